Context: an optimization exercise on an open-source flow, tuned for small area, a short achievable clock period and few clock cycles per item. The choices shown serve that exercise and are no tape-out recipe.
At most, simulation tests tie the RTL to the original design; equivalence was not proved.
Runs are listed by start time; runs that overlapped did not see each other's results, and the first one shown may already differ from the original design.
The series may have gaps, and a smaller design here may also do less where the tests do not look.
The RTL of run 3 was laid out without a check of its function.

$ cat run.sh
#!/bin/bash
# synth_recipe.tcl (not shown) runs the flow's synth.tcl, then flattens the netlist and writes it again
# the make line also repeats each setting of config.mk as NAME=value (left out here)
make -C /OpenROAD-flow-scripts/flow DESIGN_CONFIG=/design/flow/config.mk WORK_HOME=/design/flow/orfs CLKGATE_MAP_FILE= SYNTH_SCRIPT=/design/flow/synth_recipe.tcl finish
$ cat config.mk
export PLATFORM = sky130hd
export DESIGN_NAME = rational_arithmetic_unit
export DESIGN_NICKNAME = rational_arithmetic_unit
export VERILOG_FILES = /design/flow/design.v
export SDC_FILE = /design/flow/constraint.sdc
export NUM_CORES = 4
export LEC_CHECK = 0
export CAP_MARGIN = 20
export CORE_MARGIN = 2
export CORE_UTILIZATION = 40
export PLACE_DENSITY = 0.6
export SLEW_MARGIN = 20
$ cat constraint.sdc
create_clock -name core_clock -period 12.0 [get_ports {clk_i}]
set_input_delay 2.4000 -clock core_clock [delete_from_list [all_inputs] [get_ports {clk_i}]]
set_output_delay 2.4000 -clock core_clock [all_outputs]
set_load 0.01 [all_outputs]
$ cat design.v
package rau_pkg;
  localparam int unsigned ValueWidth = 32;
  localparam logic [2:0] FUNC_ADD = 3'd0;
  localparam logic [2:0] FUNC_SUB = 3'd1;
  localparam logic [2:0] FUNC_MUL = 3'd2;
  localparam logic [2:0] FUNC_DIV = 3'd3;
  localparam logic [2:0] FUNC_NEG = 3'd4;
  localparam logic [2:0] FUNC_EQ  = 3'd5;
  localparam logic [1:0] ST_OK       = 2'd0;
  localparam logic [1:0] ST_ZERO_DEN = 2'd1;
  localparam logic [1:0] ST_DIV_ZERO = 2'd2;
  localparam logic [1:0] ST_OVERFLOW = 2'd3;
endpackage
module rau_front (
  input  logic [31:0] v_i,
  output logic        neg_o,
  output logic [31:0] mag_o
);
  assign neg_o = v_i[31];
  assign mag_o = v_i[31] ? (32'd0 - v_i) : v_i;
endmodule
module rau_gcd (
  input  logic [63:0] v_i,
  output logic [6:0]  lz_o
);
  always_comb begin
    lz_o = 7'd64;
    for (int i = 0; i < 64; i++) begin
      if (v_i[i]) lz_o = 7'(63 - i);
    end
  end
endmodule
module rau_back (
  input  logic        clk_i,
  input  logic        rst_ni,
  input  logic        in_valid_i,
  output logic        in_ready_o,
  input  logic [2:0]  func_i,
  input  logic [31:0] ln_i,
  input  logic [31:0] ld_i,
  input  logic [31:0] rn_i,
  input  logic [31:0] rd_i,
  output logic        out_valid_o,
  input  logic        out_ready_i,
  output logic [31:0] num_o,
  output logic [30:0] den_o,
  output logic        eq_o,
  output logic [1:0]  status_o
);
  typedef enum logic [2:0] {
    S_IDLE, S_MUL, S_COMB, S_ALIGN, S_QUOT, S_FIN, S_OUT
  } state_e;
  state_e      st_q;
  logic [2:0]  func_q;
  logic        sa_q, sb_q, rneg_q, eq_q, sticky_q;
  logic [1:0]  status_q;
  logic [5:0]  cnt_q;
  logic        pb1_q, pb2_q;
  logic [31:0] ra_q, rb_q;
  logic [34:0] h1_q, h2_q, h3_q;
  logic [31:0] l1_q, l2_q, l3_q;
  logic [31:0] re_q, rf_q;
  logic        ln_s, ld_s, rn_s, rd_s;
  logic [31:0] ln_m, ld_m, rn_m, rd_m;
  rau_front u_fln (.v_i(ln_i), .neg_o(ln_s), .mag_o(ln_m));
  rau_front u_fld (.v_i(ld_i), .neg_o(ld_s), .mag_o(ld_m));
  rau_front u_frn (.v_i(rn_i), .neg_o(rn_s), .mag_o(rn_m));
  rau_front u_frd (.v_i(rd_i), .neg_o(rd_s), .mag_o(rd_m));
  logic       early;
  logic [1:0] early_st;
  always_comb begin
    early    = 1'b1;
    early_st = rau_pkg::ST_OK;
    if (func_i > rau_pkg::FUNC_EQ) begin
      early_st = rau_pkg::ST_OK;
    end else if (ld_i == '0 || (func_i != rau_pkg::FUNC_NEG && rd_i == '0)) begin
      early_st = rau_pkg::ST_ZERO_DEN;
    end else if (func_i == rau_pkg::FUNC_DIV && rn_i == '0) begin
      early_st = rau_pkg::ST_DIV_ZERO;
    end else begin
      early = 1'b0;
    end
  end
  logic        last_mul;
  logic [2:0]  dg1, dg2;
  logic [31:0] m1, m2;
  logic [34:0] s1, s2, s3;
  function automatic logic [34:0] booth_pp(input logic [31:0] m, input logic [2:0] dg);
    case (dg)
      3'b001, 3'b010: booth_pp = {3'b000, m};
      3'b011:         booth_pp = {2'b00, m, 1'b0};
      3'b100:         booth_pp = ~{2'b00, m, 1'b0} + 35'd1;
      3'b101, 3'b110: booth_pp = ~{3'b000, m} + 35'd1;
      default:        booth_pp = '0;
    endcase
  endfunction
  assign last_mul = (cnt_q == 6'd16);
  assign dg1 = last_mul ? {2'b00, pb1_q} : {l1_q[1:0], pb1_q};
  assign dg2 = last_mul ? {2'b00, pb2_q} : {l2_q[1:0], pb2_q};
  assign m1  = (func_q == rau_pkg::FUNC_MUL) ? rb_q : ra_q;
  assign m2  = (func_q == rau_pkg::FUNC_MUL) ? ra_q : rb_q;
  assign s1  = h1_q + booth_pp(m1, dg1);
  assign s2  = h2_q + booth_pp(m2, dg2);
  assign s3  = h3_q + booth_pp(rb_q, dg1);
  logic [63:0] a_v, b_v;
  logic        addsub_sub;
  logic [64:0] addsub;
  logic        qb;
  logic [6:0]  za, zb;
  logic [6:0]  kdiff;
  logic [32:0] tn, sn;
  logic [33:0] xt, xs;
  logic        ebn;
  assign a_v = {h1_q[31:0], l1_q};
  assign b_v = {h2_q[31:0], l2_q};
  assign ebn = sb_q ^ (func_q == rau_pkg::FUNC_SUB);
  assign addsub_sub = !(st_q == S_COMB && func_q[2:1] == 2'b00 && sa_q == ebn);
  assign addsub = {1'b0, a_v} + ({1'b0, b_v} ^ {65{addsub_sub}}) + {64'd0, addsub_sub};
  assign qb = ~addsub[64];
  rau_gcd u_lza (.v_i(a_v), .lz_o(za));
  rau_gcd u_lzb (.v_i(b_v), .lz_o(zb));
  assign kdiff = zb - za;
  assign tn = {1'b0, l3_q} + {1'b0, re_q};
  assign sn = {1'b0, h3_q[31:0]} + {1'b0, rf_q};
  assign xt = {1'b0, re_q, 1'b0} + {2'b00, qb ? ra_q : 32'd0};
  assign xs = {1'b0, rf_q, 1'b0} + {2'b00, qb ? rb_q : 32'd0};
  logic t_big, s_big;
  assign t_big = tn > 33'h0_8000_0000;
  assign s_big = sn >= 33'h0_8000_0000;
  assign in_ready_o  = (st_q == S_IDLE);
  assign out_valid_o = (st_q == S_OUT);
  assign num_o       = ra_q;
  assign den_o       = rb_q[30:0];
  assign eq_o        = eq_q;
  assign status_o    = status_q;
  always_ff @(posedge clk_i or negedge rst_ni) begin
    if (!rst_ni) begin
      st_q <= S_IDLE;
    end else begin
      case (st_q)
        S_IDLE:  if (in_valid_i) st_q <= early ? S_OUT :
                                          (func_i == rau_pkg::FUNC_NEG) ? S_ALIGN : S_MUL;
        S_MUL:   if (last_mul) st_q <= S_COMB;
        S_COMB: begin
          if (func_q == rau_pkg::FUNC_EQ) st_q <= S_OUT;
          else if (func_q == rau_pkg::FUNC_MUL || func_q == rau_pkg::FUNC_DIV) st_q <= S_ALIGN;
          else if (sa_q == ebn || qb) st_q <= S_ALIGN;
        end
        S_ALIGN: begin
          if (sticky_q || t_big || s_big || b_v == '0) st_q <= S_FIN;
          else if (!kdiff[6]) st_q <= S_QUOT;
        end
        S_QUOT:  if (cnt_q == '0 || xt[33:32] != '0 || xs[33:32] != '0) st_q <= S_ALIGN;
        S_FIN:   st_q <= S_OUT;
        S_OUT:   if (out_ready_i) st_q <= S_IDLE;
        default: st_q <= S_IDLE;
      endcase
    end
  end
  always_ff @(posedge clk_i) begin
    case (st_q)
      S_IDLE: begin
        func_q   <= func_i;
        sa_q     <= ln_s ^ ld_s;
        sb_q     <= rn_s ^ rd_s;
        rneg_q   <= ~(ln_s ^ ld_s);
        status_q <= early_st;
        eq_q     <= 1'b0;
        sticky_q <= 1'b0;
        cnt_q    <= '0;
        pb1_q    <= 1'b0;
        pb2_q    <= 1'b0;
        h1_q     <= '0;
        h2_q     <= '0;
        h3_q     <= '0;
        re_q     <= '0;
        rf_q     <= '0;
        if (early) begin
          ra_q <= '0;
          rb_q <= '0;
        end else if (func_i == rau_pkg::FUNC_NEG) begin
          l1_q <= ln_m;
          l2_q <= ld_m;
          l3_q <= 32'd1;
          ra_q <= 32'd0;
          rb_q <= 32'd1;
        end else begin
          ra_q <= ln_m;
          rb_q <= ld_m;
          l1_q <= rd_m;
          l2_q <= rn_m;
          l3_q <= '0;
        end
      end
      S_MUL: begin
        cnt_q <= cnt_q + 6'd1;
        if (!last_mul) begin
          h1_q  <= {{2{s1[34]}}, s1[34:2]};
          h2_q  <= {{2{s2[34]}}, s2[34:2]};
          h3_q  <= {{2{s3[34]}}, s3[34:2]};
          l1_q  <= {s1[1:0], l1_q[31:2]};
          l2_q  <= {s2[1:0], l2_q[31:2]};
          l3_q  <= {s3[1:0], l3_q[31:2]};
          pb1_q <= l1_q[1];
          pb2_q <= l2_q[1];
        end else begin
          h1_q <= s1;
          h2_q <= s2;
          h3_q <= s3;
        end
      end
      S_COMB: begin
        l3_q <= 32'd1;
        ra_q <= 32'd0;
        re_q <= 32'd0;
        h3_q <= '0;
        rb_q <= 32'd1;
        rf_q <= 32'd0;
        case (func_q)
          rau_pkg::FUNC_MUL: begin
            {h1_q[31:0], l1_q} <= b_v;
            {h2_q[31:0], l2_q} <= a_v;
            rneg_q <= sa_q ^ sb_q;
          end
          rau_pkg::FUNC_DIV: rneg_q <= sa_q ^ sb_q;
          rau_pkg::FUNC_EQ: begin
            eq_q <= (addsub[63:0] == '0) && (sa_q == sb_q || a_v == '0);
            ra_q <= '0;
            rb_q <= '0;
          end
          default: begin
            if (sa_q == ebn || qb) begin
              {h1_q[31:0], l1_q} <= addsub[63:0];
              {h2_q[31:0], l2_q} <= {h3_q[31:0], l3_q};
              rneg_q <= sa_q;
            end else begin
              {h1_q[31:0], l1_q} <= b_v;
              {h2_q[31:0], l2_q} <= a_v;
              sa_q <= ebn;
              sb_q <= sa_q ^ (func_q == rau_pkg::FUNC_SUB);
              l3_q <= l3_q;
              h3_q <= h3_q;
            end
          end
        endcase
      end
      S_ALIGN: begin
        l3_q <= ra_q;
        ra_q <= tn[31:0];
        h3_q <= {3'b000, rb_q};
        rb_q <= sn[31:0];
        re_q <= '0;
        rf_q <= '0;
        if (sticky_q || t_big || s_big) begin
          status_q <= rau_pkg::ST_OVERFLOW;
        end else if (b_v != '0) begin
          if (kdiff[6]) begin
            {h1_q[31:0], l1_q} <= b_v;
            {h2_q[31:0], l2_q} <= a_v;
          end else begin
            {h2_q[31:0], l2_q} <= b_v << kdiff[5:0];
            cnt_q <= kdiff[5:0];
          end
        end
      end
      S_QUOT: begin
        re_q <= xt[31:0];
        rf_q <= xs[31:0];
        if (xt[33:32] != '0 || xs[33:32] != '0) sticky_q <= 1'b1;
        if (cnt_q != '0) begin
          if (qb) {h1_q[31:0], l1_q} <= addsub[63:0];
          {h2_q[31:0], l2_q} <= b_v >> 1;
          cnt_q <= cnt_q - 6'd1;
        end else begin
          {h1_q[31:0], l1_q} <= b_v;
          {h2_q[31:0], l2_q} <= qb ? addsub[63:0] : a_v;
        end
      end
      S_FIN: begin
        if (status_q != rau_pkg::ST_OK) begin
          ra_q <= '0;
          rb_q <= '0;
        end else if (ra_q[31] && !rneg_q) begin
          status_q <= rau_pkg::ST_OVERFLOW;
          ra_q <= '0;
          rb_q <= '0;
        end else if (rneg_q) begin
          ra_q <= 32'd0 - ra_q;
        end
      end
      default: ;
    endcase
  end
endmodule
module rational_arithmetic_unit (
  input  logic        clk_i,
  input  logic        rst_ni,
  input  logic        in_valid,
  output logic        in_ready,
  input  logic [2:0]  in_func,
  input  logic [31:0] in_left_numerator,
  input  logic [31:0] in_left_denominator,
  input  logic [31:0] in_right_numerator,
  input  logic [31:0] in_right_denominator,
  output logic        out_valid,
  input  logic        out_ready,
  output logic [31:0] out_result_numerator,
  output logic [30:0] out_result_denominator,
  output logic        out_is_equal,
  output logic [1:0]  out_status
);
  rau_back u_back (
    .clk_i      (clk_i),
    .rst_ni     (rst_ni),
    .in_valid_i (in_valid),
    .in_ready_o (in_ready),
    .func_i     (in_func),
    .ln_i       (in_left_numerator),
    .ld_i       (in_left_denominator),
    .rn_i       (in_right_numerator),
    .rd_i       (in_right_denominator),
    .out_valid_o(out_valid),
    .out_ready_i(out_ready),
    .num_o      (out_result_numerator),
    .den_o      (out_result_denominator),
    .eq_o       (out_is_equal),
    .status_o   (out_status)
  );
endmodule
==> results of run 1 <==
[worst max-delay path, delay by kind of cell, from the launching register on]
family	cells	cell delay, ns
fa+ha+maj	2	0.62
xor+xnor	2	0.35
compound gates	19	5.16
simple gates	6	1.27
buf+inv	5	1.71
flops	1	0.90
[metrics by stage]
step           instance area, sq um  instances  setup WS [ns]  utilization [%]
6_report                      55320       8127          1.739            44.57
5_1_grt                       55300       8119          1.219            44.55
4_1_cts                       55260       8117          1.845            44.52
3_5_place_dp                  53660       8032          1.912            43.23
3_3_place_gp                  53650       8032          1.983            43.22
2_1_floorplan                 50180       6549          3.372                -
[final cells by class]
class                      count  area (sq um)  share of cell area (%)
sequential                   350         10500                   18.98
multi-input combinational   5541         37390                   67.59
inverter                     150         563.0                   1.018
timing repair buffer         356          3193                   5.772
clock inverter                32         385.4                  0.6967
tap                         1637          2048                   3.703
antenna                        8         20.02                 0.03619
clock buffer                  53          1220                   2.205
[metal layers]
metal  up-vias  part of all wire [%]  GRT usage (%)  wire length, microns
li1      24380                     -              -                     -
met1     26170                    38          48.59                 94970
met2      3672                    41          54.12                102600
met3       675                    13          9.132                 31310
met4        14                   7.7          24.73                 19200
met5         -                 0.037              0                    91
[flip-flops by register name, summed over array words and instances, names as in the netlist, 6 cells and up]
register	cells
u_back.l1_q	32
u_back.h1_q	35
u_back.rf_q	32
u_back.l2_q	32
u_back.cnt_q	6
u_back.l3_q	32
u_back.rb_q	32
u_back.re_q	32
u_back.h3_q	35
u_back.ra_q	32
u_back.h2_q	35
[path summary, 6_finish.rpt]
check,from,to,slack (ns),depth (start not counted)
max in group asynchronous,rst_ni,u_back.st_q[1],9.68,1
setup / recovery,u_back.st_q[1],u_back.st_q[0],1.74,34
hold / removal,u_back.cnt_q[0],u_back.cnt_q[0],0.69,1
setup reg to reg,u_back.st_q[1],u_back.st_q[0],1.74,34
min in group asynchronous,rst_ni,u_back.st_q[0],2.02,1
hold reg to reg,u_back.cnt_q[0],u_back.cnt_q[0],0.69,1
[cell families (layout without fill, tap and decap cells)]
kind of cell,Yosys count,in the layout,synth area share [%]
compound gates,2261,2261,29.60
xor+xnor,543,543,9.522
fa+ha+maj,319,319,8.103
buf+inv,658,591,5.248
flops,350,350,20.91
mux,293,293,6.879
other cells,0,8,0
simple gates,2125,2125,19.74
[cells in the mapped netlist, drive strengths merged (74+ instances only)]
| cell type | number | area [sq um] |
|---|---|---|
| nand2 | 753 | 2826 |
| a21oi | 630 | 3161 |
| nor2 | 578 | 2170 |
| o21ai | 521 | 2611 |
| clkbuf | 415 | 1559 |
| edfxtp | 347 | 10420 |
| xnor2 | 326 | 2855 |
| ha | 309 | 3866 |
| mux2i | 241 | 2416 |
| xor2 | 216 | 1899 |
| nor3 | 154 | 780.8 |
| inv | 148 | 555.5 |
| a21o | 138 | 1036 |
| a221oi | 97 | 855.8 |
| buf | 93 | 511.7 |
| nand3 | 90 | 450.4 |
| and2 | 88 | 551.8 |
| o221ai | 85 | 744.5 |
| nor4 | 77 | 496.7 |
| nand2b | 74 | 462.9 |
==> metrics.cfg, run 1 <==
[timing]
fin_setup_tns_ns=0
hold_slack_ns=0.6908
setup_viol=0
fin_crit_ns=10.26
slew-limit-headroom_pct=22.52
rsz0062_at_grt=no
worstMarginPinSlew_ns=1.144
fin_skew_ns=0.03380
max_freq_ghz=0.09746
finalMaxSlewViolations=0
hold_violations=0
period_share_pct=85.51

[routing]
vias=54910
wl_per_cell_microns=30.54
drc=0
ant_nets=0
dr.pass1.iters=9
finalWirelength_mm=248.2
vias_per_cell=6.757
drt_iter0_drc=7637

[place]
hpwl_mm=190.8
place_congestion=1.027
port_buffers=202

[worst_setup_path]
cp.arrival_ns=10.81
critPathMaxStageDelay_ns=0.90
cp-end-kind=flip-flop
crit_type=reg2reg
worstSetupStartpointType=flip-flop
cp_max_fo=56
slowest_stage=dfrtp_4
required_ns=12.55
crit_top_cell=buf_4

[clocking]
cts_inserted_buffers=48
cts_tree=built
cts_resized=0
clock_path_buffers=3
cts-root-buf=clkbuf_16
cts_setup_buffers=0
clk_latency_ns=0.67
cts_sinks=350
holdBufCountCts=0
htree_levels=2
path_clk_slew_ns=0.07

[synthesis]
synth_cell_types=113
postSynthCellCount=6549
ys_seq_area_share_pct=20.91
synth-main-ff-cell=edfxtp_1
yosysWarnings=2
synth-edff-count=347
synthArstFlopShare_pct=0.8571
syn_area_per_cell_sq_um=7.663
ys_seq_elements=350
syn_nets=7003
syn_area_sq_um=50180

[layout]
layout-drive-gt1-share_pct=6.156
n_fill_cell=12440
layout_commonest_cell=nand2_1
final_cell_mix=nand2_1 (746), a21oi_1 (625), nor2_1 (568), o21ai_0 (509), edfxtp_1 (347)
fin_nets=6901
area_growth_pct=10.23

[floorplanning]
die_h_microns=358.2
rows=129
die_area_sq_um=128300
ios=203
core_area_sq_um=124100
initial_core_util_pct=40.43
die_w_microns=358.2

[grt]
grt_usage_pct=37.17
grt_pass1_wl_mm=351.9
grt_pass1_vias=49500
antenna_found_initial=23
grt_max_degree=75
gr-total-overflow=0

[run_status]
status=finished clean

[min_path]
hold_class=reg2reg

[flow_run]
maxCapViolCount=0

Testbench counts, summed over its fixed seeds: cycles 70,695, items 1,280.
Power of run 1 is not shown: default switching activity piles up to over one toggle a cycle in this logic, so the estimate is an artifact.
==> run 2, diff against run 1 <==
==> design.v (replaced) <==
package rau_pkg;
  localparam int unsigned ValueWidth = 32;
  localparam logic [2:0] FUNC_ADD = 3'd0;
  localparam logic [2:0] FUNC_SUB = 3'd1;
  localparam logic [2:0] FUNC_MUL = 3'd2;
  localparam logic [2:0] FUNC_DIV = 3'd3;
  localparam logic [2:0] FUNC_NEG = 3'd4;
  localparam logic [2:0] FUNC_EQ  = 3'd5;
  localparam logic [1:0] ST_OK       = 2'd0;
  localparam logic [1:0] ST_ZERO_DEN = 2'd1;
  localparam logic [1:0] ST_DIV_ZERO = 2'd2;
  localparam logic [1:0] ST_OVERFLOW = 2'd3;
endpackage
module rau_gcd (
  input  logic [63:0] v_i,
  output logic [6:0]  lz_o
);
  logic [15:0] z4;
  logic [1:0]  c4 [16];
  for (genvar g = 0; g < 16; g++) begin : g_l4
    logic [3:0] n;
    assign n      = v_i[4*g+3:4*g];
    assign z4[g]  = (n == 4'd0);
    assign c4[g]  = n[3] ? 2'd0 : n[2] ? 2'd1 : n[1] ? 2'd2 : 2'd3;
  end
  logic [3:0] z16;
  logic [3:0] c16 [4];
  for (genvar g = 0; g < 4; g++) begin : g_l16
    assign z16[g] = &z4[4*g+3:4*g];
    assign c16[g] = !z4[4*g+3] ? {2'd0, c4[4*g+3]} :
                    !z4[4*g+2] ? {2'd1, c4[4*g+2]} :
                    !z4[4*g+1] ? {2'd2, c4[4*g+1]} : {2'd3, c4[4*g]};
  end
  assign lz_o = !z16[3] ? {3'd0, c16[3]} :
                !z16[2] ? {3'd1, c16[2]} :
                !z16[1] ? {3'd2, c16[1]} :
                !z16[0] ? {3'd3, c16[0]} : 7'd64;
endmodule
module rau_back (
  input  logic        clk_i,
  input  logic        rst_ni,
  input  logic        in_valid_i,
  output logic        in_ready_o,
  input  logic [2:0]  func_i,
  input  logic [31:0] ln_i,
  input  logic [31:0] ld_i,
  input  logic [31:0] rn_i,
  input  logic [31:0] rd_i,
  output logic        out_valid_o,
  input  logic        out_ready_i,
  output logic [31:0] num_o,
  output logic [30:0] den_o,
  output logic        eq_o,
  output logic [1:0]  status_o
);
  logic        s_idle_q, s_early_q, s_mul_q, s_comb_q, s_i1_q, s_i2_q, s_align_q, s_quot_q;
  logic        f_mul_q, f_div_q, f_md_q, f_mdn_q, f_eq_q, f_neg_q, f_sub_q, f_as_q;
  logic        sa_q, sb_q, fa_q, fb_q, fc_q, add_q, rneg_q, nfirst_q;
  logic        sticky_q, ov_q, eq_q, last_q, mlast_q;
  logic [1:0]  status_q, pst_q;
  logic [5:0]  cnt_q;
  logic [6:0]  z1_q;
  logic [5:0]  bud_q;
  logic        pb1_q, pb2_q;
  logic [31:0] ra_q, rb_q;
  logic [34:0] h1_q, h2_q, h3_q;
  logic [31:0] l1_q, l2_q, l3_q;
  logic [31:0] t_q, s_q;
  logic        ln_s, ld_s, rn_s, rd_s;
  assign ln_s = ln_i[31];
  assign ld_s = ld_i[31];
  assign rn_s = rn_i[31];
  assign rd_s = rd_i[31];
  logic       early, in_neg;
  logic [1:0] early_st;
  assign in_neg = (func_i == rau_pkg::FUNC_NEG);
  always_comb begin
    early    = 1'b1;
    early_st = rau_pkg::ST_OK;
    if (func_i > rau_pkg::FUNC_EQ) begin
      early_st = rau_pkg::ST_OK;
    end else if (ld_i == '0 || (!in_neg && rd_i == '0)) begin
      early_st = rau_pkg::ST_ZERO_DEN;
    end else if (func_i == rau_pkg::FUNC_DIV && rn_i == '0) begin
      early_st = rau_pkg::ST_DIV_ZERO;
    end else begin
      early = 1'b0;
    end
  end
  logic [31:0] m1, m2;
  logic [34:0] s1, s2, s3;
  function automatic logic [35:0] booth_pp(input logic [31:0] m, input logic [2:0] dg,
                                           input logic flip);
    logic [34:0] v;
    logic        n;
    case (dg)
      3'b001, 3'b010, 3'b101, 3'b110: v = {{3{m[31]}}, m};
      3'b011, 3'b100:                 v = {{2{m[31]}}, m, 1'b0};
      default:                        v = '0;
    endcase
    n = (dg[2] & ~(dg[1] & dg[0])) ^ (flip & (dg != 3'b000) & (dg != 3'b111));
    booth_pp = {v ^ {35{n}}, n};
  endfunction
  function automatic logic [34:0] booth_add(input logic [34:0] h, input logic [35:0] pp);
    logic [35:0] t;
    t = {h, 1'b1} + pp;
    booth_add = t[35:1];
  endfunction
  assign m1  = f_mdn_q ? rb_q : ra_q;
  assign m2  = f_mdn_q ? ra_q : rb_q;
  assign s1  = booth_add(h1_q, booth_pp(m1, {l1_q[1:0], pb1_q}, fa_q));
  logic [64:0] a_v;
  logic [63:0] b_v;
  logic [65:0] addsub;
  logic        qb;
  logic [64:0] asel;
  logic [6:0]  zb;
  logic [63:0] bsh;
  logic [33:0] tsum, ssum;
  logic [33:0] xt_n, xs_n;
  logic        t_fit, s_fit, xt_fit, xs_fit;
  logic        b_zero, ovf, done;
  assign a_v = {h1_q[32:0], l1_q};
  assign b_v = {h2_q[31:0], l2_q};
  assign addsub = {1'b0, a_v} + ({2'b00, b_v} ^ {66{!add_q}}) + {65'd0, !add_q};
  assign qb   = ~addsub[65];
  logic selq;
  assign selq = (qb | add_q) & !(s_i1_q | s_i2_q);
  assign asel = selq ? addsub[64:0] : a_v;
  rau_gcd u_lzb (.v_i(b_v), .lz_o(zb));
  assign bsh = b_v << zb[5:0];
  logic [35:0] pp2, pp3;
  logic [35:0] topa, topb, sopa, sopb;
  logic [35:0] tsum36, ssum36;
  assign pp2 = booth_pp(m2,   {l2_q[1:0], pb2_q}, fb_q);
  assign pp3 = booth_pp(rb_q, {l1_q[1:0], pb1_q}, fc_q);
  always_comb begin
    if (s_mul_q) begin
      topa = {h2_q[34], h2_q};
      topb = {pp2[35], pp2[35:1]};
      sopa = {h3_q[34], h3_q};
      sopb = {pp3[35], pp3[35:1]};
    end else if (s_align_q) begin
      topa = {{4{l3_q[31]}}, l3_q};
      topb = {{4{ra_q[31]}}, ra_q};
      sopa = {{4{h3_q[31]}}, h3_q[31:0]};
      sopb = {{4{rb_q[31]}}, rb_q};
    end else begin
      topa = {{3{l3_q[31]}}, l3_q, 1'b0};
      topb = {{4{t_q[31]}}, t_q};
      sopa = {{3{h3_q[31]}}, h3_q[31:0], 1'b0};
      sopb = {{4{s_q[31]}}, s_q};
    end
  end
  assign tsum36 = topa + topb + {35'd0, s_mul_q & pp2[0]};
  assign ssum36 = sopa + sopb + {35'd0, s_mul_q & pp3[0]};
  assign s2   = tsum36[34:0];
  assign s3   = ssum36[34:0];
  assign tsum = tsum36[33:0];
  assign ssum = ssum36[33:0];
  assign xt_n = qb ? tsum : topa[33:0];
  assign xs_n = qb ? ssum : sopa[33:0];
  function automatic logic fits32(input logic [33:0] v);
    fits32 = (v[33:31] == 3'b000) || (v[33:31] == 3'b111);
  endfunction
  assign t_fit  = fits32(tsum);
  assign s_fit  = fits32(ssum);
  assign xt_fit = fits32(xt_n);
  assign xs_fit = fits32(xs_n);
  assign b_zero = (b_v == '0);
  assign ovf    = sticky_q || !t_fit || !s_fit || (!b_zero && (zb >= {1'b0, bud_q}));
  assign done   = ovf || b_zero;
  logic [6:0] kd;
  assign kd   = zb - z1_q;
  logic [6:0] kk;
  assign kk   = nfirst_q ? kd : 7'd0 - kd;
  assign in_ready_o  = s_idle_q;
  assign out_valid_o = ov_q;
  assign num_o       = t_q;
  assign den_o       = s_q[30:0];
  assign eq_o        = eq_q;
  assign status_o    = status_q;
  logic comb_go, comb_fin, comb_swap, i1_zero, align_fin, fin, quot_exit;
  assign comb_go   = s_comb_q & !ov_q & !f_eq_q & (!f_as_q | add_q | qb);
  assign comb_swap = s_comb_q & !ov_q & f_as_q & !add_q & !qb;
  assign comb_fin  = s_comb_q & !ov_q & f_eq_q;
  assign i1_zero   = s_i1_q & !ov_q & b_zero;
  assign align_fin = s_align_q & done;
  assign fin       = (s_early_q & !ov_q) | comb_fin | align_fin | i1_zero;
  assign quot_exit = s_quot_q & (last_q | sticky_q | !xt_fit | !xs_fit);
  always_ff @(posedge clk_i or negedge rst_ni) begin
    if (!rst_ni) begin
      s_idle_q  <= 1'b1;
      s_early_q <= 1'b0;
      s_mul_q   <= 1'b0;
      s_comb_q  <= 1'b0;
      s_i1_q    <= 1'b0;
      s_i2_q    <= 1'b0;
      s_align_q <= 1'b0;
      s_quot_q  <= 1'b0;
      ov_q      <= 1'b0;
    end else begin
      if (out_ready_i) ov_q <= 1'b0;
      if (fin) ov_q <= 1'b1;
      if (s_idle_q && in_valid_i) begin
        s_idle_q  <= 1'b0;
        s_early_q <= early;
        s_mul_q   <= !early;
      end
      if (s_early_q && !ov_q) begin
        s_early_q <= 1'b0;
        s_idle_q  <= 1'b1;
      end
      if (s_mul_q && mlast_q) begin
        s_mul_q  <= 1'b0;
        s_comb_q <= !f_mdn_q;
        s_i1_q   <= f_mdn_q;
      end
      if (comb_fin) begin
        s_comb_q <= 1'b0;
        s_idle_q <= 1'b1;
      end
      if (comb_go) begin
        s_comb_q <= 1'b0;
        s_i1_q   <= 1'b1;
      end
      if (s_i1_q && !ov_q) begin
        s_i1_q   <= 1'b0;
        s_idle_q <= b_zero;
        s_i2_q   <= !b_zero;
      end
      if (s_i2_q) begin
        s_i2_q   <= 1'b0;
        s_quot_q <= 1'b1;
      end
      if (s_align_q) begin
        s_align_q <= 1'b0;
        s_idle_q  <= done;
        s_quot_q  <= !done;
      end
      if (quot_exit) begin
        s_quot_q  <= 1'b0;
        s_align_q <= 1'b1;
      end
    end
  end
  always_ff @(posedge clk_i) begin
    if (s_idle_q) begin
      f_mul_q  <= (func_i == rau_pkg::FUNC_MUL);
      f_div_q  <= (func_i == rau_pkg::FUNC_DIV);
      f_md_q   <= (func_i[2:1] == 2'b01);
      f_mdn_q  <= (func_i[2:1] == 2'b01) || in_neg;
      rneg_q   <= in_neg ? ~(ln_s ^ ld_s) : (ln_s ^ ld_s ^ rn_s ^ rd_s);
      f_eq_q   <= (func_i == rau_pkg::FUNC_EQ);
      f_neg_q  <= in_neg;
      f_sub_q  <= (func_i == rau_pkg::FUNC_SUB);
      f_as_q   <= (func_i[2:1] == 2'b00);
      sa_q     <= ln_s ^ ld_s;
      sb_q     <= rn_s ^ rd_s;
      fa_q     <= in_neg ? ld_s : (func_i[2:1] == 2'b01) ? (ld_s ^ ((func_i == rau_pkg::FUNC_DIV) ? rn_s : rd_s))
                                                        : (ln_s ^ rd_s);
      fb_q     <= in_neg ? ln_s : (func_i[2:1] == 2'b01) ? (ln_s ^ ((func_i == rau_pkg::FUNC_DIV) ? rd_s : rn_s))
                                                        : (ld_s ^ rn_s);
      fc_q     <= ld_s ^ rd_s;
      add_q    <= 1'b0;
      pst_q    <= early_st;
      sticky_q <= 1'b0;
      cnt_q    <= '0;
      pb1_q    <= 1'b0;
      pb2_q    <= 1'b0;
      h1_q     <= '0;
      h2_q     <= '0;
      h3_q     <= '0;
      ra_q     <= ln_i;
      rb_q     <= ld_i;
      l3_q     <= '0;
      l1_q     <= in_neg ? 32'd1 : (func_i == rau_pkg::FUNC_DIV) ? rn_i : rd_i;
      l2_q     <= in_neg ? 32'd1 : (func_i == rau_pkg::FUNC_DIV) ? rd_i : rn_i;
      mlast_q  <= in_neg;
    end
    if (fin) begin
      status_q <= s_early_q ? pst_q : (align_fin && ovf) ? rau_pkg::ST_OVERFLOW : rau_pkg::ST_OK;
      eq_q     <= comb_fin && (addsub[63:0] == '0) && (sa_q == sb_q || a_v == '0);
      if (!s_align_q) begin
        t_q <= '0;
        s_q <= i1_zero ? 32'd1 : '0;
      end
    end
    if (s_mul_q) begin
      cnt_q   <= cnt_q + 6'd1;
      mlast_q <= (cnt_q == 6'd14);
      h1_q    <= {{2{s1[34]}}, s1[34:2]};
      h2_q    <= {{2{s2[34]}}, s2[34:2]};
      h3_q    <= {{2{s3[34]}}, s3[34:2]};
      l1_q    <= {s1[1:0], l1_q[31:2]};
      l2_q    <= {s2[1:0], l2_q[31:2]};
      l3_q    <= {s3[1:0], l3_q[31:2]};
      pb1_q   <= l1_q[1];
      pb2_q   <= l2_q[1];
      if (mlast_q) add_q <= f_as_q && (sa_q == (sb_q ^ f_sub_q));
    end
    if (comb_go) begin
      {h2_q[31:0], l2_q} <= asel[63:0];
      {h1_q[32:0], l1_q} <= {1'b0, h3_q[31:0], l3_q};
      rneg_q <= sa_q;
      add_q  <= 1'b0;
    end
    if (comb_swap) begin
      {h1_q[32:0], l1_q} <= {1'b0, b_v};
      {h2_q[31:0], l2_q} <= asel[63:0];
      sa_q <= sb_q ^ f_sub_q;
      sb_q <= sa_q ^ f_sub_q;
    end
    if (s_i1_q && !ov_q) begin
      {h1_q[32:0], l1_q} <= {1'b0, bsh};
      {h2_q[31:0], l2_q} <= asel[63:0];
      z1_q <= zb;
      nfirst_q <= !qb;
    end
    if (s_i2_q) begin
      if (nfirst_q) begin
        {h2_q[31:0], l2_q} <= bsh;
        cnt_q  <= kd[5:0];
        last_q <= (kd[5:0] == 6'd0);
      end else begin
        {h1_q[32:0], l1_q} <= {1'b0, bsh};
        {h2_q[31:0], l2_q} <= asel[63:0];
        cnt_q  <= 6'd0 - kd[5:0];
        last_q <= (kd[5:0] == 6'd0);
      end
      bud_q <= 6'd32 - kk[5:0];
      if (kk[6] || kk[5]) sticky_q <= 1'b1;
      ra_q <= nfirst_q ? 32'd0 : rneg_q ? '1 : 32'd1;
      t_q  <= nfirst_q ? (rneg_q ? '1 : 32'd1) : 32'd0;
      rb_q <= nfirst_q ? 32'd1 : 32'd0;
      s_q  <= nfirst_q ? 32'd0 : 32'd1;
      l3_q <= '0;
      h3_q <= '0;
    end
    if (s_align_q) begin
      ra_q <= t_q;
      t_q  <= ovf ? '0 : tsum[31:0];
      rb_q <= s_q;
      s_q  <= ovf ? '0 : ssum[31:0];
      l3_q <= '0;
      h3_q <= '0;
      {h2_q[31:0], l2_q} <= bsh;
      cnt_q  <= zb[5:0];
      last_q <= (zb[5:0] == 6'd0);
      bud_q  <= bud_q - zb[5:0];
    end
    if (s_quot_q) begin
      l3_q <= xt_n[31:0];
      h3_q <= {3'b000, xs_n[31:0]};
      if (!xt_fit || !xs_fit) sticky_q <= 1'b1;
      if (!last_q) begin
        {h1_q[32:0], l1_q} <= {asel[63:0], 1'b0};
        cnt_q  <= cnt_q - 6'd1;
        last_q <= (cnt_q == 6'd1);
      end else begin
        {h1_q[32:0], l1_q} <= {1'b0, b_v};
        {h2_q[31:0], l2_q} <= asel[63:0];
      end
    end
  end
endmodule
module rational_arithmetic_unit (
  input  logic        clk_i,
  input  logic        rst_ni,
  input  logic        in_valid,
  output logic        in_ready,
  input  logic [2:0]  in_func,
  input  logic [31:0] in_left_numerator,
  input  logic [31:0] in_left_denominator,
  input  logic [31:0] in_right_numerator,
  input  logic [31:0] in_right_denominator,
  output logic        out_valid,
  input  logic        out_ready,
  output logic [31:0] out_result_numerator,
  output logic [30:0] out_result_denominator,
  output logic        out_is_equal,
  output logic [1:0]  out_status
);
  rau_back u_back (
    .clk_i      (clk_i),
    .rst_ni     (rst_ni),
    .in_valid_i (in_valid),
    .in_ready_o (in_ready),
    .func_i     (in_func),
    .ln_i       (in_left_numerator),
    .ld_i       (in_left_denominator),
    .rn_i       (in_right_numerator),
    .rd_i       (in_right_denominator),
    .out_valid_o(out_valid),
    .out_ready_i(out_ready),
    .num_o      (out_result_numerator),
    .den_o      (out_result_denominator),
    .eq_o       (out_is_equal),
    .status_o   (out_status)
  );
endmodule
--- a/config.mk
+++ b/config.mk
@@ -9,4 +9,5 @@
 export CORE_MARGIN = 2
 export CORE_UTILIZATION = 40
 export PLACE_DENSITY = 0.6
+export SETUP_SLACK_MARGIN = 5
 export SLEW_MARGIN = 20
==> metrics.cfg, run 2 <==
[run_status]
status=finished clean

[flow_run]
maxCapViolCount=0  ; unchanged

[timing]
worstMarginPinSlew_ns=1.280  ; +0.1355 ns
fin_setup_tns_ns=0  ; unchanged
rsz0062_at_grt=no
fin_skew_ns=0.04076  ; +0.006957 ns
fin_crit_ns=7.054  ; -3.207 ns
slew-limit-headroom_pct=12.25  ; -10 points
hold_violations=0  ; unchanged
max_freq_ghz=0.1418  ; +45%
finalMaxSlewViolations=0  ; unchanged
period_share_pct=58.79  ; -27 points
setup_viol=0  ; unchanged

[worst_setup_path]
crit_family=simple AND/OR/NAND/NOR gates
critPathMaxStageDelay_ns=0.99  ; +0.09 ns
crit_top_cell=nor3_1
path_buf_inv=1  ; -4
reg2reg_to=u_back.eq_q
path_cells=xnor2_1, ha_1, nand2_1, nor3_1, nand4b_1, nor3_1, or2_1, o21ai_0, a221o_1, or4_1, nor4_1, nand4_1, nor4_2, buf_4
cp-end-kind=flip-flop
crit_type=reg2reg
cp_max_fo=10  ; -82%
slowest_stage=nor3_1
required_ns=12.45  ; -0.10 ns
r2r_start=u_back.h2_q[7]
r2r_cells=14  ; -59%
cp.arrival_ns=7.50  ; -3.31 ns
regToRegSetupSlack_ns=4.95  ; +3.21 ns
worstSetupStartpointType=flip-flop

[synthesis]
yosys.area_share.simple_pct=15.85  ; -3.9 points
synthArstFlopShare_pct=2.406  ; +1.5 points
synth_compound_area_share_pct=31.51  ; +1.9 points
synth-main-ff-cell=edfxtp_1
muxShareOfSynthArea_pct=11.01  ; +4.1 points
synth_area_leaders=edfxtp_1 (16%), dfxtp_1 (6.5%), mux2i_1 (5.8%), ha_1 (5.4%), mux2_2 (5.2%)
synth_common_cells=nand2_1 (496), o21ai_0 (424), a21oi_1 (378), clkbuf_1 (341), nor2_1 (329)
synth-edff-count=226  ; -35%
ys_seq_area_share_pct=22.89  ; +2.0 points
yosysMostFrequentCell=nand2_1
syn_area_sq_um=42790  ; -15%
synth_cell_types=105  ; -7.1%
yosysWarnings=4  ; +2
syn_nets=5688  ; -19%
synth-adder-area-share_pct=5.766  ; -2.3 points
ys_seq_elements=374  ; +6.9%
yosysTopAreaCell=edfxtp_1
synth_comb_area_leader=compound AO/OA/AOI/OAI gates
syn_area_per_cell_sq_um=7.984  ; +4.2%
postSynthCellCount=5360  ; -18%
synth_top_area_share_pct=15.86  ; -4.9 points
synth-xor-area-share_pct=6.693  ; -2.8 points

[layout]
layout-drive-gt1-share_pct=11.63  ; +5.5 points
multi_input_area_sq_um=30710  ; -18%
regArea_sq_um=9822  ; -6.4%
n_fill_cell=10630  ; -15%
max_flop_register=u_back.h1_q
final_util_pct=45.48  ; +0.91 points
top_regs=u_back.h1_q (34), u_back.h2_q (33), u_back.h3_q (33)
layout_commonest_cell=nand2_1
final_cell_mix=nand2_1 (489), o21ai_0 (416), a21oi_1 (375), nor2_1 (319), mux2i_1 (246)
largest_reg_flops=34
area_growth_pct=12.35
fin_nets=5618  ; -19%
final_area_sq_um=48080  ; -13%

[floorplanning]
die_w_microns=331.1  ; -7.6%
die_area_sq_um=109600  ; -15%
rows=119  ; -7.8%
die_h_microns=331.1  ; -7.6%
ios=203  ; unchanged
core_area_sq_um=105700  ; -15%
initial_core_util_pct=40.48  ; +0.047 points

[routing]
wl_per_cell_microns=37.35  ; +22%
dr.pass1.iters=8  ; -1
ant_nets=0  ; unchanged
vias_per_cell=7.047  ; +4.3%
vias=47390  ; -14%
finalWirelength_mm=251.2  ; +1.2%
drc=0  ; unchanged
drt_iter0_drc=6794  ; -11%

[grt]
grt_max_degree=140  ; +87%
grt_pass1_vias=43350  ; -12%
gr-total-overflow=0  ; unchanged
grt_usage_pct=44.20  ; +7.0 points
grt_pass1_wl_mm=345.0  ; -2.0%
antenna_found_initial=14  ; -39%

[clocking]
htree_levels=2  ; unchanged
path_clk_slew_ns=0.06  ; about the same
holdBufCountCts=0  ; unchanged
cts_sinks=374  ; +6.9%
clk_latency_ns=0.67  ; about the same
clock_path_buffers=3  ; unchanged
cts_inserted_buffers=49  ; +2.1%
cts-root-buf=clkbuf_16
cts_tree=built

[place]
place_area_sq_um=45910  ; -14%
port_buffers=202  ; unchanged
hpwl_mm=194.7  ; +2.0%
place_congestion=1.055  ; +2.8%

[min_path]
holdPathEnd=u_back.h3_q[33]
min_path_cells=2  ; +1
hold_class=reg2reg
min_from=u_back.h3_q[33]

-- run 2: how the worst max path moves through the flow --
stage | startpoint | to | slack [ns] | depth (start not counted)
floorplan | u_back.add_q | u_back.l2_q[16] | 5.94 | 26
global placement | u_back.add_q | u_back.l2_q[8] | 3.00 | 26
detailed placement | u_back.add_q | u_back.l2_q[8] | 2.94 | 26
CTS | u_back.l2_q[6] | u_back.h2_q[11] | 5.03 | 27
global route | u_back.add_q | u_back.h2_q[29] | 5.04 | 28
finish | u_back.h2_q[7] | u_back.eq_q | 4.95 | 14
-- run 2: per-layer routing --
layer  GRT usage [%]  share of wire (%)  vias up
met5               0              0.050        -
met1           56.37                 39    23260
met2           64.95                 41     3073
met4           28.86                8.0       18
li1                -                  -    20320
met3           12.63                 11      723
-- run 2: per-stage QoR --
step | hold slack, ns | setup slack (ns) | instances
5_1_grt | 0.5294 | 5.044 | 6721
3_5_place_dp | 0.4718 | 2.942 | 6614
2_1_floorplan | 0.4381 | 5.939 | 5360
4_1_cts | 0.4840 | 5.029 | 6710
6_report | 0.4889 | 4.946 | 6725
3_3_place_gp | 0.4599 | 3.002 | 6614
-- run 2: kinds of logic (layout without fill, tap and decap cells) --
kind of cell,count (synthesis),count (layout)
fa+ha+maj,193,193
simple gates,1419,1419
flops,374,374
other cells,0,4
xor+xnor,327,327
mux,446,446
buf+inv,643,613
compound gates,1958,1958
-- run 2: cell type report --
cell class	instances	share of cell area [%]
timing repair buffer	381	7.365
sequential	374	20.43
inverter	141	1.101
antenna	4	0.02082
tap	1391	3.620
clock buffer	67	2.967
clock inverter	24	0.6220
multi-input combinational	4343	63.88
-- run 2: repair_timing --
item	CTS	global route
setup buffers	4	10
endpoints found under the setup margin	208	114
cloned	1	0
gates resized for setup	37	26
pin swaps	3	3
-- run 2: worst register-to-register path: stages, from the launching register on --
cell and delay, ns:
dfxtp_1 0.92, xnor2_1 0.21, ha_1 0.53, nand2_1 0.17
nor3_1 0.82, nand4b_1 0.34, nor3_1 0.99, or2_1 0.29
o21ai_0 0.27, a221o_1 0.39, or4_1 0.51, nor4_1 0.53
nand4_1 0.19, nor4_2 0.35, buf_4 0.32
Testbench counts for the RTL of run 2, summed over its fixed seeds: cycles 63,558, items 1,280.
Power of run 2 is left out for the same reason.
==> run 3, diff against run 2 <==
--- a/design.v
+++ b/design.v
@@ -56,7 +56,7 @@
   logic        s_idle_q, s_early_q, s_mul_q, s_comb_q, s_i1_q, s_i2_q, s_align_q, s_quot_q;
   logic        f_mul_q, f_div_q, f_md_q, f_mdn_q, f_eq_q, f_neg_q, f_sub_q, f_as_q;
   logic        sa_q, sb_q, fa_q, fb_q, fc_q, add_q, rneg_q, nfirst_q;
-  logic        sticky_q, ov_q, eq_q, last_q, mlast_q;
+  logic        sticky_q, ov_q, eq_q, last_q, mlast_q, zero_q;
   logic [1:0]  status_q, pst_q;
   logic [5:0]  cnt_q;
   logic [6:0]  z1_q;
@@ -176,8 +176,8 @@
   assign kk   = nfirst_q ? kd : 7'd0 - kd;
   assign in_ready_o  = s_idle_q;
   assign out_valid_o = ov_q;
-  assign num_o       = t_q;
-  assign den_o       = s_q[30:0];
+  assign num_o       = t_q & {32{!zero_q}};
+  assign den_o       = s_q[30:0] & {31{!zero_q}};
   assign eq_o        = eq_q;
   assign status_o    = status_q;
   logic comb_go, comb_fin, comb_swap, i1_zero, align_fin, fin, quot_exit;
@@ -281,9 +281,10 @@
     if (fin) begin
       status_q <= s_early_q ? pst_q : (align_fin && ovf) ? rau_pkg::ST_OVERFLOW : rau_pkg::ST_OK;
       eq_q     <= comb_fin && (addsub[63:0] == '0) && (sa_q == sb_q || a_v == '0);
-      if (!s_align_q) begin
+      zero_q <= !(i1_zero || (align_fin && !ovf));
+      if (i1_zero) begin
         t_q <= '0;
-        s_q <= i1_zero ? 32'd1 : '0;
+        s_q <= 32'd1;
       end
     end
     if (s_mul_q) begin
@@ -339,9 +340,9 @@
     end
     if (s_align_q) begin
       ra_q <= t_q;
-      t_q  <= ovf ? '0 : tsum[31:0];
+      t_q  <= tsum[31:0];
       rb_q <= s_q;
-      s_q  <= ovf ? '0 : ssum[31:0];
+      s_q  <= ssum[31:0];
       l3_q <= '0;
       h3_q <= '0;
       {h2_q[31:0], l2_q} <= bsh;
==> flow/run.sh (new file) <==
#!/bin/bash
# The standard layout, with repair_timing asked for extra setup slack so
# that the design is sized for a shorter clock than the 12 ns constraint.
set -o pipefail
bash standard.sh SETUP_SLACK_MARGIN=6.5 finish > flow_standard.log 2>&1
==> standard.sh (new file) <==
#!/bin/bash
# synth_recipe.tcl (not shown) runs the flow's synth.tcl, then flattens the netlist and writes it again
# the make line also repeats each setting of config.mk as NAME=value (left out here)
make -C /OpenROAD-flow-scripts/flow DESIGN_CONFIG=/design/flow/config.mk WORK_HOME=/design/flow/orfs CLKGATE_MAP_FILE= SYNTH_SCRIPT=/design/flow/synth_recipe.tcl "${@:-finish}"
--- a/config.mk
+++ b/config.mk
@@ -9,5 +9,4 @@
 export CORE_MARGIN = 2
 export CORE_UTILIZATION = 40
 export PLACE_DENSITY = 0.6
-export SETUP_SLACK_MARGIN = 5
 export SLEW_MARGIN = 20
removed: run.sh
==> metrics.cfg, run 3 <==
[run_status]
status=finished clean

[routing]
finalWirelength_mm=232.3  ; -7.5%
vias_per_cell=6.987  ; -0.84%
ant_nets=0  ; unchanged
vias=46650  ; -1.6%
drc=0  ; unchanged
dr.pass1.iters=10  ; +2
drt_iter0_drc=6742  ; -0.77%
wl_per_cell_microns=34.80  ; -6.8%

[clocking]
cts_sinks=375  ; +0.27%
clock_path_buffers=3  ; unchanged
cts_tree=built
cts_inserted_buffers=50  ; +2.0%
cts-root-buf=clkbuf_16
path_clk_slew_ns=0.06  ; about the same
holdBufCountCts=0  ; unchanged
clk_latency_ns=0.67  ; about the same
htree_levels=2  ; unchanged

[grt]
grt_usage_pct=40.78  ; -3.4 points
grt_pass1_wl_mm=317.7  ; -7.9%
grt_max_degree=72  ; -49%
gr-total-overflow=0  ; unchanged
antenna_found_initial=14  ; unchanged
grt_pass1_vias=42760  ; -1.4%

[worst_setup_path]
cp.arrival_ns=6.13  ; -1.37 ns
r2r_start=u_back.h2_q[19]
slowest_stage=dfxtp_1
cp-end-kind=flip-flop
crit_family=compound AO/OA/AOI/OAI gates
path_cells=nor4_2, and4_2, nor2_1, nand3b_2, o31a_2, inv_6, mux2i_1, o22ai_1, a21oi_1, a22o_1, a22oi_1, a222oi_1
reg2reg_to=u_back.h1_q[9]
critPathMaxStageDelay_ns=0.90  ; -0.09 ns
worstSetupStartpointType=flip-flop
r2r_cells=12  ; -2
crit_type=reg2reg
required_ns=12.54  ; +0.09 ns
regToRegSetupSlack_ns=6.41  ; +1.46 ns
cp_max_fo=63  ; +53
path_buf_inv=1  ; unchanged

[floorplanning]
core_area_sq_um=103300  ; -2.2%
die_area_sq_um=106600  ; -2.8%
rows=118  ; -0.84%
ios=203  ; unchanged
initial_core_util_pct=40.25  ; -0.23 points
die_h_microns=326.5  ; -1.4%
die_w_microns=326.5  ; -1.4%

[min_path]
min_path_cells=2  ; unchanged
hold_class=reg2reg
holdPathEnd=u_back.h3_q[33]
min_from=u_back.h3_q[33]

[synthesis]
synth-adder-area-share_pct=5.931  ; +0.17 points
synth-main-ff-cell=edfxtp_1
ys_seq_elements=375  ; +0.27%
ys_seq_area_share_pct=23.62  ; +0.73 points
syn_area_per_cell_sq_um=8.005  ; +0.27%
synthArstFlopShare_pct=2.400  ; -0.0064 points
synth_common_cells=nand2_1 (542), a21oi_1 (397), o21ai_0 (369), mux2i_1 (366), nor2_1 (349)
synth_area_leaders=edfxtp_1 (16%), mux2i_1 (8.8%), dfxtp_1 (6.7%), ha_1 (5.6%), xnor2_1 (5.0%)
synth_cell_types=98  ; -6.7%
yosysTopAreaCell=edfxtp_1
synth_compound_area_share_pct=27.97  ; -3.5 points
yosysMostFrequentCell=nand2_1
syn_area_sq_um=41600  ; -2.8%
synth-xor-area-share_pct=7.263  ; +0.57 points
synth-edff-count=227  ; +0.44%
postSynthCellCount=5197  ; -3.0%
yosys.area_share.simple_pct=16.50  ; +0.65 points
syn_nets=5525  ; -2.9%
synth_top_area_share_pct=16.39  ; +0.53 points
synth_comb_area_leader=compound AO/OA/AOI/OAI gates
yosysWarnings=4  ; unchanged
muxShareOfSynthArea_pct=13.60  ; +2.6 points

[timing]
fin_setup_tns_ns=0  ; unchanged
fin_skew_ns=0.02868  ; -0.01208 ns
period_share_pct=46.62  ; -12 points
fin_crit_ns=5.594  ; -1.460 ns
finalMaxSlewViolations=0  ; unchanged
worstMarginPinSlew_ns=1.392  ; +0.1118 ns
slew-limit-headroom_pct=6.253  ; -6.0 points
hold_violations=0  ; unchanged
setup_viol=0  ; unchanged
rsz0062_at_grt=yes
max_freq_ghz=0.1788  ; +26%

[layout]
layout_commonest_cell=nand2_1
layout-drive-gt1-share_pct=13.95  ; +2.3 points
layout.cells.non_filler=6677  ; -0.71%
final_util_pct=47.82  ; +2.3 points
max_flop_register=u_back.h1_q
fin_nets=5578  ; -0.71%
area_growth_pct=18.79
largest_reg_flops=34  ; unchanged
top_regs=u_back.h1_q (34), u_back.h2_q (33), u_back.h3_q (33)
final_cell_mix=nand2_1 (527), a21oi_1 (373), mux2i_1 (356), o21ai_0 (341), nor2_1 (324)

[place]
place_congestion=1.090  ; +3.3%
port_buffers=202  ; unchanged
hpwl_mm=167.1  ; -14%
placed_cells=6465  ; -2.3%

[flow_run]
maxCapViolCount=0  ; unchanged

-- run 3: cell count changes in the layout (fill, tap and decap cells not counted), sizes merged, moves of 18 or more --
cell and delta:
a21o +31, a31oi -18, buf +42, inv -33, mux2 -25, mux2i +118, nand2 +46, nand3 -54
nor2 +18, nor2b +57, o211ai -38, o21a -20, o21ai -50
-- run 3: worst register-to-register path: cells and delay by family (launching register included) --
kind,cells,cell delay [ns]
AOI/OAI and AO/OA,6,2.36
DFF,1,0.90
and+or+nand+nor,4,1.19
muxes,1,0.52
buffers and inverters,1,0.51
-- run 3: what timing repair did --
item / CTS / global route
setup buffers: 36 / 57
pin swaps: 19 / 50
setup endpoints to repair: 261 / 160
gates resized for setup: 180 / 169
cloned: 6 / 13
-- run 3: routing by layer --
layer | wire, microns | global-route usage (%) | up-vias
li1 | - | - | 19750
met4 | 19600 | 27.05 | 6
met3 | 28450 | 11.05 | 818
met5 | 31 | 0 | -
met1 | 88230 | 52.00 | 22730
met2 | 96040 | 60.25 | 3348
-- run 3: cells by family (layout without fill, tap and decap cells) --
kind of cell	count (synthesis)	after routing
xor gates and xnor gates	345	345
muxes	541	541
other	0	5
AOI/OAI and AO/OA	1741	1741
buffers and inverters	543	636
adders and majority gates	193	193
and+or+nand+nor	1459	1461
DFF	375	375
-- run 3: through the flow --
stage	cell area [sq um]	setup WS, ns	hold slack (ns)
final	49420	6.406	0.4592
after global routing	49410	6.431	0.4957
after CTS	47910	6.494	0.4563
after detailed placement	44840	3.767	0.4475
after global placement	44840	3.883	0.4490
after floorplan	41640	6.501	0.4268
-- run 3: how the worst max path moves through the flow --
stage | cells after the start | slack, ns | endpoint | from
floorplan | 25 | 6.50 | u_back.sb_q | u_back.add_q
global placement | 23 | 3.88 | u_back.h2_q[5] | u_back.add_q
detailed placement | 23 | 3.77 | u_back.h2_q[5] | u_back.add_q
CTS | 24 | 6.49 | u_back.h2_q[5] | u_back.add_q
global route | 27 | 6.43 | u_back.l1_q[8] | u_back.add_q
finish | 12 | 6.41 | u_back.h1_q[9] | u_back.h2_q[19]
-- run 3: layout make-up --
class                      count  area [sq um]
antenna                        5         12.51
clock buffer                  62          1368
clock inverter                32         441.7
fill                       10190         53930
inverter                     104         401.6
multi-input combinational   4281         30940
sequential                   375          9858
tap                         1380          1727
timing repair buffer         438          4668
Power of run 3 is left out for the same reason.
==> run 4, diff against run 3 <==
--- a/design.v
+++ b/design.v
@@ -59,6 +59,7 @@
   logic        sticky_q, ov_q, eq_q, last_q, mlast_q, zero_q;
   logic [1:0]  status_q, pst_q;
   logic [5:0]  cnt_q;
+  logic [3:0]  jm1_q;
   logic [6:0]  z1_q;
   logic [5:0]  bud_q;
   logic        pb1_q, pb2_q;
@@ -87,6 +88,24 @@
       early = 1'b0;
     end
   end
+  function automatic logic [14:0] sig_pairs(input logic [31:0] y);
+    logic [30:0] d;
+    d = y[30:0] ^ {31{y[31]}};
+    for (int k = 0; k < 15; k++) sig_pairs[k] = d[2*k+1] | d[2*k+2];
+  endfunction
+  logic [31:0] mult1_in, mult2_in;
+  logic [14:0] sp;
+  logic [3:0]  jm1_in;
+  assign mult1_in = in_neg ? 32'd1 : (func_i == rau_pkg::FUNC_DIV) ? rn_i : rd_i;
+  assign mult2_in = in_neg ? 32'd1 : (func_i == rau_pkg::FUNC_DIV) ? rd_i : rn_i;
+  assign sp       = sig_pairs(rn_i) | sig_pairs(rd_i);
+  always_comb begin
+    jm1_in = 4'd0;
+    for (int k = 0; k < 15; k++) begin
+      if (sp[k]) jm1_in = 4'(k + 1);
+    end
+    if (in_neg) jm1_in = 4'd0;
+  end
   logic [31:0] m1, m2;
   logic [34:0] s1, s2, s3;
   function automatic logic [35:0] booth_pp(input logic [31:0] m, input logic [2:0] dg,
@@ -106,6 +125,10 @@
     t = {h, 1'b1} + pp;
     booth_add = t[35:1];
   endfunction
+  logic [31:0] lmask;
+  always_comb begin
+    for (int i = 0; i < 16; i++) lmask[2*i +: 2] = {2{({1'b0, 4'(i)} + {1'b0, jm1_q}) >= 5'd15}};
+  end
   assign m1  = f_mdn_q ? rb_q : ra_q;
   assign m2  = f_mdn_q ? ra_q : rb_q;
   assign s1  = booth_add(h1_q, booth_pp(m1, {l1_q[1:0], pb1_q}, fa_q));
@@ -125,7 +148,7 @@
   assign addsub = {1'b0, a_v} + ({2'b00, b_v} ^ {66{!add_q}}) + {65'd0, !add_q};
   assign qb   = ~addsub[65];
   logic selq;
-  assign selq = (qb | add_q) & !(s_i1_q | s_i2_q);
+  assign selq = qb & !(s_i1_q | s_i2_q);
   assign asel = selq ? addsub[64:0] : a_v;
   rau_gcd u_lzb (.v_i(b_v), .lz_o(zb));
   assign bsh = b_v << zb[5:0];
@@ -174,7 +197,9 @@
   assign kd   = zb - z1_q;
   logic [6:0] kk;
   assign kk   = nfirst_q ? kd : 7'd0 - kd;
-  assign in_ready_o  = s_idle_q;
+  logic acc;
+  assign acc         = s_idle_q | (s_early_q & !ov_q) | (s_comb_q & f_eq_q & !ov_q);
+  assign in_ready_o  = acc;
   assign out_valid_o = ov_q;
   assign num_o       = t_q & {32{!zero_q}};
   assign den_o       = s_q[30:0] & {31{!zero_q}};
@@ -202,11 +227,6 @@
     end else begin
       if (out_ready_i) ov_q <= 1'b0;
       if (fin) ov_q <= 1'b1;
-      if (s_idle_q && in_valid_i) begin
-        s_idle_q  <= 1'b0;
-        s_early_q <= early;
-        s_mul_q   <= !early;
-      end
       if (s_early_q && !ov_q) begin
         s_early_q <= 1'b0;
         s_idle_q  <= 1'b1;
@@ -242,10 +262,16 @@
         s_quot_q  <= 1'b0;
         s_align_q <= 1'b1;
       end
+      if (acc && in_valid_i) begin
+        s_idle_q  <= 1'b0;
+        s_comb_q  <= 1'b0;
+        s_early_q <= early;
+        s_mul_q   <= !early;
+      end
     end
   end
   always_ff @(posedge clk_i) begin
-    if (s_idle_q) begin
+    if (acc) begin
       f_mul_q  <= (func_i == rau_pkg::FUNC_MUL);
       f_div_q  <= (func_i == rau_pkg::FUNC_DIV);
       f_md_q   <= (func_i[2:1] == 2'b01);
@@ -274,9 +300,10 @@
       ra_q     <= ln_i;
       rb_q     <= ld_i;
       l3_q     <= '0;
-      l1_q     <= in_neg ? 32'd1 : (func_i == rau_pkg::FUNC_DIV) ? rn_i : rd_i;
-      l2_q     <= in_neg ? 32'd1 : (func_i == rau_pkg::FUNC_DIV) ? rd_i : rn_i;
-      mlast_q  <= in_neg;
+      l1_q     <= mult1_in;
+      l2_q     <= mult2_in;
+      jm1_q    <= jm1_in;
+      mlast_q  <= (jm1_in == 4'd0);
     end
     if (fin) begin
       status_q <= s_early_q ? pst_q : (align_fin && ovf) ? rau_pkg::ST_OVERFLOW : rau_pkg::ST_OK;
@@ -289,12 +316,12 @@
     end
     if (s_mul_q) begin
       cnt_q   <= cnt_q + 6'd1;
-      mlast_q <= (cnt_q == 6'd14);
+      mlast_q <= (cnt_q[3:0] + 4'd1 == jm1_q);
       h1_q    <= {{2{s1[34]}}, s1[34:2]};
       h2_q    <= {{2{s2[34]}}, s2[34:2]};
       h3_q    <= {{2{s3[34]}}, s3[34:2]};
-      l1_q    <= {s1[1:0], l1_q[31:2]};
-      l2_q    <= {s2[1:0], l2_q[31:2]};
+      l1_q    <= {s1[1:0], l1_q[31:2]} & (mlast_q ? lmask : '1);
+      l2_q    <= {s2[1:0], l2_q[31:2]} & (mlast_q ? lmask : '1);
       l3_q    <= {s3[1:0], l3_q[31:2]};
       pb1_q   <= l1_q[1];
       pb2_q   <= l2_q[1];
==> metrics.cfg, run 4 <==
[run_status]
status=finished clean

[min_path]
hold_class=reg2reg
min_path_cells=2  ; unchanged
min_from=u_back.h3_q[33]
holdPathEnd=u_back.h3_q[33]

[routing]
finalWirelength_mm=224.0  ; -3.6%
ant_nets=0  ; unchanged
wl_per_cell_microns=32.82  ; -5.7%
drt_iter0_drc=6910  ; +2.5%
drc=0  ; unchanged
vias=46690  ; +0.088%
dr.pass1.iters=7  ; -3
vias_per_cell=6.844  ; -2.1%

[grt]
grt_use_met2_pct=55.90  ; -4.4 points
grt_pass1_vias=43350  ; +1.4%
antenna_found_initial=10  ; -4
gr-total-overflow=0  ; unchanged
gr-max-usage-layer=met2
use_met1_pct=54.94  ; +2.9 points
grt_usage_pct=39.50  ; -1.3 points
grt_pass1_wl_mm=315.5  ; -0.72%
grtUsageMet3_pct=11.33  ; +0.27 points
grt_max_degree=94  ; +31%

[worst_setup_path]
crit_type=reg2reg
r2r_start=u_back.l2_q[19]
reg2reg_to=u_back.h2_q[26]
cp.arrival_ns=6.09  ; -0.04 ns
critPathMaxStageDelay_ns=0.61  ; -0.29 ns
cp-end-kind=flip-flop
worstSetupStartpointType=flip-flop
slowest_stage=or4_4
r2r_cells=13  ; +1
cp_max_fo=54  ; -14%
path_cells=or4_4, or4_4, nor2_1, o21a_1, o211ai_1, buf_6, inv_2, buf_8, nand2_1, o221a_1, a211o_1, a221o_1, a221o_1
regToRegSetupSlack_ns=6.42  ; +0.02 ns
required_ns=12.51  ; -0.03 ns

[timing]
period_share_pct=46.49  ; -0.13 points
rsz0062_at_grt=yes
fin_setup_tns_ns=0  ; unchanged
finalWorstSetupSlack_ns=6.421  ; +0.01556 ns
max_freq_ghz=0.1793  ; +0.28%
hold_violations=0  ; unchanged
hold_slack_ns=0.4769  ; +0.01774 ns
worstMarginPinSlew_ns=1.284  ; -0.1074 ns
fin_skew_ns=0.04156  ; +0.01288 ns
fin_crit_ns=5.579  ; -0.01556 ns
finalMaxSlewViolations=0  ; unchanged
setup_viol=0  ; unchanged
slew-limit-headroom_pct=13.78  ; +7.5 points

[place]
hpwl_mm=171.7  ; +2.7%
place_congestion=1.096  ; +0.50%
port_buffers=202  ; unchanged
place_ws_ns=5.046  ; +1.278 ns

[layout]
fin_nets=5735  ; +2.8%
max_flop_register=u_back.h1_q
final_cell_mix=nand2_1 (625), o21ai_0 (395), a21oi_1 (377), nor2_1 (370), mux2i_1 (315)
layout_commonest_cell=nand2_1
largest_reg_flops=34  ; unchanged
layout-drive-gt1-share_pct=10.61  ; -3.3 points
area_growth_pct=14.22
top_regs=u_back.h1_q (34), u_back.h2_q (33), u_back.h3_q (33)

[synthesis]
ys_seq_area_share_pct=23.39  ; -0.23 points
synth-main-ff-cell=edfxtp_1
synth_cell_types=94  ; -4.1%
syn_area_sq_um=42520  ; +2.2%
synth-edff-count=231  ; +1.8%
yosysMostFrequentCell=nand2_1
synth_area_leaders=edfxtp_1 (16%), mux2i_1 (7.5%), dfxtp_1 (6.5%), ha_1 (6.0%), nand2_1 (5.6%)
yosysTopAreaCell=edfxtp_1
syn_nets=5747  ; +4.0%
postSynthCellCount=5402  ; +3.9%
synthArstFlopShare_pct=2.375  ; -0.025 points
yosysWarnings=4  ; unchanged
ys_seq_elements=379  ; +1.1%
synth_common_cells=nand2_1 (630), o21ai_0 (404), a21oi_1 (389), nor2_1 (387), clkbuf_1 (357)
synth_top_area_share_pct=16.31  ; -0.071 points
syn_area_per_cell_sq_um=7.871  ; -1.7%

[clocking]
cts_tree=built
path_clk_slew_ns=0.06  ; about the same
clock_path_buffers=3  ; unchanged
cts_inserted_buffers=48  ; -4.0%
holdBufCountCts=0  ; unchanged
cts_sinks=379  ; +1.1%
cts-root-buf=clkbuf_16
clk_latency_ns=0.65  ; -0.02 ns
htree_levels=2  ; unchanged

[floorplanning]
initial_core_util_pct=40.33  ; +0.082 points
ios=203  ; unchanged
die_w_microns=330.0  ; +1.1%
core_area_sq_um=105400  ; +2.0%
die_h_microns=330.0  ; +1.1%
rows=119  ; +0.85%
die_area_sq_um=108900  ; +2.2%

[flow_run]
maxCapViolCount=0  ; unchanged

## run 4: changes by cell type in the layout (fill, tap and decap cells not counted), moves of 19 or more
cell      change
a222oi_1     -44
mux2_2       -39
a21o_1       -27
a22oi_1      +20
nor2_1       +46
o22ai_1      +24
o21ai_0      +54
nand2_1      +98
dfxtp_1      -19
buf_4        -22
ha_1         +36
mux2i_1      -41
xnor2_1      +24
a221oi_1     +38
## run 4: what timing repair did
item,in CTS,in global routing
pin swaps,3,14
gates resized for setup,83,97
setup buffers,7,30
setup endpoints to repair,222,120
gates cloned,2,1
## run 4: logic make-up (layout without fill, tap and decap cells)
| group | count (synthesis) | in the layout | synth area share, % |
|---|---|---|---|
| buf+inv | 553 | 581 | 5.044 |
| xor+xnor | 362 | 362 | 7.457 |
| compound gates | 1865 | 1865 | 29.49 |
| other cells | 0 | 2 | 0 |
| fa+ha+maj | 210 | 210 | 6.303 |
| flops | 379 | 379 | 23.39 |
| mux | 457 | 457 | 11.25 |
| simple gates | 1576 | 1576 | 17.07 |
## run 4: final cells by class
| class | count | area (sq um) |
|---|---|---|
| multi-input cells | 4470 | 31120 |
| flip-flops and latches | 379 | 10000 |
| clock buffers | 59 | 1252 |
| repair buffers | 376 | 3636 |
| inverters | 115 | 440.4 |
| fillers | 10560 | 56850 |
| diodes | 2 | 5.005 |
| clock inverters | 31 | 371.6 |
| well taps | 1391 | 1740 |
## run 4: per-layer routing
metal	vias up	routed length, microns
li1	20300	-
met1	22700	92680
met2	3131	90450
met3	555	28420
met4	6	12370
met5	-	38
## run 4: how the worst max path moves through the flow
stage               slack, ns  depth (start not counted)        startpoint                 end
detailed placement       5.05                         19    u_back.l1_q[1]  u_back.status_q[1]
CTS                      6.51                         16   u_back.h2_q[23]     u_back.h1_q[25]
global placement         5.11                         20    u_back.l1_q[1]     u_back.s_quot_q
finish                   6.42                         13   u_back.l2_q[19]     u_back.h2_q[26]
global route             6.47                         21      u_back.pb1_q         u_back.eq_q
floorplan                6.50                         18  u_back.s_align_q         u_back.eq_q
## run 4: critical path: cells and delay by family (launching register included)
family / cells / cell delay, ns
compound gates: 6 / 2.15
flops: 1 / 0.42
buf+inv: 3 / 0.92
simple gates: 4 / 1.90
## run 4: through the flow
stage | util [%] | std cells | area [sq um]
floorplan | - | 5402 | 42530
global placement | 43.46 | 6691 | 45810
detailed placement | 43.46 | 6691 | 45820
CTS | 45.45 | 6790 | 47920
global route | 46.07 | 6821 | 48560
finish | 46.07 | 6823 | 48570
Testbench counts for the RTL of run 4, summed over its fixed seeds: cycles 60,459, items 1,280.
Power of run 4 is left out for the same reason.
==> run 5, diff against run 4 <==
==> flow/run.sh (replaced) <==
#!/bin/bash
# The standard layout, with repair_timing asked for extra setup slack so
# that the design is sized for a shorter clock than the 12 ns constraint.
set -o pipefail
bash standard.sh SETUP_SLACK_MARGIN=7 finish > flow_standard.log 2>&1
==> metrics.cfg, run 5 <==
[worst_setup_path]
cp-end-kind=flip-flop
crit_family=simple AND/OR/NAND/NOR gates
reg2reg_to=u_back.eq_q
cp.arrival_ns=5.56  ; -0.53 ns
path_depth=13  ; unchanged
r2r_cells=13  ; unchanged
path_cells=buf_4, buf_4, nor4_4, nand4_1, nor4_1, a31oi_1, or4b_2, nor4_4, nand4b_1, or4_1, nor4b_2, nand4_1, nor4_2
slowest_stage=or4b_2
cp_max_fo=7  ; -87%
r2r_start=u_back.l1_q[0]
required_ns=12.45  ; -0.06 ns
regToRegSetupSlack_ns=6.89  ; +0.47 ns
crit_start=u_back.l1_q[0]
crit_type=reg2reg
path_buf_inv=2  ; -1
critPathMaxStageDelay_ns=0.71  ; +0.10 ns
crit_end=u_back.eq_q
worstSetupStartpointType=flip-flop

[synthesis]
synth_top_area_share_pct=16.31  ; unchanged
synth-main-ff-cell=edfxtp_1
yosysTopAreaCell=edfxtp_1
synth_cell_types=94  ; unchanged
synth-adder-area-share_pct=6.303  ; unchanged
ys_seq_elements=379  ; unchanged
synth_common_cells=nand2_1 (630), o21ai_0 (404), a21oi_1 (389), nor2_1 (387), clkbuf_1 (357)
synth-xor-area-share_pct=7.457  ; unchanged
yosys.area_share.simple_pct=17.07  ; unchanged
ys_seq_area_share_pct=23.39  ; unchanged
muxShareOfSynthArea_pct=11.25  ; unchanged
syn_area_sq_um=42520  ; unchanged
syn_area_per_cell_sq_um=7.871  ; unchanged
yosysMostFrequentCell=nand2_1
synth_area_leaders=edfxtp_1 (16%), mux2i_1 (7.5%), dfxtp_1 (6.5%), ha_1 (6.0%), nand2_1 (5.6%)
synth-edff-count=231  ; unchanged
postSynthCellCount=5402  ; unchanged
synthArstFlopShare_pct=2.375  ; unchanged
syn_nets=5747  ; unchanged
synth_comb_area_leader=compound AO/OA/AOI/OAI gates
yosysWarnings=4  ; unchanged
synth_compound_area_share_pct=29.49  ; unchanged

[routing]
vias=47570  ; +1.9%
dr.pass1.iters=7  ; unchanged
finalWirelength_mm=233.5  ; +4.3%
ant_nets=0  ; unchanged
drc=0  ; unchanged
vias_per_cell=6.860  ; +0.24%
drt_iter0_drc=7146  ; +3.4%
wl_per_cell_microns=33.68  ; +2.6%

[timing]
fin_crit_ns=5.112  ; -0.4667 ns
worstMarginPinSlew_ns=1.330  ; +0.04563 ns
fin_setup_tns_ns=0  ; unchanged
setup_viol=0  ; unchanged
hold_violations=0  ; unchanged
finalMaxSlewViolations=0  ; unchanged
max_freq_ghz=0.1956  ; +9.1%
fin_skew_ns=0.03242  ; -0.009141 ns
rsz0062_at_grt=yes
slew-limit-headroom_pct=11.35  ; -2.4 points
period_share_pct=42.60  ; -3.9 points

[grt]
grt_pass1_vias=44130  ; +1.8%
grt_pass1_wl_mm=323.3  ; +2.5%
grt_max_degree=71  ; -24%
gr-total-overflow=0  ; unchanged
antenna_found_initial=9  ; -1
grt_usage_pct=40.58  ; +1.1 points

[clocking]
cts_inserted_buffers=48  ; unchanged
holdBufCountCts=0  ; unchanged
htree_levels=2  ; unchanged
cts_sinks=379  ; unchanged
cts-root-buf=clkbuf_16
clock_path_buffers=3  ; unchanged
cts_tree=built
clk_latency_ns=0.64  ; about the same
path_clk_slew_ns=0.07  ; about the same

[flow_run]
maxCapViolCount=0  ; unchanged

[layout]
top_regs=u_back.h1_q (34), u_back.h2_q (33), u_back.h3_q (33)
area_growth_pct=20.06
fin_nets=5847  ; +2.0%
layout_commonest_cell=nand2_1
largest_reg_flops=34  ; unchanged
final_cell_mix=nand2_1 (614), o21ai_0 (374), nor2_1 (363), a21oi_1 (360), mux2i_1 (280)
layout-drive-gt1-share_pct=15.68  ; +5.1 points
max_flop_register=u_back.h1_q

[floorplanning]
die_h_microns=330.0  ; unchanged
initial_core_util_pct=40.33  ; unchanged
rows=119  ; unchanged
die_area_sq_um=108900  ; unchanged
core_area_sq_um=105400  ; unchanged
die_w_microns=330.0  ; unchanged
ios=203  ; unchanged

[place]
port_buffers=202  ; unchanged
hpwl_mm=172.4  ; +0.46%
place_congestion=1.099  ; +0.32%

[min_path]
hold_class=reg2reg

[run_status]
status=finished clean

==> run 5: repair_timing <==
action	in CTS	in global routing
setup buffers	68	67
pin swaps	36	83
endpoints found under the hold margin	0	0
cloned	13	11
setup endpoints to repair	263	159
resized for setup	237	234
==> run 5: per-layer routing <==
metal / share of wire [%] / wire length (microns) / global-route usage (%)
met5: 0.015 / 34 / 0
met4: 6.1 / 14220 / 20.11
met3: 12 / 29120 / 11.62
met2: 41 / 95430 / 58.49
met1: 41 / 94720 / 55.17
==> run 5: cell families after synthesis <==
logic type | Yosys count
AOI/OAI and AO/OA | 1865
and+or+nand+nor | 1576
buffers and inverters | 553
muxes | 457
DFF | 379
xor gates and xnor gates | 362
adders and majority gates | 210
==> run 5: worst register-to-register path: stages, from the launching register on <==
cell	delay, ns
dfxtp_4	0.39
buf_4	0.15
buf_4	0.15
nor4_4	0.45
nand4_1	0.50
nor4_1	0.39
a31oi_1	0.26
or4b_2	0.72
nor4_4	0.28
nand4b_1	0.18
or4_1	0.61
nor4b_2	0.37
nand4_1	0.18
nor4_2	0.30
==> run 5: metrics by stage <==
step	setup WS [ns]	util, %	hold WS, ns	instances	instance area (sq um)
floorplan	7.003	-	0.4487	5402	42620
global placement	4.652	43.43	0.4623	6684	45780
detailed placement	4.600	43.44	0.4691	6684	45790
CTS	6.938	46.74	0.4800	6854	49270
global route	6.833	48.42	0.5276	6932	51050
finish	6.888	48.43	0.4916	6934	51050
==> run 5: how the worst min path moves through the flow <==
| stage | slack [ns] | cells after the start | endpoint | start |
|---|---|---|---|---|
| final | 0.49 | 2 | u_back.h3_q[33] | u_back.h3_q[33] |
| after global routing | 0.53 | 2 | u_back.h3_q[33] | u_back.h3_q[33] |
| after CTS | 0.48 | 2 | u_back.h3_q[33] | u_back.h3_q[33] |
| after detailed placement | 0.47 | 2 | u_back.h3_q[33] | u_back.h3_q[33] |
| after global placement | 0.46 | 2 | u_back.h3_q[33] | u_back.h3_q[33] |
| after floorplan | 0.45 | 2 | u_back.h3_q[33] | u_back.h3_q[33] |
==> run 5: final cells by class <==
cell class | count | area (sq um)
diodes | 2 | 5.005
clock buffers | 68 | 1359
clock inverters | 21 | 231.5
fillers | 10360 | 54370
inverters | 115 | 455.4
multi-input cells | 4474 | 32140
flip-flops and latches | 379 | 10010
well taps | 1391 | 1740
repair buffers | 484 | 5106
Power of run 5 is left out for the same reason.
==> run 6, diff against run 5 <==
--- a/design.v
+++ b/design.v
@@ -15,26 +15,33 @@
   input  logic [63:0] v_i,
   output logic [6:0]  lz_o
 );
-  logic [15:0] z4;
-  logic [1:0]  c4 [16];
-  for (genvar g = 0; g < 16; g++) begin : g_l4
-    logic [3:0] n;
-    assign n      = v_i[4*g+3:4*g];
-    assign z4[g]  = (n == 4'd0);
-    assign c4[g]  = n[3] ? 2'd0 : n[2] ? 2'd1 : n[1] ? 2'd2 : 2'd3;
-  end
-  logic [3:0] z16;
-  logic [3:0] c16 [4];
-  for (genvar g = 0; g < 4; g++) begin : g_l16
-    assign z16[g] = &z4[4*g+3:4*g];
-    assign c16[g] = !z4[4*g+3] ? {2'd0, c4[4*g+3]} :
-                    !z4[4*g+2] ? {2'd1, c4[4*g+2]} :
-                    !z4[4*g+1] ? {2'd2, c4[4*g+1]} : {2'd3, c4[4*g]};
-  end
-  assign lz_o = !z16[3] ? {3'd0, c16[3]} :
-                !z16[2] ? {3'd1, c16[2]} :
-                !z16[1] ? {3'd2, c16[1]} :
-                !z16[0] ? {3'd3, c16[0]} : 7'd64;
+  logic [31:0] v1;
+  logic [31:0] c1;
+  for (genvar g = 0; g < 32; g++) begin : g1
+    assign v1[g] = v_i[2*g+1] | v_i[2*g];
+    assign c1[g] = ~v_i[2*g+1];
+  end
+  logic [15:0] v2; logic [1:0] c2 [16];
+  for (genvar g = 0; g < 16; g++) begin : g2
+    assign v2[g] = v1[2*g+1] | v1[2*g];
+    assign c2[g] = v1[2*g+1] ? {1'b0, c1[2*g+1]} : {1'b1, c1[2*g]};
+  end
+  logic [7:0] v3; logic [2:0] c3 [8];
+  for (genvar g = 0; g < 8; g++) begin : g3
+    assign v3[g] = v2[2*g+1] | v2[2*g];
+    assign c3[g] = v2[2*g+1] ? {1'b0, c2[2*g+1]} : {1'b1, c2[2*g]};
+  end
+  logic [3:0] v4; logic [3:0] c4 [4];
+  for (genvar g = 0; g < 4; g++) begin : g4
+    assign v4[g] = v3[2*g+1] | v3[2*g];
+    assign c4[g] = v3[2*g+1] ? {1'b0, c3[2*g+1]} : {1'b1, c3[2*g]};
+  end
+  logic [1:0] v5; logic [4:0] c5 [2];
+  for (genvar g = 0; g < 2; g++) begin : g5
+    assign v5[g] = v4[2*g+1] | v4[2*g];
+    assign c5[g] = v4[2*g+1] ? {1'b0, c4[2*g+1]} : {1'b1, c4[2*g]};
+  end
+  assign lz_o = !(v5[1] | v5[0]) ? 7'd64 : v5[1] ? {2'b00, c5[1]} : {2'b01, c5[0]};
 endmodule
 module rau_back (
   input  logic        clk_i,
@@ -55,7 +62,7 @@
 );
   logic        s_idle_q, s_early_q, s_mul_q, s_comb_q, s_i1_q, s_i2_q, s_align_q, s_quot_q;
   logic        f_mul_q, f_div_q, f_md_q, f_mdn_q, f_eq_q, f_neg_q, f_sub_q, f_as_q;
-  logic        sa_q, sb_q, fa_q, fb_q, fc_q, add_q, rneg_q, nfirst_q;
+  logic        sa_q, sb_q, fa_q, fb_q, fc_q, rneg_q, nfirst_q;
   logic        sticky_q, ov_q, eq_q, last_q, mlast_q, zero_q;
   logic [1:0]  status_q, pst_q;
   logic [5:0]  cnt_q;
@@ -75,6 +82,8 @@
   logic       early, in_neg;
   logic [1:0] early_st;
   assign in_neg = (func_i == rau_pkg::FUNC_NEG);
+  logic in_add;
+  assign in_add = (func_i[2:1] == 2'b00) && ((ln_s ^ ld_s) == (rn_s ^ rd_s ^ func_i[0]));
   always_comb begin
     early    = 1'b1;
     early_st = rau_pkg::ST_OK;
@@ -145,7 +154,9 @@
   logic        b_zero, ovf, done;
   assign a_v = {h1_q[32:0], l1_q};
   assign b_v = {h2_q[31:0], l2_q};
-  assign addsub = {1'b0, a_v} + ({2'b00, b_v} ^ {66{!add_q}}) + {65'd0, !add_q};
+  logic [65:0] b66;
+  assign b66    = {h2_q[33:32], b_v};
+  assign addsub = {1'b0, a_v} + ~b66 + 66'd1;
   assign qb   = ~addsub[65];
   logic selq;
   assign selq = qb & !(s_i1_q | s_i2_q);
@@ -206,8 +217,8 @@
   assign eq_o        = eq_q;
   assign status_o    = status_q;
   logic comb_go, comb_fin, comb_swap, i1_zero, align_fin, fin, quot_exit;
-  assign comb_go   = s_comb_q & !ov_q & !f_eq_q & (!f_as_q | add_q | qb);
-  assign comb_swap = s_comb_q & !ov_q & f_as_q & !add_q & !qb;
+  assign comb_go   = s_comb_q & !ov_q & !f_eq_q & (!f_as_q | qb);
+  assign comb_swap = s_comb_q & !ov_q & f_as_q & !qb;
   assign comb_fin  = s_comb_q & !ov_q & f_eq_q;
   assign i1_zero   = s_i1_q & !ov_q & b_zero;
   assign align_fin = s_align_q & done;
@@ -286,9 +297,8 @@
       fa_q     <= in_neg ? ld_s : (func_i[2:1] == 2'b01) ? (ld_s ^ ((func_i == rau_pkg::FUNC_DIV) ? rn_s : rd_s))
                                                         : (ln_s ^ rd_s);
       fb_q     <= in_neg ? ln_s : (func_i[2:1] == 2'b01) ? (ln_s ^ ((func_i == rau_pkg::FUNC_DIV) ? rd_s : rn_s))
-                                                        : (ld_s ^ rn_s);
+                                                        : (ld_s ^ rn_s ^ in_add);
       fc_q     <= ld_s ^ rd_s;
-      add_q    <= 1'b0;
       pst_q    <= early_st;
       sticky_q <= 1'b0;
       cnt_q    <= '0;
@@ -325,34 +335,32 @@
       l3_q    <= {s3[1:0], l3_q[31:2]};
       pb1_q   <= l1_q[1];
       pb2_q   <= l2_q[1];
-      if (mlast_q) add_q <= f_as_q && (sa_q == (sb_q ^ f_sub_q));
     end
     if (comb_go) begin
-      {h2_q[31:0], l2_q} <= asel[63:0];
+      {h2_q[33:0], l2_q} <= {2'b00, asel[63:0]};
       {h1_q[32:0], l1_q} <= {1'b0, h3_q[31:0], l3_q};
       rneg_q <= sa_q;
-      add_q  <= 1'b0;
     end
     if (comb_swap) begin
       {h1_q[32:0], l1_q} <= {1'b0, b_v};
-      {h2_q[31:0], l2_q} <= asel[63:0];
+      {h2_q[33:0], l2_q} <= {2'b00, asel[63:0]};
       sa_q <= sb_q ^ f_sub_q;
       sb_q <= sa_q ^ f_sub_q;
     end
     if (s_i1_q && !ov_q) begin
       {h1_q[32:0], l1_q} <= {1'b0, bsh};
-      {h2_q[31:0], l2_q} <= asel[63:0];
+      {h2_q[33:0], l2_q} <= {2'b00, asel[63:0]};
       z1_q <= zb;
       nfirst_q <= !qb;
     end
     if (s_i2_q) begin
       if (nfirst_q) begin
-        {h2_q[31:0], l2_q} <= bsh;
+        {h2_q[33:0], l2_q} <= {2'b00, bsh};
         cnt_q  <= kd[5:0];
         last_q <= (kd[5:0] == 6'd0);
       end else begin
         {h1_q[32:0], l1_q} <= {1'b0, bsh};
-        {h2_q[31:0], l2_q} <= asel[63:0];
+        {h2_q[33:0], l2_q} <= {2'b00, asel[63:0]};
         cnt_q  <= 6'd0 - kd[5:0];
         last_q <= (kd[5:0] == 6'd0);
       end
@@ -372,7 +380,7 @@
       s_q  <= ssum[31:0];
       l3_q <= '0;
       h3_q <= '0;
-      {h2_q[31:0], l2_q} <= bsh;
+      {h2_q[33:0], l2_q} <= {2'b00, bsh};
       cnt_q  <= zb[5:0];
       last_q <= (zb[5:0] == 6'd0);
       bud_q  <= bud_q - zb[5:0];
@@ -387,7 +395,7 @@
         last_q <= (cnt_q == 6'd1);
       end else begin
         {h1_q[32:0], l1_q} <= {1'b0, b_v};
-        {h2_q[31:0], l2_q} <= asel[63:0];
+        {h2_q[33:0], l2_q} <= {2'b00, asel[63:0]};
       end
     end
   end
==> metrics.cfg, run 6 <==
[layout]
top_regs=u_back.h2_q (35), u_back.h1_q (34), u_back.h3_q (33)
n_fill_cell=10380  ; +0.18%
area_growth_pct=20.84
layout-drive-gt1-share_pct=15.80  ; +0.12 points
final_cell_mix=nand2_1 (678), a21oi_1 (388), nor2_1 (365), o21ai_0 (330), mux2i_1 (310)
layout_commonest_cell=nand2_1
max_flop_register=u_back.h2_q
largest_reg_flops=35  ; +2.9%
fin_nets=6025  ; +3.0%

[synthesis]
synth-edff-count=231  ; unchanged
synth_cell_types=111  ; +18%
yosysMostFrequentCell=nand2_1
postSynthCellCount=5547  ; +2.7%
synth_common_cells=nand2_1 (686), a21oi_1 (415), nor2_1 (379), o21ai_0 (365), clkbuf_1 (343)
ys_seq_area_share_pct=22.98  ; -0.41 points
synth-main-ff-cell=edfxtp_1
ys_seq_elements=380  ; +0.26%
syn_nets=5894  ; +2.6%
synth-adder-area-share_pct=6.237  ; -0.066 points
synth_comb_area_leader=compound AO/OA/AOI/OAI gates
synthArstFlopShare_pct=2.368  ; -0.0062 points
yosysTopAreaCell=edfxtp_1
yosysWarnings=6  ; +2
muxShareOfSynthArea_pct=12.20  ; +0.95 points
synth_compound_area_share_pct=28.76  ; -0.73 points
yosys.area_share.simple_pct=18.35  ; +1.3 points
synth-xor-area-share_pct=5.816  ; -1.6 points
syn_area_sq_um=43370  ; +2.0%
syn_area_per_cell_sq_um=7.818  ; -0.67%
synth_area_leaders=edfxtp_1 (16%), mux2i_1 (7.6%), dfxtp_1 (6.5%), nand2_1 (5.9%), ha_1 (5.9%)
synth_top_area_share_pct=15.99  ; -0.32 points

[worst_setup_path]
worstSetupStartpointType=flip-flop
critPathMaxStageDelay_ns=0.59  ; -0.12 ns
crit_type=reg2reg
crit_start=u_back.l2_q[5]
crit_family=simple AND/OR/NAND/NOR gates
cp_max_fo=8  ; +1
cp.arrival_ns=5.94  ; +0.38 ns
crit_top_cell=o21ai_0
path_buf_inv=2  ; unchanged
required_ns=12.51  ; +0.06 ns
r2r_start=u_back.l2_q[5]
slowest_stage=nand4_1
cp-end-kind=flip-flop
path_cells=inv_1, ha_1, o21ai_0, nor3_2, a21boi_2, o2111ai_1, a31oi_2, o21ai_0, nand4b_1, nand2_1, xor2_1, nand4_1, nor4_4, buf_4
regToRegSetupSlack_ns=6.57  ; -0.32 ns

[timing]
finalMaxSlewViolations=0  ; unchanged
period_share_pct=45.26  ; +2.7 points
setup_viol=0  ; unchanged
slew-limit-headroom_pct=13.02  ; +1.7 points
max_freq_ghz=0.1841  ; -5.9%
rsz0062_at_grt=yes
worstMarginPinSlew_ns=1.293  ; -0.03698 ns
fin_skew_ns=0.02445  ; -0.007971 ns
hold_violations=0  ; unchanged
fin_crit_ns=5.431  ; +0.3189 ns
fin_setup_tns_ns=0  ; unchanged

[run_status]
status=finished clean

[clocking]
cts_sinks=380  ; +0.26%
htree_levels=2  ; unchanged
cts_inserted_buffers=49  ; +2.1%
path_clk_slew_ns=0.07  ; about the same
clk_latency_ns=0.64  ; about the same
cts-root-buf=clkbuf_16
cts_tree=built
clock_path_buffers=3  ; unchanged

[grt]
grt_pass1_wl_mm=327.6  ; +1.3%
grtUsageMet3_pct=13.16  ; +1.5 points
gr-total-overflow=0  ; unchanged
grt_usage_pct=40.01  ; -0.57 points
grt_use_met2_pct=57.44  ; -1.0 points
gr-max-usage-layer=met2
use_met1_pct=52.38  ; -2.8 points
antenna_found_initial=9  ; unchanged
grt_pass1_vias=45160  ; +2.3%
grt_max_degree=73  ; +2.8%

[place]
port_buffers=202  ; unchanged
place_congestion=1.105  ; +0.57%
hpwl_mm=171.1  ; -0.77%

[floorplanning]
die_w_microns=333.3  ; +0.98%
ios=203  ; unchanged
rows=120  ; +0.84%
initial_core_util_pct=40.40  ; +0.064 points
core_area_sq_um=107400  ; +1.8%
die_h_microns=333.3  ; +0.98%
die_area_sq_um=111100  ; +2.0%

[min_path]
hold_class=reg2reg
min_from=u_back.h3_q[33]

[routing]
dr.pass1.iters=9  ; +2
finalWirelength_mm=235.8  ; +0.96%
vias_per_cell=6.936  ; +1.1%
drc=0  ; unchanged
wl_per_cell_microns=33.08  ; -1.8%
vias=49440  ; +3.9%
ant_nets=0  ; unchanged
drt_iter0_drc=7366  ; +3.1%

[flow_run]
maxCapViolCount=0  ; unchanged

-- run 6: cell types whose count changed in the layout (fill, tap and decap cells not counted), sizes merged, moves of 15 or more --
cell | before | now
a221o | 52 | 68
o31ai | 18 | 33
xnor2 | 258 | 188
and3 | 28 | 43
mux2 | 133 | 154
o21ai | 414 | 382
o22ai | 98 | 50
a221oi | 115 | 90
a21oi | 389 | 416
o221ai | 37 | 52
nand2 | 631 | 689
nand3 | 73 | 135
mux2i | 321 | 342
inv | 106 | 180
-- run 6: final cells by class --
| type | instances | area, sq um | area share, % |
|---|---|---|---|
| flip-flops and latches | 380 | 10030 | 19.14 |
| clock buffers | 64 | 1374 | 2.621 |
| well taps | 1403 | 1755 | 3.350 |
| multi-input cells | 4562 | 32710 | 62.41 |
| clock inverters | 23 | 291.5 | 0.5563 |
| diodes | 11 | 27.53 | 0.05252 |
| inverters | 182 | 740.7 | 1.413 |
| repair buffers | 501 | 5461 | 10.42 |
| repair inverters | 2 | 17.52 | 0.03342 |
-- run 6: worst paths after layout --
path / end / cells after the start
max: u_back.eq_q / 14
min: u_back.h3_q[33] / 2
max reg2reg: u_back.eq_q / 14
min reg2reg: u_back.h3_q[33] / 2
max in group asynchronous: u_back.s_align_q / 1
min in group asynchronous: u_back.s_mul_q / 1
-- run 6: logic make-up (layout without fill, tap and decap cells) --
group | count (synthesis) | count (layout)
AOI/OAI and AO/OA | 1847 | 1848
xor gates and xnor gates | 288 | 288
adders and majority gates | 212 | 212
buffers and inverters | 610 | 772
DFF | 380 | 380
muxes | 499 | 499
other | 0 | 11
and+or+nand+nor | 1711 | 1715
-- run 6: through the flow --
stage	std cells	hold slack [ns]	utilization, %	setup slack [ns]	area [sq um]
4_1_cts	7033	0.4747	47.39	6.826	50880
5_1_grt	7118	0.5072	48.79	6.599	52380
3_5_place_dp	6832	0.4660	43.30	4.836	46490
3_3_place_gp	6832	0.4609	43.28	4.836	46460
2_1_floorplan	5547	0.4487	-	7.025	43430
6_report	7128	0.4760	48.82	6.569	52410
-- run 6: repair_timing --
action	4_1_cts	5_1_grt
resized for setup	300	179
setup buffers	89	76
hold buffers	0	0
endpoints found under the hold margin	0	0
gates cloned	25	8
pin swaps	68	90
setup endpoints to repair	249	197
-- run 6: routing by layer --
metal / share of wire [%] / vias up
met1: 38 / 23850
met3: 14 / 747
met5: 0.12 / -
met4: 7.2 / 8
li1: - / 21080
met2: 41 / 3757
-- run 6: worst reg2reg max path, cell delays in order (launching register included) --
cell	delay [ns]
dfxtp_2	0.50
inv_1	0.19
ha_1	0.42
o21ai_0	0.28
nor3_2	0.08
a21boi_2	0.19
o2111ai_1	0.45
a31oi_2	0.28
o21ai_0	0.42
nand4b_1	0.46
nand2_1	0.22
xor2_1	0.58
nand4_1	0.60
nor4_4	0.44
buf_4	0.19
Testbench counts for the RTL of run 6, summed over its fixed seeds: cycles 60,459, items 1,280.
Power of run 6 is left out for the same reason.
==> run 7, diff against run 6 <==
--- a/design.v
+++ b/design.v
@@ -317,7 +317,7 @@
     end
     if (fin) begin
       status_q <= s_early_q ? pst_q : (align_fin && ovf) ? rau_pkg::ST_OVERFLOW : rau_pkg::ST_OK;
-      eq_q     <= comb_fin && (addsub[63:0] == '0) && (sa_q == sb_q || a_v == '0);
+      eq_q     <= comb_fin && (a_v[63:0] == b_v) && (sa_q == sb_q || a_v == '0);
       zero_q <= !(i1_zero || (align_fin && !ovf));
       if (i1_zero) begin
         t_q <= '0;
==> metrics.cfg, run 7 <==
[run_status]
status=finished clean

[layout]
largest_reg_flops=35  ; unchanged
layout-drive-gt1-share_pct=12.49  ; -3.3 points
area_growth_pct=17.57
fin_nets=5916  ; -1.8%
final_cell_mix=nand2_1 (817), a21oi_1 (403), o21ai_0 (385), nor2_1 (361), mux2i_1 (302)
max_flop_register=u_back.h2_q
top_regs=u_back.h2_q (35), u_back.h1_q (34), u_back.h3_q (33)
layout_commonest_cell=nand2_1

[worst_setup_path]
cp.arrival_ns=5.72  ; -0.22 ns
path_cells=buf_6, xor2_4, buf_12, buf_4, a22oi_2, xnor2_1, nand2_1, o21ai_0, ha_1, a21o_1, a21o_1, a21o_1, o32ai_4, o221ai_4, a221o_1, xnor2_2, or4_1, a31o_4, nor3_4, buf_4, nand3_1, a221oi_2
crit_type=reg2reg
crit_end=u_back.s_quot_q
cp-end-kind=flip-flop
cp_max_fo=10  ; +2
crit_top_cell=a21o_1
regToRegSetupSlack_ns=6.81  ; +0.24 ns
slowest_stage=or4_1
r2r_start=u_back.pb1_q
r2r_cells=22  ; +8
reg2reg_to=u_back.s_quot_q
required_ns=12.53  ; +0.02 ns
crit_start=u_back.pb1_q
worstSetupStartpointType=flip-flop
critPathMaxStageDelay_ns=0.49  ; -0.10 ns

[synthesis]
synth_cell_types=103  ; -7.2%
yosysMostFrequentCell=nand2_1
ys_seq_area_share_pct=23.45  ; +0.47 points
postSynthCellCount=5525  ; -0.40%
syn_area_sq_um=42510  ; -2.0%
synth_top_area_share_pct=16.32  ; +0.32 points
syn_nets=5872  ; -0.37%
yosysTopAreaCell=edfxtp_1
synth_area_leaders=edfxtp_1 (16%), mux2i_1 (7.4%), nand2_1 (7.3%), dfxtp_1 (6.6%), ha_1 (6.0%)
synthArstFlopShare_pct=2.368  ; unchanged
synth-main-ff-cell=edfxtp_1
synth_common_cells=nand2_1 (827), a21oi_1 (420), o21ai_0 (405), nor2_1 (379), clkbuf_1 (321)
yosysWarnings=6  ; unchanged
ys_seq_elements=380  ; unchanged
synth-edff-count=231  ; unchanged
syn_area_per_cell_sq_um=7.693  ; -1.6%

[min_path]
hold_class=reg2reg

[clocking]
htree_levels=2  ; unchanged
cts-root-buf=clkbuf_16
cts_sinks=380  ; unchanged
clock_path_buffers=3  ; unchanged
clk_latency_ns=0.64  ; about the same
cts_inserted_buffers=48  ; -2.0%
holdBufCountCts=0  ; unchanged
path_clk_slew_ns=0.06  ; about the same
cts_tree=built

[place]
port_buffers=202  ; unchanged
hpwl_mm=162.4  ; -5.1%
place_congestion=1.129  ; +2.1%

[grt]
antenna_found_initial=11  ; +2
grt_pass1_wl_mm=314.4  ; -4.0%
gr-total-overflow=0  ; unchanged
grt_pass1_vias=44350  ; -1.8%
grt_max_degree=82  ; +12%
grt_usage_pct=39.14  ; -0.87 points

[timing]
finalMaxSlewViolations=0  ; unchanged
hold_violations=0  ; unchanged
rsz0062_at_grt=yes
fin_setup_tns_ns=0  ; unchanged
fin_skew_ns=0.02163  ; -0.002815 ns
period_share_pct=43.22  ; -2.0 points
worstMarginPinSlew_ns=1.270  ; -0.02254 ns
max_freq_ghz=0.1928  ; +4.7%
slew-limit-headroom_pct=14.71  ; +1.7 points
fin_crit_ns=5.186  ; -0.2446 ns
setup_viol=0  ; unchanged

[floorplanning]
die_w_microns=330.0  ; -0.99%
die_h_microns=330.0  ; -0.99%
rows=119  ; -0.83%
ios=203  ; unchanged
core_area_sq_um=105400  ; -1.8%
die_area_sq_um=108900  ; -2.0%
initial_core_util_pct=40.32  ; -0.077 points

[routing]
vias_per_cell=6.943  ; about the same
finalWirelength_mm=224.7  ; -4.7%
ant_nets=0  ; unchanged
drt_iter0_drc=8700  ; +18%
wl_per_cell_microns=32.08  ; -3.0%
dr.pass1.iters=17  ; +8
drc=0  ; unchanged
vias=48620  ; -1.7%

[flow_run]
maxCapViolCount=0  ; unchanged

## run 7: changes by cell type after synthesis, sizes merged, moves of 41 or more
cell	delta
nand2	+139
a222oi	+61
nand3	-51
a221oi	-46
mux2	-44
o21ai	+41
## run 7: final cells by class
cell class / instances / area (sq um)
inverter: 165 / 633.1
fill: 10380 / 55440
tap: 1391 / 1740
clock buffer: 57 / 1256
multi-input combinational: 4550 / 31360
antenna: 7 / 17.52
sequential: 380 / 10040
clock inverter: 29 / 289.0
timing repair buffer: 424 / 4637
## run 7: cell families after synthesis
logic type      Yosys count  synth area share (%)
compound gates         1886                 29.90
xor+xnor                289                 5.955
fa+ha+maj               212                 6.364
buf+inv                 598                 5.625
flops                   380                 23.45
mux                     429                 10.49
simple gates           1731                 18.22
## run 7: worst max-delay path, delay by kind of cell (launching register included)
kind | cells | cell delay [ns]
AOI/OAI and AO/OA | 10 | 2.21
and+or+nand+nor | 4 | 0.91
buffers and inverters | 4 | 0.77
xor gates and xnor gates | 3 | 0.47
DFF | 1 | 0.38
adders and majority gates | 1 | 0.33
## run 7: routing by layer
layer  global-route usage [%]  share of wire (%)  vias up
li1                         -                  -    20710
met1                    49.80                 37    22980
met2                    55.50                 40     3957
met3                    15.55                 15      958
met4                    23.14                7.8       16
met5                   0.5652              0.082        -
## run 7: through the flow
stage                     utilization, %  instance area [sq um]  setup slack, ns  hold slack [ns]  instances
final                              47.41                  49970            6.814           0.4785       7003
after global routing               47.39                  49960            6.624           0.5121       6996
after CTS                          46.44                  48960            6.878           0.4737       6957
after detailed placement           43.26                  45600            5.329           0.4631       6792
after global placement             43.25                  45590            5.477           0.4608       6792
after floorplan                        -                  42700            7.001           0.4474       5525
## run 7: worst min path at each step
stage / from / end / slack (ns) / depth (start not counted)
after floorplan: u_back.h3_q[33] / u_back.h3_q[33] / 0.45 / 2
after global placement: u_back.h3_q[33] / u_back.h3_q[33] / 0.46 / 2
after CTS: u_back.h3_q[33] / u_back.h3_q[33] / 0.47 / 2
after global routing: u_back.h3_q[33] / u_back.h3_q[33] / 0.51 / 2
after detailed placement: u_back.h3_q[33] / u_back.h3_q[33] / 0.46 / 2
final: u_back.h3_q[33] / u_back.h3_q[33] / 0.48 / 2
## run 7: repair_timing
item                                    4_1_cts  5_1_grt
pin swaps                                    34       33
resized for setup                           179      146
endpoints found under the setup margin      264      180
setup buffers                                61       31
cloned                                       18        8
Testbench counts for the RTL of run 7, summed over its fixed seeds: cycles 60,459, items 1,280.
Power of run 7 is left out for the same reason.
==> run 8, diff against run 7 <==
--- a/design.v
+++ b/design.v
@@ -60,10 +60,10 @@
   output logic        eq_o,
   output logic [1:0]  status_o
 );
-  logic        s_idle_q, s_early_q, s_mul_q, s_comb_q, s_i1_q, s_i2_q, s_align_q, s_quot_q;
+  logic        s_idle_q, s_early_q, s_mul_q, s_comb_q, s_i1_q, s_i2_q, s_align_q, s_quot_q, s_fin2_q;
   logic        f_mul_q, f_div_q, f_md_q, f_mdn_q, f_eq_q, f_neg_q, f_sub_q, f_as_q;
   logic        sa_q, sb_q, fa_q, fb_q, fc_q, rneg_q, nfirst_q;
-  logic        sticky_q, ov_q, eq_q, last_q, mlast_q, zero_q;
+  logic        sticky_q, ov_q, eq_q, last_q, mlast_q, zero_q, fitbad_q;
   logic [1:0]  status_q, pst_q;
   logic [5:0]  cnt_q;
   logic [3:0]  jm1_q;
@@ -202,7 +202,7 @@
   assign xt_fit = fits32(xt_n);
   assign xs_fit = fits32(xs_n);
   assign b_zero = (b_v == '0);
-  assign ovf    = sticky_q || !t_fit || !s_fit || (!b_zero && (zb >= {1'b0, bud_q}));
+  assign ovf    = sticky_q || (!b_zero && (zb >= {1'b0, bud_q}));
   assign done   = ovf || b_zero;
   logic [6:0] kd;
   assign kd   = zb - z1_q;
@@ -221,8 +221,8 @@
   assign comb_swap = s_comb_q & !ov_q & f_as_q & !qb;
   assign comb_fin  = s_comb_q & !ov_q & f_eq_q;
   assign i1_zero   = s_i1_q & !ov_q & b_zero;
-  assign align_fin = s_align_q & done;
-  assign fin       = (s_early_q & !ov_q) | comb_fin | align_fin | i1_zero;
+  assign align_fin = s_align_q & ovf;
+  assign fin       = (s_early_q & !ov_q) | comb_fin | align_fin | i1_zero | s_fin2_q;
   assign quot_exit = s_quot_q & (last_q | sticky_q | !xt_fit | !xs_fit);
   always_ff @(posedge clk_i or negedge rst_ni) begin
     if (!rst_ni) begin
@@ -234,6 +234,7 @@
       s_i2_q    <= 1'b0;
       s_align_q <= 1'b0;
       s_quot_q  <= 1'b0;
+      s_fin2_q  <= 1'b0;
       ov_q      <= 1'b0;
     end else begin
       if (out_ready_i) ov_q <= 1'b0;
@@ -266,9 +267,14 @@
       end
       if (s_align_q) begin
         s_align_q <= 1'b0;
-        s_idle_q  <= done;
+        s_idle_q  <= ovf;
+        s_fin2_q  <= !ovf && b_zero;
         s_quot_q  <= !done;
       end
+      if (s_fin2_q) begin
+        s_fin2_q <= 1'b0;
+        s_idle_q <= 1'b1;
+      end
       if (quot_exit) begin
         s_quot_q  <= 1'b0;
         s_align_q <= 1'b1;
@@ -316,9 +322,9 @@
       mlast_q  <= (jm1_in == 4'd0);
     end
     if (fin) begin
-      status_q <= s_early_q ? pst_q : (align_fin && ovf) ? rau_pkg::ST_OVERFLOW : rau_pkg::ST_OK;
+      status_q <= s_early_q ? pst_q : (align_fin || (s_fin2_q && fitbad_q)) ? rau_pkg::ST_OVERFLOW : rau_pkg::ST_OK;
       eq_q     <= comb_fin && (a_v[63:0] == b_v) && (sa_q == sb_q || a_v == '0);
-      zero_q <= !(i1_zero || (align_fin && !ovf));
+      zero_q <= !(i1_zero || (s_fin2_q && !fitbad_q));
       if (i1_zero) begin
         t_q <= '0;
         s_q <= 32'd1;
@@ -384,6 +390,8 @@
       cnt_q  <= zb[5:0];
       last_q <= (zb[5:0] == 6'd0);
       bud_q  <= bud_q - zb[5:0];
+      fitbad_q <= !t_fit || !s_fit;
+      if (!t_fit || !s_fit) sticky_q <= 1'b1;
     end
     if (s_quot_q) begin
       l3_q <= xt_n[31:0];
==> metrics.cfg, run 8 <==
[floorplanning]
die_area_sq_um=109000  ; +0.12%
core_area_sq_um=105400  ; unchanged
die_h_microns=330.2  ; about the same
ios=203  ; unchanged
rows=119  ; unchanged
die_w_microns=330.2  ; about the same
initial_core_util_pct=40.37  ; +0.049 points

[routing]
ant_nets=0  ; unchanged
finalWirelength_mm=231.8  ; +3.2%
wl_met3_mm=31.85  ; -7.5%
dr.pass1.iters=8  ; -9
vias_per_cell=6.878  ; -0.93%
drt_iter0_drc=7381  ; -15%
drc=0  ; unchanged
routed.top_layer=met5
vias=47200  ; -2.9%
met1Wirelength_mm=91.13  ; +10%
wl_per_cell_microns=33.77  ; +5.3%
wl_met2_mm=93.83  ; +4.6%

[worst_setup_path]
cp_max_fo=30  ; +20
path_cells=inv_1, nand3_1, o21ai_2, buf_12, inv_1, o22ai_1, xnor2_1, nand2_1, o21ai_0, ha_1, a21oi_1, or3b_2, nand4b_1, nand3_2, a21boi_4, o41ai_4, buf_4, xnor2_4, o2bb2ai_1, a22oi_1, mux2i_4, o211ai_1, a221o_1
slowest_stage=or3b_2
crit_type=reg2reg
cp-end-kind=flip-flop
path_buf_inv=4  ; unchanged
crit_top_cell=inv_1
worstSetupStartpointType=flip-flop
required_ns=12.53  ; about the same
crit_family=compound AO/OA/AOI/OAI gates
cp.arrival_ns=5.62  ; -0.10 ns
critPathMaxStageDelay_ns=0.52  ; +0.03 ns

[synthesis]
synthArstFlopShare_pct=2.618  ; +0.25 points
synth_common_cells=nand2_1 (692), a21oi_1 (419), o21ai_0 (417), mux2i_1 (387), nor2_1 (328)
ys_seq_elements=382  ; +0.53%
synth_area_leaders=edfxtp_1 (16%), mux2i_1 (9.1%), dfxtp_1 (6.6%), nand2_1 (6.1%), ha_1 (6.0%)
yosysWarnings=6  ; unchanged
postSynthCellCount=5404  ; -2.2%
synth_top_area_share_pct=16.37  ; +0.051 points
synth_cell_types=100  ; -2.9%
ys_seq_area_share_pct=23.55  ; +0.10 points
syn_area_sq_um=42560  ; +0.12%
yosysTopAreaCell=edfxtp_1
synth-main-ff-cell=edfxtp_1
synth-edff-count=232  ; +0.43%
syn_nets=5751  ; -2.1%
syn_area_per_cell_sq_um=7.875  ; +2.4%
yosysMostFrequentCell=nand2_1

[clocking]
htree_levels=2  ; unchanged
cts_inserted_buffers=50  ; +4.2%
cts_sinks=382  ; +0.53%
cts_tree=built
holdBufCountCts=0  ; unchanged
cts-root-buf=clkbuf_16
clock_path_buffers=3  ; unchanged
path_clk_slew_ns=0.06  ; about the same
clk_latency_ns=0.68  ; +0.04 ns

[layout]
largest_reg_flops=35  ; unchanged
fin_nets=5769  ; -2.5%
final_area_sq_um=49910  ; -0.12%
layout_commonest_cell=nand2_1
layout-drive-gt1-share_pct=12.72  ; +0.23 points
area_growth_pct=17.29
max_flop_register=u_back.h2_q
top_regs=u_back.h2_q (35), u_back.h1_q (34), u_back.h3_q (33)
final_cell_mix=nand2_1 (685), a21oi_1 (402), o21ai_0 (389), mux2i_1 (362), nor2_1 (317)

[timing]
setup_viol=0  ; unchanged
fin_setup_tns_ns=0  ; unchanged
period_share_pct=42.41  ; -0.81 points
finalMaxSlewViolations=0  ; unchanged
worstMarginPinSlew_ns=1.238  ; -0.03197 ns
rsz0062_at_grt=yes
max_freq_ghz=0.1965  ; +1.9%
fin_skew_ns=0.05095  ; +0.02932 ns
fin_crit_ns=5.089  ; -0.09715 ns
slew-limit-headroom_pct=16.86  ; +2.1 points
hold_violations=0  ; unchanged

[run_status]
status=finished clean

[place]
hpwl_mm=170.9  ; +5.2%
place_area_sq_um=45550  ; -0.10%
port_buffers=202  ; unchanged
place_congestion=1.064  ; -5.7%

[grt]
grt_max_degree=72  ; -12%
antenna_found_initial=9  ; -2
grt_pass1_vias=42980  ; -3.1%
grt_usage_pct=40.35  ; +1.2 points
grt_pass1_wl_mm=319.4  ; +1.6%
gr-total-overflow=0  ; unchanged

[min_path]
hold_class=reg2reg

[flow_run]
maxCapViolCount=0  ; unchanged

[run 8: changes by cell type in the layout (fill, tap and decap cells not counted), sizes merged, moves of 24 or more]
cell    delta
a211oi    -35
a221oi    +49
a222oi    -57
a22oi     -24
mux2      +27
mux2i     +72
nand2    -135
nor2      -52
[run 8: kinds of logic after synthesis]
kind of cell,synth area share (%)
xor gates and xnor gates,6.051
AOI/OAI and AO/OA,28.49
adders and majority gates,6.356
muxes,13.01
buffers and inverters,5.857
DFF,23.55
and+or+nand+nor,16.69
[run 8: path summary, 6_finish.rpt]
kind,start,endpoint,slack [ns],depth (start not counted)
max,u_back.l2_q[1],u_back.sticky_q,6.91,23
min,u_back.h3_q[33],u_back.h3_q[33],0.50,1
max reg2reg,u_back.l2_q[1],u_back.sticky_q,6.91,23
min reg2reg,u_back.h3_q[33],u_back.h3_q[33],0.50,1
max in group asynchronous,rst_ni,u_back.s_align_q,9.39,1
min in group asynchronous,rst_ni,u_back.s_fin2_q,2.14,1
[run 8: what timing repair did]
| item | 4_1_cts | 5_1_grt |
|---|---|---|
| resized for setup | 233 | 144 |
| gates cloned | 10 | 7 |
| setup endpoints to repair | 244 | 165 |
| setup buffers | 44 | 40 |
| pin swaps | 21 | 43 |
[run 8: routing by layer]
metal / GRT usage [%] / up-vias
li1: - / 20250
met4: 21.35 / 6
met2: 57.11 / 3410
met3: 15.34 / 728
met5: 0 / -
met1: 52.81 / 22810
[run 8: final cells by class]
cell class                      count  area [sq um]
Tap cell                         1391          1740
Fill cell                       10480         55500
Clock buffer                       66          1375
Sequential cell                   382         10110
Timing Repair Buffer              401          4309
Inverter                          181         701.9
Antenna cell                        9         22.52
Clock inverter                     27         320.3
Multi-Input combinational cell   4406         31330
[run 8: per-stage QoR]
step	utilization (%)	worst slack [ns]	std cells	hold WS (ns)
5_1_grt	47.33	6.812	6855	0.5263
6_report	47.35	6.911	6863	0.5036
4_1_cts	46.37	7.004	6807	0.5004
2_1_floorplan	-	6.979	5404	0.4489
3_3_place_gp	43.21	5.359	6660	0.4775
3_5_place_dp	43.21	5.274	6660	0.4876
[run 8: worst register-to-register path: cells and delay by family, from the launching register on]
kind,cells,cell delay (ns)
compound gates,10,1.64
xor+xnor,2,0.38
fa+ha+maj,1,0.32
buf+inv,4,0.83
flops,1,0.48
mux,1,0.27
simple gates,5,1.06
Testbench counts for the RTL of run 8, summed over its fixed seeds: cycles 60,789, items 1,280.
Power of run 8 is left out for the same reason.
==> run 9, diff against run 8 <==
--- a/design.v
+++ b/design.v
@@ -15,33 +15,26 @@
   input  logic [63:0] v_i,
   output logic [6:0]  lz_o
 );
-  logic [31:0] v1;
-  logic [31:0] c1;
-  for (genvar g = 0; g < 32; g++) begin : g1
-    assign v1[g] = v_i[2*g+1] | v_i[2*g];
-    assign c1[g] = ~v_i[2*g+1];
-  end
-  logic [15:0] v2; logic [1:0] c2 [16];
-  for (genvar g = 0; g < 16; g++) begin : g2
-    assign v2[g] = v1[2*g+1] | v1[2*g];
-    assign c2[g] = v1[2*g+1] ? {1'b0, c1[2*g+1]} : {1'b1, c1[2*g]};
-  end
-  logic [7:0] v3; logic [2:0] c3 [8];
-  for (genvar g = 0; g < 8; g++) begin : g3
-    assign v3[g] = v2[2*g+1] | v2[2*g];
-    assign c3[g] = v2[2*g+1] ? {1'b0, c2[2*g+1]} : {1'b1, c2[2*g]};
-  end
-  logic [3:0] v4; logic [3:0] c4 [4];
-  for (genvar g = 0; g < 4; g++) begin : g4
-    assign v4[g] = v3[2*g+1] | v3[2*g];
-    assign c4[g] = v3[2*g+1] ? {1'b0, c3[2*g+1]} : {1'b1, c3[2*g]};
-  end
-  logic [1:0] v5; logic [4:0] c5 [2];
-  for (genvar g = 0; g < 2; g++) begin : g5
-    assign v5[g] = v4[2*g+1] | v4[2*g];
-    assign c5[g] = v4[2*g+1] ? {1'b0, c4[2*g+1]} : {1'b1, c4[2*g]};
-  end
-  assign lz_o = !(v5[1] | v5[0]) ? 7'd64 : v5[1] ? {2'b00, c5[1]} : {2'b01, c5[0]};
+  logic [15:0] z4;
+  logic [1:0]  c4 [16];
+  for (genvar g = 0; g < 16; g++) begin : g_l4
+    logic [3:0] n;
+    assign n      = v_i[4*g+3:4*g];
+    assign z4[g]  = (n == 4'd0);
+    assign c4[g]  = n[3] ? 2'd0 : n[2] ? 2'd1 : n[1] ? 2'd2 : 2'd3;
+  end
+  logic [3:0] z16;
+  logic [3:0] c16 [4];
+  for (genvar g = 0; g < 4; g++) begin : g_l16
+    assign z16[g] = &z4[4*g+3:4*g];
+    assign c16[g] = !z4[4*g+3] ? {2'd0, c4[4*g+3]} :
+                    !z4[4*g+2] ? {2'd1, c4[4*g+2]} :
+                    !z4[4*g+1] ? {2'd2, c4[4*g+1]} : {2'd3, c4[4*g]};
+  end
+  assign lz_o = !z16[3] ? {3'd0, c16[3]} :
+                !z16[2] ? {3'd1, c16[2]} :
+                !z16[1] ? {3'd2, c16[1]} :
+                !z16[0] ? {3'd3, c16[0]} : 7'd64;
 endmodule
 module rau_back (
   input  logic        clk_i,
@@ -60,10 +53,10 @@
   output logic        eq_o,
   output logic [1:0]  status_o
 );
-  logic        s_idle_q, s_early_q, s_mul_q, s_comb_q, s_i1_q, s_i2_q, s_align_q, s_quot_q, s_fin2_q;
+  logic        s_idle_q, s_early_q, s_mul_q, s_comb_q, s_i1_q, s_i2_q, s_align_q, s_quot_q;
   logic        f_mul_q, f_div_q, f_md_q, f_mdn_q, f_eq_q, f_neg_q, f_sub_q, f_as_q;
-  logic        sa_q, sb_q, fa_q, fb_q, fc_q, rneg_q, nfirst_q;
-  logic        sticky_q, ov_q, eq_q, last_q, mlast_q, zero_q, fitbad_q;
+  logic        sa_q, sb_q, fa_q, fb_q, fc_q, add_q, rneg_q, nfirst_q;
+  logic        sticky_q, ov_q, eq_q, last_q, mlast_q, zero_q;
   logic [1:0]  status_q, pst_q;
   logic [5:0]  cnt_q;
   logic [3:0]  jm1_q;
@@ -82,8 +75,6 @@
   logic       early, in_neg;
   logic [1:0] early_st;
   assign in_neg = (func_i == rau_pkg::FUNC_NEG);
-  logic in_add;
-  assign in_add = (func_i[2:1] == 2'b00) && ((ln_s ^ ld_s) == (rn_s ^ rd_s ^ func_i[0]));
   always_comb begin
     early    = 1'b1;
     early_st = rau_pkg::ST_OK;
@@ -154,9 +145,7 @@
   logic        b_zero, ovf, done;
   assign a_v = {h1_q[32:0], l1_q};
   assign b_v = {h2_q[31:0], l2_q};
-  logic [65:0] b66;
-  assign b66    = {h2_q[33:32], b_v};
-  assign addsub = {1'b0, a_v} + ~b66 + 66'd1;
+  assign addsub = {1'b0, a_v} + ({2'b00, b_v} ^ {66{!add_q}}) + {65'd0, !add_q};
   assign qb   = ~addsub[65];
   logic selq;
   assign selq = qb & !(s_i1_q | s_i2_q);
@@ -202,7 +191,7 @@
   assign xt_fit = fits32(xt_n);
   assign xs_fit = fits32(xs_n);
   assign b_zero = (b_v == '0);
-  assign ovf    = sticky_q || (!b_zero && (zb >= {1'b0, bud_q}));
+  assign ovf    = sticky_q || !t_fit || !s_fit || (!b_zero && (zb >= {1'b0, bud_q}));
   assign done   = ovf || b_zero;
   logic [6:0] kd;
   assign kd   = zb - z1_q;
@@ -217,12 +206,12 @@
   assign eq_o        = eq_q;
   assign status_o    = status_q;
   logic comb_go, comb_fin, comb_swap, i1_zero, align_fin, fin, quot_exit;
-  assign comb_go   = s_comb_q & !ov_q & !f_eq_q & (!f_as_q | qb);
-  assign comb_swap = s_comb_q & !ov_q & f_as_q & !qb;
+  assign comb_go   = s_comb_q & !ov_q & !f_eq_q & (!f_as_q | add_q | qb);
+  assign comb_swap = s_comb_q & !ov_q & f_as_q & !add_q & !qb;
   assign comb_fin  = s_comb_q & !ov_q & f_eq_q;
   assign i1_zero   = s_i1_q & !ov_q & b_zero;
-  assign align_fin = s_align_q & ovf;
-  assign fin       = (s_early_q & !ov_q) | comb_fin | align_fin | i1_zero | s_fin2_q;
+  assign align_fin = s_align_q & done;
+  assign fin       = (s_early_q & !ov_q) | comb_fin | align_fin | i1_zero;
   assign quot_exit = s_quot_q & (last_q | sticky_q | !xt_fit | !xs_fit);
   always_ff @(posedge clk_i or negedge rst_ni) begin
     if (!rst_ni) begin
@@ -234,7 +223,6 @@
       s_i2_q    <= 1'b0;
       s_align_q <= 1'b0;
       s_quot_q  <= 1'b0;
-      s_fin2_q  <= 1'b0;
       ov_q      <= 1'b0;
     end else begin
       if (out_ready_i) ov_q <= 1'b0;
@@ -267,14 +255,9 @@
       end
       if (s_align_q) begin
         s_align_q <= 1'b0;
-        s_idle_q  <= ovf;
-        s_fin2_q  <= !ovf && b_zero;
+        s_idle_q  <= done;
         s_quot_q  <= !done;
       end
-      if (s_fin2_q) begin
-        s_fin2_q <= 1'b0;
-        s_idle_q <= 1'b1;
-      end
       if (quot_exit) begin
         s_quot_q  <= 1'b0;
         s_align_q <= 1'b1;
@@ -303,8 +286,9 @@
       fa_q     <= in_neg ? ld_s : (func_i[2:1] == 2'b01) ? (ld_s ^ ((func_i == rau_pkg::FUNC_DIV) ? rn_s : rd_s))
                                                         : (ln_s ^ rd_s);
       fb_q     <= in_neg ? ln_s : (func_i[2:1] == 2'b01) ? (ln_s ^ ((func_i == rau_pkg::FUNC_DIV) ? rd_s : rn_s))
-                                                        : (ld_s ^ rn_s ^ in_add);
+                                                        : (ld_s ^ rn_s);
       fc_q     <= ld_s ^ rd_s;
+      add_q    <= 1'b0;
       pst_q    <= early_st;
       sticky_q <= 1'b0;
       cnt_q    <= '0;
@@ -322,9 +306,9 @@
       mlast_q  <= (jm1_in == 4'd0);
     end
     if (fin) begin
-      status_q <= s_early_q ? pst_q : (align_fin || (s_fin2_q && fitbad_q)) ? rau_pkg::ST_OVERFLOW : rau_pkg::ST_OK;
+      status_q <= s_early_q ? pst_q : (align_fin && ovf) ? rau_pkg::ST_OVERFLOW : rau_pkg::ST_OK;
       eq_q     <= comb_fin && (a_v[63:0] == b_v) && (sa_q == sb_q || a_v == '0);
-      zero_q <= !(i1_zero || (s_fin2_q && !fitbad_q));
+      zero_q <= !(i1_zero || (align_fin && !ovf));
       if (i1_zero) begin
         t_q <= '0;
         s_q <= 32'd1;
@@ -341,32 +325,34 @@
       l3_q    <= {s3[1:0], l3_q[31:2]};
       pb1_q   <= l1_q[1];
       pb2_q   <= l2_q[1];
+      if (mlast_q) add_q <= f_as_q && (sa_q == (sb_q ^ f_sub_q));
     end
     if (comb_go) begin
-      {h2_q[33:0], l2_q} <= {2'b00, asel[63:0]};
+      {h2_q[31:0], l2_q} <= asel[63:0];
       {h1_q[32:0], l1_q} <= {1'b0, h3_q[31:0], l3_q};
       rneg_q <= sa_q;
+      add_q  <= 1'b0;
     end
     if (comb_swap) begin
       {h1_q[32:0], l1_q} <= {1'b0, b_v};
-      {h2_q[33:0], l2_q} <= {2'b00, asel[63:0]};
+      {h2_q[31:0], l2_q} <= asel[63:0];
       sa_q <= sb_q ^ f_sub_q;
       sb_q <= sa_q ^ f_sub_q;
     end
     if (s_i1_q && !ov_q) begin
       {h1_q[32:0], l1_q} <= {1'b0, bsh};
-      {h2_q[33:0], l2_q} <= {2'b00, asel[63:0]};
+      {h2_q[31:0], l2_q} <= asel[63:0];
       z1_q <= zb;
       nfirst_q <= !qb;
     end
     if (s_i2_q) begin
       if (nfirst_q) begin
-        {h2_q[33:0], l2_q} <= {2'b00, bsh};
+        {h2_q[31:0], l2_q} <= bsh;
         cnt_q  <= kd[5:0];
         last_q <= (kd[5:0] == 6'd0);
       end else begin
         {h1_q[32:0], l1_q} <= {1'b0, bsh};
-        {h2_q[33:0], l2_q} <= {2'b00, asel[63:0]};
+        {h2_q[31:0], l2_q} <= asel[63:0];
         cnt_q  <= 6'd0 - kd[5:0];
         last_q <= (kd[5:0] == 6'd0);
       end
@@ -386,12 +372,10 @@
       s_q  <= ssum[31:0];
       l3_q <= '0;
       h3_q <= '0;
-      {h2_q[33:0], l2_q} <= {2'b00, bsh};
+      {h2_q[31:0], l2_q} <= bsh;
       cnt_q  <= zb[5:0];
       last_q <= (zb[5:0] == 6'd0);
       bud_q  <= bud_q - zb[5:0];
-      fitbad_q <= !t_fit || !s_fit;
-      if (!t_fit || !s_fit) sticky_q <= 1'b1;
     end
     if (s_quot_q) begin
       l3_q <= xt_n[31:0];
@@ -403,7 +387,7 @@
         last_q <= (cnt_q == 6'd1);
       end else begin
         {h1_q[32:0], l1_q} <= {1'b0, b_v};
-        {h2_q[33:0], l2_q} <= {2'b00, asel[63:0]};
+        {h2_q[31:0], l2_q} <= asel[63:0];
       end
     end
   end
==> metrics.cfg, run 9 <==
[place]
hpwl_mm=175.5  ; +2.7%
place_congestion=1.184  ; +11%
port_buffers=202  ; unchanged

[layout]
top_regs=u_back.h1_q (34), u_back.h2_q (33), u_back.h3_q (33)
layout-drive-gt1-share_pct=13.70  ; +0.98 points
regArea_sq_um=9993  ; -1.2%
layout_commonest_cell=nand2_1
max_flop_register=u_back.h1_q
n_fill_cell=10500  ; +0.12%
final_cell_mix=nand2_1 (671), a21oi_1 (377), o21ai_0 (358), nor2_1 (355), xnor2_1 (287)
multi_input_area_sq_um=32180  ; +2.7%
fin_nets=5913  ; +2.5%
largest_reg_flops=34  ; -2.9%
area_growth_pct=18.19

[worst_setup_path]
path_cells=or4_1, o21ai_1, nand3_1, a211o_2, buf_12, inv_2, buf_12, a2111oi_0, a221oi_2, o22ai_1, a221oi_2, o31ai_2, a221oi_2, buf_4, o21ai_1, a311o_1
critPathMaxStageDelay_ns=0.57  ; +0.05 ns
crit_family=compound AO/OA/AOI/OAI gates
cp.arrival_ns=5.62  ; about the same
cp_max_fo=70  ; +130%
crit_top_cell=a221oi_2
path_buf_inv=4  ; unchanged
regToRegSetupSlack_ns=6.91  ; about the same
required_ns=12.53  ; about the same
worstSetupStartpointType=flip-flop
slowest_stage=or4_1
cp-end-kind=flip-flop
crit_type=reg2reg

[synthesis]
syn_nets=5819  ; +1.2%
yosysWarnings=4  ; -2
syn_area_per_cell_sq_um=7.877  ; about the same
ys_seq_elements=379  ; -0.79%
synth_common_cells=nand2_1 (680), o21ai_0 (396), a21oi_1 (388), nor2_1 (388), clkbuf_1 (307)
synth_cell_types=109  ; +9.0%
ys_seq_area_share_pct=23.07  ; -0.48 points
synth-main-ff-cell=edfxtp_1
yosysTopAreaCell=edfxtp_1
synth_area_leaders=edfxtp_1 (16%), mux2i_1 (6.5%), dfxtp_1 (6.5%), xnor2_1 (6.0%), nand2_1 (5.9%)
syn_area_sq_um=43120  ; +1.3%
synth_top_area_share_pct=16.09  ; -0.28 points
synthArstFlopShare_pct=2.375  ; -0.24 points
yosysMostFrequentCell=nand2_1
postSynthCellCount=5474  ; +1.3%
synth-edff-count=231  ; -0.43%

[floorplanning]
initial_core_util_pct=40.28  ; -0.092 points
die_h_microns=332.3  ; +0.65%
die_w_microns=332.3  ; +0.65%
ios=203  ; unchanged
core_area_sq_um=107100  ; +1.6%
rows=120  ; +0.84%
die_area_sq_um=110400  ; +1.3%

[grt]
grt_pass1_vias=44760  ; +4.2%
grt_pass1_wl_mm=334.8  ; +4.8%
grt_max_degree=96  ; +33%
antenna_found_initial=8  ; -1
grtUsageMet3_pct=14.83  ; -0.51 points
gr-max-usage-layer=met2
use_met1_pct=54.00  ; +1.2 points
gr-total-overflow=0  ; unchanged
grt_use_met2_pct=58.77  ; +1.7 points
grt_usage_pct=41.49  ; +1.1 points

[flow_run]
maxCapViolCount=0  ; unchanged

[routing]
drc=0  ; unchanged
wl_per_cell_microns=34.73  ; +2.8%
ant_nets=0  ; unchanged
dr.pass1.iters=10  ; +2
drt_iter0_drc=8063  ; +9.2%
vias_per_cell=7.029  ; +2.2%
finalWirelength_mm=243.6  ; +5.1%
vias=49290  ; +4.4%

[clocking]
clk_latency_ns=0.66  ; -0.02 ns
path_clk_slew_ns=0.06  ; about the same
holdBufCountCts=0  ; unchanged
clock_path_buffers=3  ; unchanged
htree_levels=2  ; unchanged
cts_tree=built
cts_sinks=379  ; -0.79%
cts_inserted_buffers=48  ; -4.0%
cts-root-buf=clkbuf_16

[timing]
setup_viol=0  ; unchanged
rsz0062_at_grt=yes
max_freq_ghz=0.1966  ; about the same
hold_violations=0  ; unchanged
period_share_pct=42.39  ; about the same
fin_crit_ns=5.086  ; -0.002860 ns
slew-limit-headroom_pct=16.05  ; -0.81 points
fin_skew_ns=0.03897  ; -0.01198 ns
fin_setup_tns_ns=0  ; unchanged
finalMaxSlewViolations=0  ; unchanged
worstMarginPinSlew_ns=1.250  ; +0.01202 ns

[min_path]
hold_class=reg2reg

[run_status]
status=finished clean

## run 9: cell types whose count changed after synthesis, moves of 27 or more
cell	previous run	this run
inv_1	173	107
a21oi_1	419	388
nor2_1	328	388
mux2i_1	387	281
a22oi_1	136	166
xnor2_1	192	293
o22ai_1	47	74
## run 9: logic make-up after synthesis
kind of cell    synth area share [%]
simple gates                   17.27
compound gates                 29.76
flops                          23.07
buf+inv                        5.281
xor+xnor                       8.531
mux                            9.878
fa+ha+maj                      6.216
## run 9: worst paths after layout
| check | from | endpoint | depth (start not counted) |
|---|---|---|---|
| hold / removal | u_back.h3_q[33] | u_back.h3_q[33] | 2 |
| setup reg to reg | u_back.l2_q[5] | u_back.h1_q[28] | 16 |
| min in group asynchronous | rst_ni | u_back.s_comb_q | 1 |
| hold reg to reg | u_back.h3_q[33] | u_back.h3_q[33] | 2 |
| setup / recovery | u_back.l2_q[5] | u_back.h1_q[28] | 16 |
| max in group asynchronous | rst_ni | u_back.s_align_q | 1 |
## run 9: layout make-up
class	instances	share of cell area, %
Antenna cell	4	0.01964
Clock buffer	58	2.519
Clock inverter	30	0.6752
Inverter	119	0.9084
Multi-Input combinational cell	4542	63.14
Sequential cell	379	19.61
Tap cell	1403	3.445
Timing Repair Buffer	478	9.681
## run 9: per-layer routing
metal,share of wire (%),vias to the layer above,wire length (microns)
met3,14,840,34960
met2,40,3797,97520
met5,0.016,-,40
met1,38,23860,93240
li1,-,20790,-
met4,7.3,4,17810
## run 9: repair_timing
item / in CTS / in global routing
pin swaps: 23 / 73
endpoints found under the setup margin: 269 / 183
resized for setup: 183 / 170
cloned: 14 / 5
setup buffers: 57 / 60
## run 9: per-stage QoR
step / cell area, sq um / worst slack [ns] / instances / utilization [%] / hold slack, ns
finish: 50960 / 6.914 / 7013 / 47.60 / 0.4753
global route: 50950 / 6.800 / 7010 / 47.60 / 0.4960
CTS: 49740 / 6.972 / 6944 / 46.46 / 0.4717
detailed placement: 46440 / 5.101 / 6785 / 43.38 / 0.4624
global placement: 46430 / 5.214 / 6785 / 43.37 / 0.4585
floorplan: 43160 / 7.006 / 5474 / - / 0.4414
## run 9: tightest hold or removal path: stages (launching register included)
cell and delay, ns:
dfxtp_1 0.31, inv_1 0.05, o22ai_1 0.07
Testbench counts for the RTL of run 9, summed over its fixed seeds: cycles 60,459, items 1,280.
Power of run 9 is left out for the same reason.

port drivers added, routing unchanged:
The flow's constraints put no driver on any port. The routed layouts listed below were extracted and timed again, unchanged, in two steps. Step 1 assumes that a clkbuf_16 drives the clock port and a buf_2 every other input. Step 2 also shifts input and output timing later by t, the mid clock arrival at the registers, as if the neighbouring blocks saw the same clock. Slacks: ideal / step 1 / step 2; pairs: ideal / step 1.
run	shift t [ns]	setup slack, ns	pins driven straight from the clock port
run 1	0.732	1.739 / 1.739 / 1.739	1
run 2	0.722	4.946 / 4.946 / 4.946	1
run 3	0.722	6.406 / 6.406 / 6.120	1
run 4	0.700	6.421 / 6.421 / 6.118	1
run 5	0.697	6.888 / 6.888 / 6.370	1
run 6	0.699	6.569 / 6.569 / 6.283	1
run 7	0.704	6.814 / 6.814 / 6.465	1
run 8	0.728	6.911 / 6.911 / 6.408	1
run 9	0.707	6.914 / 6.914 / 6.382	1
After both steps setup and hold are still met in every run listed. For run 9, which loses most, drivers alone change the setup slack by 0.000 ns; drivers and shift together by -0.532 ns.
